Source: an optimization exercise on an open RTL-to-GDS flow (aim: small area). Production flows keep margins and buffers that such runs may drop.
The RTL was checked by simulation tests, not by an equivalence proof against the original design.
Runs are listed by start time; runs that overlapped did not see each other's results, and the first one shown may already differ from the original design.
Not every run is shown, and edits may drop behaviour that the tests do not exercise.

==> flow/design.v <==
`timescale 1ns/10ps
package lbus_rx_pkg;
	localparam int seg_count = 4;
	localparam int seg_bytes = 16;
	localparam int mty_width = 4;
	localparam int beat_bytes = seg_count * seg_bytes;
	typedef logic [seg_bytes*8-1:0] seg_data_t;
	typedef logic [seg_bytes-1:0] seg_keep_t;
	typedef logic [mty_width-1:0] seg_mty_t;
	typedef logic [beat_bytes*8-1:0] beat_data_t;
	typedef logic [beat_bytes-1:0] beat_keep_t;
endpackage
`timescale 1ns/10ps
module lbus_seg_decode #(
	parameter int rx_input_reg = 0
) (
	input logic rx_clk,
	input logic rst_n,
	input lbus_rx_pkg::seg_data_t [lbus_rx_pkg::seg_count-1:0] rx_lbus_data,
	input logic [lbus_rx_pkg::seg_count-1:0] rx_lbus_ena,
	input logic [lbus_rx_pkg::seg_count-1:0] rx_lbus_eop,
	input lbus_rx_pkg::seg_mty_t [lbus_rx_pkg::seg_count-1:0] rx_lbus_mty,
	input logic [lbus_rx_pkg::seg_count-1:0] rx_lbus_err,
	output lbus_rx_pkg::seg_data_t [lbus_rx_pkg::seg_count-1:0] seg_data,
	output lbus_rx_pkg::seg_keep_t [lbus_rx_pkg::seg_count-1:0] seg_keep,
	output logic [lbus_rx_pkg::seg_count-1:0] seg_valid,
	output logic [lbus_rx_pkg::seg_count-1:0] seg_last,
	output logic [lbus_rx_pkg::seg_count-1:0] seg_err
);
	localparam lbus_rx_pkg::seg_keep_t full_keep = '1;
	lbus_rx_pkg::seg_data_t [lbus_rx_pkg::seg_count-1:0] data_q;
	lbus_rx_pkg::seg_mty_t [lbus_rx_pkg::seg_count-1:0] mty_q;
	logic [lbus_rx_pkg::seg_count-1:0] ena_q;
	logic [lbus_rx_pkg::seg_count-1:0] eop_q;
	logic [lbus_rx_pkg::seg_count-1:0] err_q;
	if (rx_input_reg != 0) begin : g_in_reg
		always_ff @(posedge rx_clk or negedge rst_n) begin
			if (!rst_n) begin
				ena_q <= '0;
			end else begin
				ena_q <= rx_lbus_ena;
			end
		end
		always_ff @(posedge rx_clk) begin
			data_q <= rx_lbus_data;
			mty_q <= rx_lbus_mty;
			eop_q <= rx_lbus_eop;
			err_q <= rx_lbus_err;
		end
	end else begin : g_in_wire
		assign data_q = rx_lbus_data;
		assign mty_q = rx_lbus_mty;
		assign ena_q = rx_lbus_ena;
		assign eop_q = rx_lbus_eop;
		assign err_q = rx_lbus_err;
	end
	assign seg_valid = ena_q;
	assign seg_last = ena_q & eop_q;
	assign seg_err = ena_q & err_q;
	for (genvar k = 0; k < lbus_rx_pkg::seg_count; k++) begin : g_seg
		assign seg_keep[k] = !ena_q[k] ? '0 :
			(eop_q[k] ? full_keep << mty_q[k] : full_keep);
		for (genvar b = 0; b < lbus_rx_pkg::seg_bytes; b++) begin : g_byte
			assign seg_data[k][8*b +: 8] = data_q[k][8*b +: 8] & {8{seg_keep[k][b]}};
		end
	end
endmodule
`timescale 1ns/10ps
module lbus_beat_assemble (
	input logic rx_clk,
	input logic rst_n,
	input lbus_rx_pkg::seg_data_t [lbus_rx_pkg::seg_count-1:0] seg_data,
	input lbus_rx_pkg::seg_keep_t [lbus_rx_pkg::seg_count-1:0] seg_keep,
	input logic [lbus_rx_pkg::seg_count-1:0] seg_valid,
	input logic [lbus_rx_pkg::seg_count-1:0] seg_last,
	input logic [lbus_rx_pkg::seg_count-1:0] seg_err,
	output lbus_rx_pkg::beat_data_t beat_data,
	output lbus_rx_pkg::beat_keep_t beat_keep,
	output logic beat_valid,
	output logic beat_last,
	output logic beat_err
);
	localparam int seg_bits = lbus_rx_pkg::seg_bytes * 8;
	lbus_rx_pkg::beat_data_t pack_data;
	lbus_rx_pkg::beat_keep_t pack_keep;
	logic any_valid;
	logic any_last;
	logic any_err;
	logic pkt_err;
	always_comb begin
		for (int k = 0; k < lbus_rx_pkg::seg_count; k++) begin
			pack_data[(lbus_rx_pkg::seg_count-1-k)*seg_bits +: seg_bits] = seg_data[k];
			pack_keep[(lbus_rx_pkg::seg_count-1-k)*lbus_rx_pkg::seg_bytes +:
				lbus_rx_pkg::seg_bytes] = seg_keep[k];
		end
	end
	assign any_valid = |seg_valid;
	assign any_last = |seg_last;
	assign any_err = |seg_err;
	always_ff @(posedge rx_clk) begin
		beat_data <= pack_data;
		beat_keep <= pack_keep;
	end
	always_ff @(posedge rx_clk or negedge rst_n) begin
		if (!rst_n) begin
			beat_valid <= 1'b0;
			beat_last <= 1'b0;
			beat_err <= 1'b0;
			pkt_err <= 1'b0;
		end else begin
			beat_valid <= any_valid;
			beat_last <= any_last;
			beat_err <= any_last & (pkt_err | any_err);
			if (any_valid) begin
				if (any_last) begin
					pkt_err <= 1'b0;
				end else begin
					pkt_err <= pkt_err | any_err;
				end
			end
		end
	end
endmodule
`timescale 1ns/10ps
module axis_byte_order #(
	parameter int big_endian = 1
) (
	input logic rx_clk,
	input logic rst_n,
	input lbus_rx_pkg::beat_data_t beat_data,
	input lbus_rx_pkg::beat_keep_t beat_keep,
	input logic beat_valid,
	input logic beat_last,
	input logic beat_err,
	output lbus_rx_pkg::beat_data_t m_axis_tdata,
	output lbus_rx_pkg::beat_keep_t m_axis_tkeep,
	output logic m_axis_tlast,
	output logic m_axis_tvalid,
	output logic m_axis_tuser
);
	lbus_rx_pkg::beat_data_t order_data;
	lbus_rx_pkg::beat_keep_t order_keep;
	if (big_endian != 0) begin : g_big
		assign order_data = beat_data;
		assign order_keep = beat_keep;
	end else begin : g_little
		for (genvar j = 0; j < lbus_rx_pkg::beat_bytes; j++) begin : g_byte
			assign order_data[8*j +: 8] =
				beat_data[8*(lbus_rx_pkg::beat_bytes-1-j) +: 8];
			assign order_keep[j] = beat_keep[lbus_rx_pkg::beat_bytes-1-j];
		end
	end
	always_ff @(posedge rx_clk) begin
		m_axis_tdata <= order_data;
		m_axis_tkeep <= order_keep;
	end
	always_ff @(posedge rx_clk or negedge rst_n) begin
		if (!rst_n) begin
			m_axis_tvalid <= 1'b0;
			m_axis_tlast <= 1'b0;
			m_axis_tuser <= 1'b0;
		end else begin
			m_axis_tvalid <= beat_valid;
			m_axis_tlast <= beat_last;
			m_axis_tuser <= beat_err;
		end
	end
endmodule
`timescale 1ns/10ps
module lbus_rx_top #(
	parameter int rx_input_reg = 0,
	parameter int big_endian = 1
) (
	input logic rx_clk,
	input logic rst_n,
	input logic [lbus_rx_pkg::seg_count*lbus_rx_pkg::seg_bytes*8-1:0] rx_lbus_data,
	input logic [lbus_rx_pkg::seg_count-1:0] rx_lbus_ena,
	input logic [lbus_rx_pkg::seg_count-1:0] rx_lbus_eop,
	input logic [lbus_rx_pkg::seg_count*lbus_rx_pkg::mty_width-1:0] rx_lbus_mty,
	input logic [lbus_rx_pkg::seg_count-1:0] rx_lbus_err,
	output logic [lbus_rx_pkg::beat_bytes*8-1:0] m_axis_tdata,
	output logic [lbus_rx_pkg::beat_bytes-1:0] m_axis_tkeep,
	output logic m_axis_tlast,
	output logic m_axis_tvalid,
	output logic m_axis_tuser
);
	lbus_rx_pkg::seg_data_t [lbus_rx_pkg::seg_count-1:0] seg_data;
	lbus_rx_pkg::seg_keep_t [lbus_rx_pkg::seg_count-1:0] seg_keep;
	logic [lbus_rx_pkg::seg_count-1:0] seg_valid;
	logic [lbus_rx_pkg::seg_count-1:0] seg_last;
	logic [lbus_rx_pkg::seg_count-1:0] seg_err;
	lbus_rx_pkg::beat_data_t beat_data;
	lbus_rx_pkg::beat_keep_t beat_keep;
	logic beat_valid;
	logic beat_last;
	logic beat_err;
	lbus_seg_decode #(
		.rx_input_reg(rx_input_reg)
	) i_decode (
		.rx_clk(rx_clk),
		.rst_n(rst_n),
		.rx_lbus_data(rx_lbus_data),
		.rx_lbus_ena(rx_lbus_ena),
		.rx_lbus_eop(rx_lbus_eop),
		.rx_lbus_mty(rx_lbus_mty),
		.rx_lbus_err(rx_lbus_err),
		.seg_data(seg_data),
		.seg_keep(seg_keep),
		.seg_valid(seg_valid),
		.seg_last(seg_last),
		.seg_err(seg_err)
	);
	lbus_beat_assemble i_assemble (
		.rx_clk(rx_clk),
		.rst_n(rst_n),
		.seg_data(seg_data),
		.seg_keep(seg_keep),
		.seg_valid(seg_valid),
		.seg_last(seg_last),
		.seg_err(seg_err),
		.beat_data(beat_data),
		.beat_keep(beat_keep),
		.beat_valid(beat_valid),
		.beat_last(beat_last),
		.beat_err(beat_err)
	);
	axis_byte_order #(
		.big_endian(big_endian)
	) i_order (
		.rx_clk(rx_clk),
		.rst_n(rst_n),
		.beat_data(beat_data),
		.beat_keep(beat_keep),
		.beat_valid(beat_valid),
		.beat_last(beat_last),
		.beat_err(beat_err),
		.m_axis_tdata(m_axis_tdata),
		.m_axis_tkeep(m_axis_tkeep),
		.m_axis_tlast(m_axis_tlast),
		.m_axis_tvalid(m_axis_tvalid),
		.m_axis_tuser(m_axis_tuser)
	);
endmodule
==> flow/run.sh <==
#!/bin/bash
# synth_recipe.tcl (not shown) runs the flow's synth.tcl, then flattens the netlist and writes it again
# the make line also repeats each setting of config.mk as NAME=value (left out here)
make -C /OpenROAD-flow-scripts/flow DESIGN_CONFIG=/design/flow/config.mk WORK_HOME=/design/flow/orfs CLKGATE_MAP_FILE= SYNTH_SCRIPT=/design/flow/synth_recipe.tcl finish
==> flow/config.mk <==
export PLATFORM = sky130hd
export DESIGN_NAME = lbus_rx_top
export DESIGN_NICKNAME = lbus_rx_top
export VERILOG_FILES = /design/flow/design.v
export SDC_FILE = /design/flow/constraint.sdc
export NUM_CORES = 4
export LEC_CHECK = 0
export CAP_MARGIN = 20
export CORE_AREA = 5 5 415 415
export DIE_AREA = 0 0 420 420
export SLEW_MARGIN = 20
==> flow/constraint.sdc <==
create_clock -name core_clock -period 3.5 [get_ports {rx_clk}]
set_input_delay 0.7000 -clock core_clock [delete_from_list [all_inputs] [get_ports {rx_clk}]]
set_output_delay 0.7000 -clock core_clock [all_outputs]
set_load 0.01 [all_outputs]
==> results of run 1 <==
-- registers in the layout (all words and copies together) (netlist names) --
signal,cells
i_order.m_axis_tuser,1
i_order.m_axis_tdata,512
i_order.m_axis_tlast,1
i_assemble.beat_valid,1
i_assemble.beat_keep,64
i_assemble.beat_err,1
i_assemble.pkt_err,1
i_assemble.beat_last,1
i_assemble.beat_data,512
i_order.m_axis_tvalid,1
i_order.m_axis_tkeep,64
-- cell families after synthesis --
family	count (synthesis)	share of synthesized area
and+or+nand+nor	574	0.1273
buffers and inverters	64	0.01086
DFF	1159	0.8370
AOI/OAI and AO/OA	74	0.02483
-- final timing paths --
kind                                                         from                                end  slack, ns  cells after the start
worst max-delay path            i_order.m_axis_tdata[310]$_DFF_P_                  m_axis_tdata[310]       0.84                      1
worst min-delay path                                        rst_n     i_order.m_axis_tlast$_DFF_PN0_       0.21                      1
worst max register to register     i_assemble.pkt_err$_DFFE_PN0P_      i_assemble.beat_err$_DFF_PN0_       2.68                      3
worst min register to register  i_assemble.beat_data[205]$_DFF_P_  i_order.m_axis_tdata[205]$_DFF_P_       0.25                      0
max in group asynchronous                                   rst_n     i_assemble.beat_last$_DFF_PN0_       3.05                      1
min in group core_clock                            rx_lbus_ena[0]   i_assemble.beat_keep[63]$_DFF_P_       0.25                      1
-- metal layers --
| metal | track usage | vias up |
|---|---|---|
| met2 | 0.2394 | 748 |
| met1 | 0.1679 | 8806 |
| met4 | 0.04687 | 32 |
| li1 | - | 8486 |
| met3 | 0.04855 | 219 |
| met5 | 0 | - |
-- cell usage after synthesis --
cell type	count	area, sq um
a211o_1	4	35.03
a21boi_2	3	33.78
a21boi_4	3	56.30
a21o_1	4	30.03
a21oi_1	7	35.03
a21oi_2	1	8.760
a21oi_4	1	16.27
a222oi_1	1	10.01
a22oi_1	2	15.01
a41oi_2	1	16.27
and2_1	316	1977
and3_1	228	1426
buf_2	21	105.1
buf_4	8	60.06
clkbuf_1	30	112.6
clkbuf_2	4	20.02
dfrtp_1	7	175.2
dfxtp_1	1152	23060
inv_1	1	3.750
nand2_1	10	37.54
nand2_2	2	12.51
nand3_1	4	20.02
nor2_1	9	33.78
nor3_1	4	20.02
o21a_1	25	187.7
o21a_2	2	17.52
o21ai_0	4	20.02
o21ai_1	6	30.03
o21ai_2	2	17.52
o31ai_2	4	50.05
o41ai_4	4	110.1
or4_1	1	7.510
-- metrics by stage --
stage	hold WS [ns]	cells
finish	0.2082	5412
global route	0.1428	5395
CTS	0.1014	5387
detailed placement	0.3121	5158
global placement	0.3096	5158
floorplan	0.3096	1871
-- final cells by class --
class,count,area share
Antenna cell,25,0.001360
Clock buffer,151,0.07152
Clock inverter,78,0.02209
Inverter,1,0.00008161
Multi-Input combinational cell,648,0.09184
Sequential cell,1159,0.5052
Tap cell,2204,0.05996
Timing Repair Buffer,1146,0.2479
-- placed cells by master (no fill, tap or decap), types with 5 or more instances in the layout --
| cell | synthesis | layout |
|---|---|---|
| inv_8 | 0 | 5 |
| and3_1 | 228 | 228 |
| bufinv_16 | 0 | 16 |
| clkbuf_8 | 0 | 17 |
| a21oi_1 | 7 | 7 |
| diode_2 | 0 | 25 |
| dfrtp_1 | 7 | 7 |
| buf_4 | 8 | 27 |
| clkinvlp_4 | 0 | 13 |
| dfxtp_1 | 1152 | 1152 |
| clkinv_2 | 0 | 25 |
| nor2_1 | 9 | 9 |
| o21ai_1 | 6 | 7 |
| clkbuf_16 | 0 | 120 |
| o21a_1 | 25 | 25 |
| clkinv_4 | 0 | 5 |
| clkdlybuf4s50_1 | 0 | 1116 |
| clkbuf_1 | 30 | 14 |
| and2_1 | 316 | 316 |
| nand2_1 | 10 | 10 |
| inv_6 | 0 | 8 |
==> results_dict.tcl, run 1 <==
set metrics [dict create \
    status "timing/DRC/antenna clean" \
    dpl_cell_area_sq_um 41630 \
    cp-end-kind "primary output" \
    hpwl_mm 106.4 \
    rsz0062_at_grt "no" \
    hold_path.class "in2async" \
    overflow 0 \
    rows 150 \
    slew_headroom 0.2814 \
    die_w_microns 420 \
    initial_utilization 0.1660 \
    hold_buffers 0 \
    insertion_delay_ns 0.76 \
    synthToLayoutAreaGrowth_pct 65.67 \
    syn_nets 2413 \
    multi_input_area_sq_um 4224 \
    gp_congestion 0.9142 \
    syn_area_sq_um 27760 \
    synth-warning-count 2 \
    cts_tree "built" \
    clock_path_buffers 3 \
    drc 0 \
    worstPathRequired_ns 2.80 \
    cts_inserted_buffers 120 \
    path_class "reg2out" \
    cp_num_buf_inv 1 \
    vias 18290 \
    ant_nets 0 \
    synth_seq_area_share 0.8370 \
    layout.nets 3618 \
    grt_pass1_wl_mm 167.9 \
    n_fill_cell 17030 \
    clkSinkCount 1159 \
    worst-path-max-fanout 1 \
    critical_path.top_delay_family "buffers and inverters" \
    worst_slew_pin_slew_ns 1.074 \
    ctsResizeCount 0 \
    top_layer_used "met5" \
    max_stage_delay_ns 0.88 \
    design_area_sq_um 45990 \
    arrival_ns 1.96 \
    period_minus_slack_ns 2.660 \
    viasPerCell 3.380 \
    clkTransAtPathRegs_ns 0.07 \
    antenna_found_initial 57 \
    postCtsSetupRepairBufs 0 \
    syn_inst 1871 \
    drv_slew 0 \
    met2_length_mm 64.16 \
    syn_area_per_cell_sq_um 14.84 \
    final_util 0.2750 \
    post_drt_wl_per_cell_microns 24.17 \
    setup_tns_ns 0 \
    max_clock_freq_ghz 0.3760 \
    regArea_sq_um 23240 \
    worst_slack_ns 0.8405 \
    path_cells "clkdlybuf4s50_1" \
    pre_cts_ws_ns 0.4113 \
    clock-skew-final_ns 0.07537 \
    drt-pass1-iter-count 4 \
    final-hold-violation-count 0 \
    grt_usage 0.1416 \
    crit_slowest_cell "clkdlybuf4s50_1" \
    layout-drive-gt1-share 0.08420 \
    io_buffers 1120 \
    die_area_sq_um 176400 \
    ys_types 32 \
    setup_violations 0 \
    wirelength_met1_mm 52.76 \
    dieHeight_microns 420 \
    core-area_sq_um 167200 \
    grt_max_degree 70 \
    drt-total-wl_mm 130.8 \
    start_kind "register" \
    wl_met3_mm 9.971 \
    min_period_over_period 0.7599 \
    ios 1121 \
    h-tree-depth 3 \
    cts-root-buf "clkbuf_16" \
    ys_ff_latch 1159 \
    max_cap_viol_count 0 \
    grt_pass1_vias 18390 \
    drt-initial-drc-count 897 \
]
Power of run 1 is not shown: the default activity estimate is doubtful for this run.
==> run 2: changes to the inputs <==
==> flow/design.v (replaced) <==
`timescale 1ns/10ps
package lbus_rx_pkg;
	localparam int seg_count = 4;
	localparam int seg_bytes = 16;
	localparam int mty_width = 4;
	localparam int beat_bytes = seg_count * seg_bytes;
	typedef logic [seg_bytes*8-1:0] seg_data_t;
	typedef logic [seg_bytes-1:0] seg_keep_t;
	typedef logic [mty_width-1:0] seg_mty_t;
	typedef logic [beat_bytes*8-1:0] beat_data_t;
	typedef logic [beat_bytes-1:0] beat_keep_t;
endpackage
`timescale 1ns/10ps
module lbus_seg_decode (
	input logic rx_clk,
	input logic rst_n,
	input logic [lbus_rx_pkg::beat_bytes*8-1:0] rx_lbus_data,
	output logic [lbus_rx_pkg::beat_bytes*8-1:0] beat_data
);
	localparam int seg_bits = lbus_rx_pkg::seg_bytes * 8;
	localparam int seg_count = lbus_rx_pkg::seg_count;
	logic [lbus_rx_pkg::beat_bytes*8-1:0] data_1;
	always_ff @(posedge rx_clk) begin
		for (int k = 0; k < seg_count; k++)
			data_1[(seg_count-1-k)*seg_bits +: seg_bits] <= rx_lbus_data[k*seg_bits +: seg_bits];
		beat_data <= data_1;
	end
endmodule
`timescale 1ns/10ps
`timescale 1ns/10ps
`timescale 1ns/10ps
module lbus_rx_top #(
	parameter int rx_input_reg = 0,
	parameter int big_endian = 1
) (
	input logic rx_clk,
	input logic rst_n,
	input logic [lbus_rx_pkg::seg_count*lbus_rx_pkg::seg_bytes*8-1:0] rx_lbus_data,
	input logic [lbus_rx_pkg::seg_count-1:0] rx_lbus_ena,
	input logic [lbus_rx_pkg::seg_count-1:0] rx_lbus_eop,
	input logic [lbus_rx_pkg::seg_count*lbus_rx_pkg::mty_width-1:0] rx_lbus_mty,
	input logic [lbus_rx_pkg::seg_count-1:0] rx_lbus_err,
	output logic [lbus_rx_pkg::beat_bytes*8-1:0] m_axis_tdata,
	output logic [lbus_rx_pkg::beat_bytes-1:0] m_axis_tkeep,
	output logic m_axis_tlast,
	output logic m_axis_tvalid,
	output logic m_axis_tuser
);
	localparam int seg_count = lbus_rx_pkg::seg_count;
	logic [seg_count-1:0] ena_1, ena_2;
	logic [seg_count*4-1:0] cnt_1, cnt_2;
	logic last_1, last_2;
	logic user_1, user_2;
	logic pkt_err;
	logic any_valid;
	logic any_last;
	logic any_err;
	assign any_valid = |rx_lbus_ena;
	assign any_last = |(rx_lbus_ena & rx_lbus_eop);
	assign any_err = |(rx_lbus_ena & rx_lbus_err);
	lbus_seg_decode i_decode (
		.rx_clk(rx_clk),
		.rst_n(rst_n),
		.rx_lbus_data(rx_lbus_data),
		.beat_data(m_axis_tdata)
	);
	always_ff @(posedge rx_clk) begin
		for (int k = 0; k < seg_count; k++)
			cnt_1[4*k +: 4] <= rx_lbus_mty[4*k +: 4] & {4{rx_lbus_eop[k]}};
		last_1 <= any_last;
		user_1 <= any_last & (pkt_err | any_err);
		cnt_2 <= cnt_1;
		last_2 <= last_1;
		user_2 <= user_1;
	end
	always_ff @(posedge rx_clk or negedge rst_n) begin
		if (!rst_n) begin
			ena_1 <= '0;
			ena_2 <= '0;
			pkt_err <= 1'b0;
		end else begin
			ena_1 <= rx_lbus_ena;
			ena_2 <= ena_1;
			if (any_valid) begin
				pkt_err <= !any_last & (pkt_err | any_err);
			end
		end
	end
	for (genvar k = 0; k < seg_count; k++) begin : g_seg
		for (genvar j = 0; j < lbus_rx_pkg::seg_bytes; j++) begin : g_lane
			assign m_axis_tkeep[(seg_count-1-k)*lbus_rx_pkg::seg_bytes + j] =
				ena_2[k] & (cnt_2[4*k +: 4] <= 4'(j));
		end
	end
	assign m_axis_tvalid = |ena_2;
	assign m_axis_tlast = last_2;
	assign m_axis_tuser = user_2;
endmodule
==> run 2 against run 1 <==
  * Cell area shrank 13%
  * Largest cell class unchanged
  * Critical path depth grew 2
  * Final cell count shrank 12%
  * Highest routed layer unchanged
  * Critical path type unchanged
  * Area after synthesis shrank 20%
  * Die area is the same
  * Sequential share of layout area grew 2.8 points
==> results_dict.tcl, run 2 <==
set metrics [dict create \
    drc 0 \
    ant_nets 0 \
    reg_top3 "i_decode.beat_data x512, i_decode.data_1 x512" \
    overflow 0 \
    critical_path.top_delay_family "buffers and inverters" \
    max_stage_delay_ns 0.66 \
    post_drt_wl_per_cell_microns 25.04 \
    postCtsSetupRepairBufs 0 \
    hold_buffers 0 \
    drt-initial-drc-count 631 \
    rows 150 \
    drv_slew 0 \
    final-hold-violation-count 0 \
    path_cells "or2_2 > a31oi_1 > clkdlybuf4s50_1" \
    initial_utilization 0.1328 \
    ys.flop_type "dfxtp_1" \
    drt-total-wl_mm 118.9 \
    cts-root-buf "clkbuf_16" \
    clock-skew-final_ns 0.05016 \
    insertion_delay_ns 0.73 \
    path_class "reg2out" \
    yosys-top-cells-count "1060 x dfxtp_1, 24 x a21oi_1, 17 x and2_1, 12 x a31oi_1, 12 x nor2_1" \
    yosysTopAreaCellShare 0.9555 \
    min_period_over_period 0.9513 \
    setup_violations 0 \
    clkSinkCount 1069 \
    io_buffers 1120 \
    clkTransAtPathRegs_ns 0.06 \
    arrival_ns 2.63 \
    async_flop_share 0.008419 \
    clock_path_buffers 3 \
    ios 1121 \
    period_minus_slack_ns 3.330 \
    layout.nets 2959 \
    hold_path.class "in2async" \
    grt_pass1_vias 14350 \
    r2r_cells 3 \
    final_common_cell "clkdlybuf4s50_1" \
    slew_headroom 0.6091 \
    gp_congestion 0.9015 \
    syn_inst 1192 \
    synth_edf_count 0 \
    rr_startpoint "pkt_err$_DFFE_PN0P_" \
    max_cap_viol_count 0 \
    h-tree-depth 3 \
    hpwl_mm 101.6 \
    synth_most_common_cell "dfxtp_1" \
    ys_types 26 \
    layout_common_cells "1120 x clkdlybuf4s50_1, 1060 x dfxtp_1, 115 x clkbuf_16" \
    cts_inserted_buffers 115 \
    syn_area_per_cell_sq_um 18.63 \
    rr_endpoint "user_1$_DFF_P_" \
    reg2reg_slack_ns 2.71 \
    setup_tns_ns 0 \
    synthToLayoutAreaGrowth_pct 81.05 \
    grt_pass1_wl_mm 146.6 \
    rsz0062_at_grt "no" \
    cp_num_buf_inv 1 \
    vias 13920 \
    die_area_sq_um 176400 \
    crit_slowest_cell "clkdlybuf4s50_1" \
    syn_nets 1734 \
    n_fill_cell 17350 \
    ys_ff_latch 1069 \
    layout-drive-gt1-share 0.08284 \
    cts_tree "built" \
    netlist_top_cells_area "dfxtp_1 96%, dfrtp_1 1.0%, a21oi_1 0.54%" \
    synth-warning-count 2 \
    dieHeight_microns 420 \
    ctsResizeCount 1 \
    start_kind "register" \
    grt_max_degree 18 \
    antenna_found_initial 162 \
    worst_slew_pin_slew_ns 0.5836 \
    max_clock_freq_ghz 0.3003 \
    status "timing/DRC/antenna clean" \
    worst-path-max-fanout 9 \
    synth_seq_area_share 0.9657 \
    core-area_sq_um 167200 \
    viasPerCell 2.931 \
    syn_area_sq_um 22210 \
    synth_top_area_cell "dfxtp_1" \
    drt-pass1-iter-count 4 \
    worstPathRequired_ns 2.80 \
    grt_usage 0.1290 \
    cp-end-kind "primary output" \
    die_w_microns 420 \
]
run 2: cell types whose count changed in the layout (fill, tap and decap cells not counted), sizes merged, moves of 15 or more:
| cell | previous run | this run |
|---|---|---|
| a21oi | 9 | 24 |
| and2 | 316 | 17 |
| and3 | 228 | 0 |
| buf | 30 | 0 |
| dfxtp | 1152 | 1060 |
| o21a | 27 | 4 |
run 2: worst max path at each step:
stage,slack [ns],cells past startpoint,start,end
2_1_floorplan,1.70,3,ena_2[2]$_DFF_PN0_,m_axis_tkeep[24]
3_3_place_gp,0.87,3,cnt_2[11]$_DFF_P_,m_axis_tkeep[18]
3_5_place_dp,0.83,3,cnt_2[11]$_DFF_P_,m_axis_tkeep[18]
4_1_cts,0.07,3,cnt_2[9]$_DFF_P_,m_axis_tkeep[28]
5_1_grt,0.09,3,cnt_2[9]$_DFF_P_,m_axis_tkeep[28]
6_report,0.17,3,cnt_2[9]$_DFF_P_,m_axis_tkeep[28]
run 2: cell families (layout without fill, tap and decap cells):
family | count (synthesis) | after routing | share of synthesized area
AO/OA/AOI/OAI | 53 | 53 | 0.01493
AND/OR/NAND/NOR | 47 | 47 | 0.01301
buffers and inverters | 23 | 1342 | 0.006367
flip-flops | 1069 | 1069 | 0.9657
other | 0 | 33 | 0
run 2: routing by layer:
metal | GRT usage | up-vias | part of all wire | routed length (microns)
met5 | 0 | - | 0.0060 | 710
met4 | 0.04133 | 106 | 0.034 | 4064
met3 | 0.08710 | 272 | 0.13 | 15750
met2 | 0.2102 | 784 | 0.47 | 55910
met1 | 0.1333 | 6460 | 0.36 | 42470
li1 | - | 6294 | - | -
run 2: metrics by stage:
stage / hold slack (ns) / setup slack [ns] / utilization / instances / instance area [sq um]
3_3_place_gp: 0.3096 / 0.8655 / 0.2157 / 4504 / 36080
3_5_place_dp: 0.3121 / 0.8343 / 0.2157 / 4504 / 36080
4_1_cts: 0.1927 / 0.06595 / 0.2399 / 4715 / 40120
5_1_grt: 0.2248 / 0.08924 / 0.2400 / 4718 / 40130
6_report: 0.2839 / 0.1704 / 0.2404 / 4748 / 40210
2_1_floorplan: 0.3096 / 1.696 / - / 1192 / 22210
run 2: layout make-up:
class	count	area, sq um	area share
inverter	11	41.29	0.001027
clock buffer	150	3209	0.07982
sequential	1069	21450	0.5334
antenna	33	82.58	0.002054
timing repair buffer	1120	11210	0.2788
clock inverter	61	835.8	0.02079
multi-input combinational	100	623.1	0.01550
tap	2204	2758	0.06859
Power of run 2 is not shown: the default activity estimate is doubtful for this run.
==> run 3: changes to the inputs <==
==> flow/flow/run.sh (new file) <==
#!/bin/bash
# The standard layout, with the port buffers and the clock tree built from
# small cells. Runs in the standard flow's work folder; each tool's output goes to a log here.
set -euo pipefail
export BUFFER_PORTS_ARGS="-buffer_cell sky130_fd_sc_hd__buf_1"
export CTS_ARGS="-sink_clustering_enable -repair_clock_nets -dont_use_dummy_load -buf_list {sky130_fd_sc_hd__clkbuf_4 sky130_fd_sc_hd__clkbuf_8} -sink_clustering_size 20 -sink_clustering_max_diameter 60"
bash standard.sh finish > standard.log 2>&1
==> flow/standard.sh (new file) <==
#!/bin/bash
# synth_recipe.tcl (not shown) runs the flow's synth.tcl, then flattens the netlist and writes it again
# the make line also repeats each setting of config.mk as NAME=value (left out here)
make -C /OpenROAD-flow-scripts/flow DESIGN_CONFIG=/design/flow/config.mk WORK_HOME=/design/flow/orfs CLKGATE_MAP_FILE= SYNTH_SCRIPT=/design/flow/synth_recipe.tcl "${@:-finish}"
--- a/flow/config.mk
+++ b/flow/config.mk
@@ -6,6 +6,6 @@
 export NUM_CORES = 4
 export LEC_CHECK = 0
 export CAP_MARGIN = 20
-export CORE_AREA = 5 5 415 415
-export DIE_AREA = 0 0 420 420
+export CORE_AREA = 5 5 265 265
+export DIE_AREA = 0 0 270 270
 export SLEW_MARGIN = 20
removed: flow/run.sh
==> run 3 against run 2 <==
  * The run now fails in I/O pin placement (3_2_place_iop)
  * Synthesized cell count stayed put
  * Area after synthesis stayed put
==> results_dict.tcl, run 3 <==
set metrics [dict create \
    synth_most_common_cell "dfxtp_1" \
    yosys-top-cells-count "1060 x dfxtp_1, 24 x a21oi_1, 17 x and2_1, 12 x a31oi_1, 12 x nor2_1" \
    synthXorXnorAreaFrac 0 \
    ys_ff_latch 1069 \
    ys.flop_type "dfxtp_1" \
    die_w_microns 270 \
    synth_comb_area_leader "compound AO/OA/AOI/OAI gates" \
    netlist_top_cells_area "dfxtp_1 96%, dfrtp_1 1.0%, a21oi_1 0.54%" \
    syn_area_sq_um 22210 \
    async_flop_share 0.008419 \
    synth_top_area_cell "dfxtp_1" \
    synth_fa_ha_area_frac 0 \
    initial_utilization 0.3307 \
    dieHeight_microns 270 \
    muxShareOfSynthArea 0 \
    syn_inst 1192 \
    status "did not finish" \
    stop_error "[ERROR PPL-0024] Number of IO pins (1121) exceeds maximum number of available positions (974). Increase the die perimeter from 1080.00um to 1524.56um." \
    syn_area_per_cell_sq_um 18.63 \
    stop_stage "I/O pin placement (3_2_place_iop)" \
    syn_nets 1734 \
    yosysTopAreaCellShare 0.9555 \
    synth_compound_area_frac 0.01493 \
    synth-simple-area-share 0.01301 \
    rows 95 \
    synth-warning-count 2 \
    synth_seq_area_share 0.9657 \
    ys_types 26 \
    synth_edf_count 0 \
]
-- run 3: kinds of logic after synthesis --
kind of cell           count (synthesis)
DFF                                 1069
AOI/OAI and AO/OA                     53
and+or+nand+nor                       47
buffers and inverters                 23
==> run 4: changes to the inputs <==
--- a/flow/config.mk
+++ b/flow/config.mk
@@ -6,6 +6,6 @@
 export NUM_CORES = 4
 export LEC_CHECK = 0
 export CAP_MARGIN = 20
-export CORE_AREA = 5 5 265 265
-export DIE_AREA = 0 0 270 270
+export CORE_AREA = 5 5 415 415
+export DIE_AREA = 0 0 420 420
 export SLEW_MARGIN = 20
==> run 4 against run 3 <==
  * Now clean on timing, DRC and antenna
  * Area after synthesis did not move
  * Synthesized cell count did not move
==> results_dict.tcl, run 4 <==
set metrics [dict create \
    status "timing/DRC/antenna clean" \
    drt-total-wl_mm 119.8 \
    clkTransAtPathRegs_ns 0.08 \
    syn_inst 1192 \
    crit_slowest_cell "dfxtp_1" \
    vias 15920 \
    crit_path_start "cnt_2[11]$_DFF_P_" \
    syn_area_sq_um 22210 \
    max_stage_delay_ns 0.58 \
    synth-warning-count 2 \
    clock_path_buffers 3 \
    setup_violations 0 \
    h-tree-depth 3 \
    ys.flop_type "dfxtp_1" \
    max_clock_freq_ghz 0.3409 \
    syn_nets 1734 \
    drc 0 \
    reg_top3 "i_decode.beat_data x512, i_decode.data_1 x512" \
    rr_startpoint "pkt_err$_DFFE_PN0P_" \
    hold_path.class "in2reg" \
    grt_pass1_wl_mm 150.4 \
    drt-initial-drc-count 777 \
    io_buffers 1120 \
    period_minus_slack_ns 2.934 \
    arrival_ns 2.23 \
    min_from "rx_lbus_mty[10]" \
    layout_common_cells "1120 x buf_1, 1060 x dfxtp_1, 530 x dlygate4sd3_1" \
    clock-skew-final_ns 0.08627 \
    overflow 0 \
    die_w_microns 420 \
    antenna_found_initial 159 \
    ys_ff_latch 1069 \
    rsz0062_at_grt "no" \
    drv_slew 0 \
    gp_congestion 0.8927 \
    worst_slew_pin_slew_ns 0.6276 \
    clkSinkCount 1069 \
    max_cap_viol_count 0 \
    post_drt_wl_per_cell_microns 23.00 \
    layout-drive-gt1-share 0.03788 \
    drt-pass1-iter-count 5 \
    netlist_top_cells_area "dfxtp_1 96%, dfrtp_1 1.0%, a21oi_1 0.54%" \
    viasPerCell 3.057 \
    hpwl_mm 100.5 \
    ys_types 26 \
    start_kind "register" \
    synth_edf_count 0 \
    grt_max_degree 21 \
    ant_nets 0 \
    initial_utilization 0.1328 \
    setup_tns_ns 0 \
    synth_top_area_cell "dfxtp_1" \
    layout.nets 3474 \
    cts_tree "built" \
    insertion_delay_ns 0.79 \
    rows 150 \
    worstPathRequired_ns 2.80 \
    slew_headroom 0.5811 \
    async_flop_share 0.008419 \
    path_class "reg2out" \
    core-area_sq_um 167200 \
    ios 1121 \
    grt_usage 0.1290 \
    cts_inserted_buffers 99 \
    final-hold-violation-count 0 \
    final_common_cell "buf_1" \
    cp-end-kind "primary output" \
    dieHeight_microns 420 \
    synth_seq_area_share 0.9657 \
    yosysTopAreaCellShare 0.9555 \
    worst-path-max-fanout 9 \
    cts-root-buf "clkbuf_8" \
    n_fill_cell 17800 \
    synth_most_common_cell "dfxtp_1" \
    yosys-top-cells-count "1060 x dfxtp_1, 24 x a21oi_1, 17 x and2_1, 12 x a31oi_1, 12 x nor2_1" \
    path_cells "nand2b_1 > inv_1 > buf_1" \
    min_period_over_period 0.8382 \
    synthToLayoutAreaGrowth_pct 61.79 \
    grt_pass1_vias 16270 \
    syn_area_per_cell_sq_um 18.63 \
    ctsResizeCount 0 \
    die_area_sq_um 176400 \
]
==> run 4: cell type report <==
type	count	area (sq um)	area share
Tap cell	2204	2758	0.07675
Timing Repair Buffer	1651	9517	0.2649
Multi-Input combinational cell	100	620.6	0.01727
Clock buffer	99	1363	0.03792
Inverter	11	41.29	0.001149
Antenna cell	74	185.2	0.005154
Sequential cell	1069	21450	0.5969
==> run 4: worst max-delay path: cells and delay by family, from the launching register on <==
| family | cells | cell delay, ns |
|---|---|---|
| DFF | 1 | 0.58 |
| and+or+nand+nor | 1 | 0.49 |
| buffers and inverters | 2 | 0.36 |
==> run 4: per-stage QoR <==
stage	instances	worst slack, ns	hold slack (ns)	area (sq um)	utilization
6_report	5208	0.5662	0.1950	35930	0.2149
3_3_place_gp	4505	1.377	0.3095	29080	0.1739
3_5_place_dp	4505	1.349	0.3121	29080	0.1739
4_1_cts	5134	0.3710	0.01711	35740	0.2138
5_1_grt	5165	0.3598	0.06443	35820	0.2142
2_1_floorplan	1192	1.696	0.3096	22210	-
==> run 4: path summary, 6_finish.rpt <==
kind / cells after the start / slack [ns] / end
setup / recovery: 3 / 0.57 / m_axis_tkeep[23]
hold / removal: 2 / 0.20 / cnt_1[10]$_DFF_P_
setup reg to reg: 3 / 2.71 / user_1$_DFF_P_
hold reg to reg: 0 / 0.26 / i_decode.beat_data[74]$_DFF_P_
max in group asynchronous: 3 / 2.98 / ena_1[2]$_DFF_PN0_
min in group asynchronous: 3 / 0.30 / ena_2[2]$_DFF_PN0_
==> run 4: what timing repair did <==
item	in CTS	in global routing
endpoints found under the hold margin	538	0
setup endpoints to repair	0	0
hold buffers	530	0
setup buffers	0	0
==> run 4: layer usage <==
| layer | vias up | global-route usage | part of all wire |
|---|---|---|---|
| met2 | 805 | 0.2097 | 0.47 |
| li1 | 7250 | - | - |
| met1 | 7491 | 0.1452 | 0.38 |
| met4 | 90 | 0.04880 | 0.042 |
| met3 | 283 | 0.06413 | 0.11 |
| met5 | - | 0 | 0.0046 |
==> run 4: cells by family after synthesis <==
logic type      after synthesis  synth area share
compound gates               53           0.01493
buf+inv                      23          0.006367
flops                      1069            0.9657
simple gates                 47           0.01301
Power of run 4 is not shown: the default activity estimate is doubtful for this run.
==> run 5: changes to the inputs <==
--- a/flow/flow/run.sh
+++ b/flow/flow/run.sh
@@ -4,4 +4,5 @@
 set -euo pipefail
 export BUFFER_PORTS_ARGS="-buffer_cell sky130_fd_sc_hd__buf_1"
 export CTS_ARGS="-sink_clustering_enable -repair_clock_nets -dont_use_dummy_load -buf_list {sky130_fd_sc_hd__clkbuf_4 sky130_fd_sc_hd__clkbuf_8} -sink_clustering_size 20 -sink_clustering_max_diameter 60"
+export PLACE_PINS_ARGS="-min_distance 1 -min_distance_in_tracks"
 bash standard.sh finish > standard.log 2>&1
--- a/flow/config.mk
+++ b/flow/config.mk
@@ -5,7 +5,8 @@
 export SDC_FILE = /design/flow/constraint.sdc
 export NUM_CORES = 4
 export LEC_CHECK = 0
+export ABC_AREA = 1
 export CAP_MARGIN = 20
-export CORE_AREA = 5 5 415 415
-export DIE_AREA = 0 0 420 420
+export CORE_AREA = 5 5 325 325
+export DIE_AREA = 0 0 330 330
 export SLEW_MARGIN = 20
==> run 5 against run 4 <==
  * The flow now stops in global routing (5_1_grt)
  * Area after synthesis decreased by 0.26%
  * Synthesized cell count is 3.0% higher
==> results_dict.tcl, run 5 <==
set metrics [dict create \
    syn_nets 1770 \
    grt_max_degree 21 \
    syn_area_per_cell_sq_um 18.04 \
    ctsResizeCount 0 \
    synth_most_common_cell "dfxtp_1" \
    grt_pass1_wl_mm 117.8 \
    gp_congestion 0.9435 \
    grt_pass1_vias 18200 \
    postCtsSetupRepairBufs 0 \
    ys_types 18 \
    synth_top_area_cell "dfxtp_1" \
    dieHeight_microns 330 \
    netlist_top_cells_area "dfxtp_1 96%, dfrtp_1 1.0%, nand2_1 0.93%" \
    stop_error "[ERROR GRT-0116] Global routing finished with congestion. Check the congestion regions in the DRC Viewer." \
    initial_utilization 0.2177 \
    yosysTopAreaCellShare 0.9581 \
    async_flop_share 0.008419 \
    cts-root-buf "clkbuf_8" \
    ios 1121 \
    hpwl_mm 64.37 \
    overflow 4 \
    syn_inst 1228 \
    grt_usage 0.1524 \
    synth-warning-count 2 \
    h-tree-depth 3 \
    cts_inserted_buffers 81 \
    status "did not finish" \
    ys_ff_latch 1069 \
    stop_stage "global routing (5_1_grt)" \
    hold_buffers 457 \
    synth_edf_count 0 \
    clkSinkCount 1069 \
    rows 117 \
    yosys-top-cells-count "1060 x dfxtp_1, 55 x nand2_1, 38 x inv_1, 15 x nor2_1, 12 x a21oi_1" \
    io_buffers 1120 \
    synth_seq_area_share 0.9683 \
    ys.flop_type "dfxtp_1" \
    clock_path_buffers 3 \
    die_w_microns 330 \
    syn_area_sq_um 22150 \
]
[run 5: cell count changes after synthesis, sizes merged, moves of 9 or more]
cell,before,now
a31oi,12,1
nand2,1,59
buf,9,0
and2,17,0
a21oi,24,12
inv,11,38
o21ai,0,12
[run 5: worst max-delay path by stage]
stage | to | slack [ns] | depth (start not counted)
4_1_cts | m_axis_tkeep[44] | 0.71 | 3
3_5_place_dp | m_axis_tkeep[44] | 1.59 | 3
2_1_floorplan | m_axis_tkeep[44] | 1.91 | 2
3_3_place_gp | m_axis_tkeep[44] | 1.58 | 3
[run 5: logic make-up after synthesis]
group | count (synthesis) | share of synthesized area
and+or+nand+nor | 93 | 0.01859
buffers and inverters | 38 | 0.006440
AOI/OAI and AO/OA | 28 | 0.006722
DFF | 1069 | 0.9683
[run 5: per-stage QoR]
stage          instance area (sq um)  instances    util  worst slack, ns  hold WS, ns
2_1_floorplan                  22150       1228       -            1.908       0.3096
4_1_cts                        33750       4254  0.3318           0.7092    0.0009902
3_3_place_gp                   28060       3716  0.2758            1.581       0.3095
3_5_place_dp                   28060       3716  0.2758            1.586       0.3121
[run 5: layer usage]
metal,overflow,track usage
met1,0,0.1321
met2,3,0.2508
met3,0,0.07622
met5,0,0
met4,1,0.1507
==> run 6: changes to the inputs <==
==> flow/flow/run.sh (replaced) <==
#!/bin/bash
# The standard layout, with the port buffers and the clock tree built from
# small cells. Runs in the standard flow's work folder; each tool's output goes to a log here.
set -euo pipefail
export BUFFER_PORTS_ARGS="-buffer_cell sky130_fd_sc_hd__buf_1"
export CTS_ARGS="-sink_clustering_enable -repair_clock_nets -dont_use_dummy_load -root_buf sky130_fd_sc_hd__clkbuf_16 -buf_list {sky130_fd_sc_hd__clkbuf_8 sky130_fd_sc_hd__clkbuf_16} -sink_clustering_size 24 -sink_clustering_max_diameter 80"
bash standard.sh finish > standard.log 2>&1
--- a/flow/config.mk
+++ b/flow/config.mk
@@ -7,6 +7,6 @@
 export LEC_CHECK = 0
 export ABC_AREA = 1
 export CAP_MARGIN = 20
-export CORE_AREA = 5 5 325 325
-export DIE_AREA = 0 0 330 330
+export CORE_AREA = 5 5 385 385
+export DIE_AREA = 0 0 390 390
 export SLEW_MARGIN = 20
==> run 6 against run 5 <==
  * Now clean on timing, DRC and antenna
  * Area after synthesis is the same
  * Synthesized cell count is the same
==> results_dict.tcl, run 6 <==
set metrics [dict create \
    status "timing/DRC/antenna clean" \
    ys.flop_type "dfxtp_1" \
    drc 0 \
    syn_nets 1770 \
    hpwl_mm 88.72 \
    grt_pass1_wl_mm 128.2 \
    reg_top3 "i_decode.beat_data x512, i_decode.data_1 x512" \
    cp-end-kind "primary output" \
    cts_tree "built" \
    drv_slew 0 \
    layout.nets 2966 \
    period_minus_slack_ns 2.534 \
    crit_end "m_axis_tkeep[26]" \
    overflow 0 \
    post_drt_wl_per_cell_microns 23.68 \
    reg2reg_slack_ns 2.67 \
    grt_usage 0.1287 \
    ys_ff_latch 1069 \
    async_flop_share 0.008419 \
    die_w_microns 390 \
    final-hold-violation-count 0 \
    viasPerCell 3.103 \
    syn_inst 1228 \
    clock_path_buffers 3 \
    worstPathRequired_ns 2.80 \
    slew_headroom 0.4295 \
    synth_edf_count 0 \
    yosysTopAreaCellShare 0.9581 \
    path_class "reg2out" \
    layout-drive-gt1-share 0.03509 \
    worst_slew_pin_slew_ns 0.8558 \
    clkSinkCount 1069 \
    ant_nets 0 \
    syn_area_per_cell_sq_um 18.04 \
    clkTransAtPathRegs_ns 0.09 \
    r2r_cells 4 \
    synth_top_area_cell "dfxtp_1" \
    yosys-top-cells-count "1060 x dfxtp_1, 55 x nand2_1, 38 x inv_1, 15 x nor2_1, 12 x a21oi_1" \
    setup_violations 0 \
    hold_path.class "in2async" \
    min_period_over_period 0.7239 \
    h-tree-depth 3 \
    max_clock_freq_ghz 0.3947 \
    clock-skew-final_ns 0.06377 \
    synth-warning-count 2 \
    drt-initial-drc-count 466 \
    drt-pass1-iter-count 5 \
    hold_buffers 0 \
    regArea_sq_um 21450 \
    insertion_delay_ns 0.66 \
    drt-total-wl_mm 103.3 \
    ys_types 18 \
    gp_congestion 0.8898 \
    layout_common_cells "1120 x buf_1, 1060 x dfxtp_1, 74 x clkbuf_16" \
    rsz0062_at_grt "no" \
    worst-path-max-fanout 5 \
    antenna_found_initial 129 \
    final_common_cell "buf_1" \
    ios 1121 \
    synthToLayoutAreaGrowth_pct 38.50 \
    max_cap_viol_count 0 \
    final_util 0.2138 \
    rr_startpoint "pkt_err$_DFFE_PN0P_" \
    start_kind "register" \
    postCtsSetupRepairBufs 0 \
    synth_most_common_cell "dfxtp_1" \
    dieHeight_microns 390 \
    die_area_sq_um 152100 \
    netlist_top_cells_area "dfxtp_1 96%, dfrtp_1 1.0%, nand2_1 0.93%" \
    cts_inserted_buffers 74 \
    core-area_sq_um 143500 \
    syn_area_sq_um 22150 \
    initial_utilization 0.1544 \
    setup_tns_ns 0 \
    rows 139 \
    grt_max_degree 25 \
    synth_seq_area_share 0.9683 \
    ctsResizeCount 0 \
    crit_path_start "ena_2[2]$_DFF_PN0_" \
    io_buffers 1120 \
    vias 13530 \
    arrival_ns 1.83 \
    multi_input_area_sq_um 560.5 \
    cts-root-buf "clkbuf_16" \
    rr_endpoint "pkt_err$_DFFE_PN0P_" \
    grt_pass1_vias 13880 \
    n_fill_cell 15520 \
]
-- run 6: cell counts after synthesis --
No cell type changed its count.
-- run 6: cell families (layout without fill, tap and decap cells) --
family,Yosys count,count (layout),share of synthesized area
AO/OA/AOI/OAI,28,28,0.006722
buffers and inverters,38,1232,0.006440
flip-flops,1069,1069,0.9683
other,0,36,0
AND/OR/NAND/NOR,93,93,0.01859
-- run 6: worst min-delay path by stage --
stage | startpoint | endpoint | cells past startpoint
2_1_floorplan | cnt_1[0]$_DFF_P_ | cnt_2[0]$_DFF_P_ | 0
3_3_place_gp | i_decode.data_1[508]$_DFF_P_ | i_decode.beat_data[508]$_DFF_P_ | 0
3_5_place_dp | i_decode.data_1[2]$_DFF_P_ | i_decode.beat_data[2]$_DFF_P_ | 0
4_1_cts | rx_lbus_data[236] | i_decode.data_1[364]$_DFF_P_ | 1
5_1_grt | rx_lbus_data[5] | i_decode.data_1[389]$_DFF_P_ | 1
6_report | rst_n | ena_2[1]$_DFF_PN0_ | 1
-- run 6: per-stage QoR --
step                setup WS (ns)  cell area [sq um]  hold WS (ns)  std cells
floorplan                   1.908              22150        0.3096       1228
global placement            1.626              28730        0.3095       4251
detailed placement          1.631              28730        0.3121       4251
CTS                        0.8571              30590       0.02288       4325
global route               0.8450              30650       0.05650       4351
finish                     0.9663              30680        0.1083       4361
-- run 6: worst max-delay path, cell delays in order, from the launching register on --
cell	delay [ns]
dfrtp_1	0.44
nand2_1	0.09
or2_1	0.24
nand2_1	0.07
buf_1	0.33
-- run 6: area by class of cell --
type / instances / area share
clock buffers: 74 / 0.06037
repair buffers: 1120 / 0.1370
flip-flops and latches: 1069 / 0.6991
multi-input cells: 121 / 0.01827
inverters: 38 / 0.004650
well taps: 1903 / 0.07762
diodes: 36 / 0.002937
-- run 6: layer usage --
metal	vias to the layer above	track usage	routed length, microns
met3	291	0.09301	16370
met2	837	0.2079	48170
met1	6241	0.1288	35620
met5	-	0.01563	52
met4	8	0.04306	3051
li1	6156	-	-
Power of run 6 is not shown: the default activity estimate is doubtful for this run.
==> run 7: changes to the inputs <==
==> flow/flow/run.sh (replaced) <==
#!/bin/bash
# The standard layout, with the port buffers and the clock tree built from
# small cells. Runs in the standard flow's work folder; each tool's output goes to a log here.
set -euo pipefail
export BUFFER_PORTS_ARGS="-buffer_cell sky130_fd_sc_hd__buf_1"
export CTS_ARGS="-sink_clustering_enable -repair_clock_nets -dont_use_dummy_load -root_buf sky130_fd_sc_hd__clkbuf_16 -buf_list {sky130_fd_sc_hd__clkbuf_8} -sink_clustering_size 20 -sink_clustering_max_diameter 60"
bash standard.sh finish > standard.log 2>&1
==> run 7 against run 6 <==
  * First-iteration DRC count rose by 5.4%
  * Highest routed layer unchanged
  * Critical endpoint unchanged
  * Largest cell class unchanged
  * Clock skew grew 0.0074 ns
  * Area after synthesis stayed put
  * Register-to-register slack barely moved
  * Critical path type unchanged
  * Setup slack improved by 0.011 ns
  * Final cell count increased by 0.18%
  * Flip-flop and latch count is the same
==> results_dict.tcl, run 7 <==
set metrics [dict create \
    status "timing/DRC/antenna clean" \
    arrival_ns 1.82 \
    hold_depth 1 \
    synth_seq_area_share 0.9683 \
    cp_num_buf_inv 1 \
    post_drt_wl_per_cell_microns 23.63 \
    clkTransAtPathRegs_ns 0.11 \
    critical_path.top_delay_family "flip-flops" \
    ant_nets 0 \
    worst_slew_pin_slew_ns 0.8638 \
    synth_most_common_cell "dfxtp_1" \
    synth_edf_count 0 \
    path_cells "nand2_1 > or2_1 > nand2_1 > buf_1" \
    cp-end-kind "primary output" \
    grt_usage 0.1289 \
    dieHeight_microns 390 \
    drv_slew 0 \
    slew_headroom 0.4241 \
    gp_congestion 0.8898 \
    h-tree-depth 3 \
    layout.nets 2990 \
    async_flop_share 0.008419 \
    syn_area_sq_um 22150 \
    ys_types 18 \
    drc 0 \
    overflow 0 \
    max_stage_delay_ns 0.45 \
    postCtsSetupRepairBufs 0 \
    yosys-top-cells-count "1060 x dfxtp_1, 55 x nand2_1, 38 x inv_1, 15 x nor2_1, 12 x a21oi_1" \
    grt_pass1_vias 13950 \
    rows 139 \
    setup_violations 0 \
    ctsResizeCount 0 \
    initial_utilization 0.1544 \
    r2r_cells 4 \
    netlist_top_cells_area "dfxtp_1 96%, dfrtp_1 1.0%, nand2_1 0.93%" \
    hold_buffers 0 \
    cts_tree "built" \
    crit_slowest_cell "dfrtp_1" \
    n_fill_cell 15600 \
    max_cap_viol_count 0 \
    worst-path-max-fanout 5 \
    drt-total-wl_mm 103.2 \
    syn_inst 1228 \
    grt_max_degree 21 \
    drt-initial-drc-count 491 \
    max_clock_freq_ghz 0.3964 \
    rsz0062_at_grt "no" \
    insertion_delay_ns 0.67 \
    period_minus_slack_ns 2.523 \
    synthToLayoutAreaGrowth_pct 36.50 \
    critical_path_depth 4 \
    setup_tns_ns 0 \
    ys.flop_type "dfxtp_1" \
    clkSinkCount 1069 \
    core-area_sq_um 143500 \
    hold_path.class "in2reg" \
    worstPathRequired_ns 2.80 \
    clock-skew-final_ns 0.07119 \
    final_common_cell "buf_1" \
    die_w_microns 390 \
    layout-drive-gt1-share 0.04456 \
    drt-pass1-iter-count 4 \
    syn_nets 1770 \
    ios 1121 \
    cts_inserted_buffers 98 \
    ys_ff_latch 1069 \
    viasPerCell 3.112 \
    path_class "reg2out" \
    start_kind "register" \
    yosysTopAreaCellShare 0.9581 \
    clock_path_buffers 3 \
    final-hold-violation-count 0 \
    worst_path_most_repeated_cell "nand2_1" \
    antenna_found_initial 124 \
    io_buffers 1120 \
    hpwl_mm 88.72 \
    synth-warning-count 2 \
    die_area_sq_um 152100 \
    grt_pass1_wl_mm 128.3 \
    synth_top_area_cell "dfxtp_1" \
    vias 13600 \
    min_period_over_period 0.7208 \
    cts-root-buf "clkbuf_16" \
    reg_top3 "i_decode.beat_data x512, i_decode.data_1 x512" \
    syn_area_per_cell_sq_um 18.04 \
    layout_common_cells "1120 x buf_1, 1060 x dfxtp_1, 89 x clkbuf_8" \
]
run 7: final timing paths:
check                      slack (ns)                              to                        start
setup / recovery                 0.98                m_axis_tkeep[26]           ena_2[2]$_DFF_PN0_
hold / removal                   0.10    i_decode.data_1[258]$_DFF_P_            rx_lbus_data[130]
setup reg to reg                 2.67             pkt_err$_DFFE_PN0P_          pkt_err$_DFFE_PN0P_
hold reg to reg                  0.27  i_decode.beat_data[12]$_DFF_P_  i_decode.data_1[12]$_DFF_P_
max in group asynchronous        2.78              ena_2[0]$_DFF_PN0_                        rst_n
min in group asynchronous        0.11              ena_1[0]$_DFF_PN0_                        rst_n
run 7: logic make-up (layout without fill, tap and decap cells):
family / Yosys count / in the layout / synth area share
other: 0 / 20 / 0
buffers and inverters: 38 / 1256 / 0.006440
AND/OR/NAND/NOR: 93 / 93 / 0.01859
AO/OA/AOI/OAI: 28 / 28 / 0.006722
flip-flops: 1069 / 1069 / 0.9683
run 7: worst register-to-register path, delay by kind of cell, from the launching register on:
kind | cells | cell delay [ns]
AND/OR/NAND/NOR | 3 | 0.29
flip-flops | 1 | 0.40
buffers and inverters | 1 | 0.06
run 7: cell type report:
class | instances | area, sq um | area share
antenna | 20 | 50.05 | 0.001655
timing repair buffer | 1120 | 4204 | 0.1390
clock buffer | 98 | 1450 | 0.04796
tap | 1903 | 2381 | 0.07875
multi-input combinational | 121 | 560.5 | 0.01854
inverter | 38 | 142.6 | 0.004718
sequential | 1069 | 21450 | 0.7093
run 7: per-layer routing:
layer	GRT usage	vias up	routed length [microns]
met5	0	-	82
met4	0.03372	12	3290
met3	0.1006	308	16960
met2	0.2092	890	47800
met1	0.1286	6221	35100
li1	-	6166	-
run 7: per-stage QoR:
step | utilization | cells | setup slack [ns] | area, sq um | hold WS [ns]
2_1_floorplan | - | 1228 | 1.908 | 22150 | 0.3096
3_3_place_gp | 0.2003 | 4251 | 1.626 | 28730 | 0.3095
3_5_place_dp | 0.2003 | 4251 | 1.631 | 28730 | 0.3121
4_1_cts | 0.2104 | 4349 | 0.8427 | 30180 | 0.006644
5_1_grt | 0.2105 | 4357 | 0.8094 | 30200 | 0.01311
6_report | 0.2107 | 4369 | 0.9772 | 30230 | 0.1047
Power of run 7 is not shown: the default activity estimate is doubtful for this run.
==> run 8: changes to the inputs <==
--- a/flow/design.v
+++ b/flow/design.v
@@ -48,7 +48,7 @@
 );
 	localparam int seg_count = lbus_rx_pkg::seg_count;
 	logic [seg_count-1:0] ena_1, ena_2;
-	logic [seg_count*4-1:0] cnt_1, cnt_2;
+	logic [seg_count*4-1:0] ncnt_1, ncnt_2;
 	logic last_1, last_2;
 	logic user_1, user_2;
 	logic pkt_err;
@@ -66,10 +66,10 @@
 	);
 	always_ff @(posedge rx_clk) begin
 		for (int k = 0; k < seg_count; k++)
-			cnt_1[4*k +: 4] <= rx_lbus_mty[4*k +: 4] & {4{rx_lbus_eop[k]}};
+			ncnt_1[4*k +: 4] <= ~(rx_lbus_mty[4*k +: 4] & {4{rx_lbus_eop[k]}});
 		last_1 <= any_last;
 		user_1 <= any_last & (pkt_err | any_err);
-		cnt_2 <= cnt_1;
+		ncnt_2 <= ncnt_1;
 		last_2 <= last_1;
 		user_2 <= user_1;
 	end
@@ -87,10 +87,31 @@
 		end
 	end
 	for (genvar k = 0; k < seg_count; k++) begin : g_seg
-		for (genvar j = 0; j < lbus_rx_pkg::seg_bytes; j++) begin : g_lane
-			assign m_axis_tkeep[(seg_count-1-k)*lbus_rx_pkg::seg_bytes + j] =
-				ena_2[k] & (cnt_2[4*k +: 4] <= 4'(j));
+		logic e;
+		logic na1, na0, nb1, nb0;
+		logic [3:0] ng;  
+		logic [2:0] nt;  
+		logic [15:0] keep;
+		assign e = ena_2[k];
+		assign {na1, na0, nb1, nb0} = ncnt_2[4*k +: 4];
+		assign ng[0] = ~(e & na1 & na0);
+		assign ng[1] = ~(e & na1);
+		assign ng[2] = ~(e & (na1 | na0));
+		assign ng[3] = ~e;
+		assign nt[0] = ~(nb1 & nb0);
+		assign nt[1] = ~nb1;
+		assign nt[2] = ~(nb1 | nb0);
+		for (genvar h = 0; h < 4; h++) begin : g_grp
+			for (genvar l = 0; l < 3; l++) begin : g_lane
+				if (h == 0) begin : g_first
+					assign keep[l] = ~(ng[0] | nt[l]);
+				end else begin : g_rest
+					assign keep[4*h+l] = ~(ng[h] | (ng[h-1] & nt[l]));
+				end
+			end
+			assign keep[4*h+3] = ~ng[h];
 		end
+		assign m_axis_tkeep[(seg_count-1-k)*lbus_rx_pkg::seg_bytes +: lbus_rx_pkg::seg_bytes] = keep;
 	end
 	assign m_axis_tvalid = |ena_2;
 	assign m_axis_tlast = last_2;
==> run 8 against run 7 <==
  * Still clean on timing, DRC and antenna
  * Clock skew up 0.024 ns
  * Setup slack worse by 0.44 ns
  * Register-to-register slack about the same
  * Sequential share of layout area up 0.27 points
  * Critical endpoint is now m_axis_tkeep[4]
==> results_dict.tcl, run 8 <==
set metrics [dict create \
    final_common_cell "buf_1" \
    overflow 0 \
    ant_nets 0 \
    syn_inst 1222 \
    io_buffers 1120 \
    ios 1121 \
    rows 139 \
    h-tree-depth 3 \
    grt_pass1_vias 13840 \
    insertion_delay_ns 0.66 \
    synthToLayoutAreaGrowth_pct 36.32 \
    cts-root-buf "clkbuf_16" \
    post_drt_wl_per_cell_microns 24.20 \
    crit_slowest_cell "buf_1" \
    die_w_microns 390 \
    syn_area_per_cell_sq_um 18.08 \
    cp-end-kind "primary output" \
    hold_path.class "in2reg" \
    ys_types 11 \
    drt-pass1-iter-count 4 \
    yosys-top-cells-count "1060 x dfxtp_1, 52 x nand2_1, 32 x nor2_1, 31 x inv_1, 20 x o21ai_0" \
    dp_cells 4239 \
    synth_most_common_cell "dfxtp_1" \
    max_clock_freq_ghz 0.3372 \
    layout-drive-gt1-share 0.04107 \
    synth_edf_count 0 \
    slew_headroom 0.5404 \
    cts_inserted_buffers 98 \
    drt-initial-drc-count 583 \
    rsz0062_at_grt "no" \
    status "timing/DRC/antenna clean" \
    die_area_sq_um 152100 \
    yosysTopAreaCellShare 0.9605 \
    clock-skew-final_ns 0.09520 \
    ys_ff_latch 1069 \
    cts_tree "built" \
    syn_area_sq_um 22090 \
    ctsResizeCount 0 \
    grt_pass1_wl_mm 130.5 \
    layout.nets 2979 \
    gp_congestion 0.9005 \
    min_period_over_period 0.8473 \
    clkSinkCount 1069 \
    ys.flop_type "dfxtp_1" \
    n_fill_cell 15560 \
    viasPerCell 3.144 \
    worst-path-max-fanout 4 \
    drc 0 \
    final-hold-violation-count 0 \
    start_kind "register" \
    worst_slew_pin_slew_ns 0.6887 \
    postCtsSetupRepairBufs 0 \
    path_class "reg2out" \
    drt-total-wl_mm 105.2 \
    async_flop_share 0.008419 \
    vias 13670 \
    clock_path_buffers 3 \
    reg_top3 "i_decode.beat_data x512, i_decode.data_1 x512" \
    final_cells 4348 \
    netlist_top_cells_area "dfxtp_1 96%, dfrtp_1 1.0%, nand2_1 0.88%" \
    setup_tns_ns 0 \
    syn_nets 1764 \
    core-area_sq_um 143500 \
    worstPathRequired_ns 2.80 \
    layout_common_cells "1120 x buf_1, 1060 x dfxtp_1, 89 x clkbuf_8" \
    max_stage_delay_ns 0.52 \
    dieHeight_microns 390 \
    grt_usage 0.1311 \
    clkTransAtPathRegs_ns 0.11 \
    period_minus_slack_ns 2.966 \
    max_cap_viol_count 0 \
    setup_violations 0 \
    antenna_found_initial 118 \
    arrival_ns 2.27 \
    synth_seq_area_share 0.9707 \
    initial_utilization 0.1540 \
    synth-warning-count 2 \
    grt_max_degree 21 \
    synth_top_area_cell "dfxtp_1" \
    hold_buffers 1 \
    path_cells "nand2_1 > a21oi_1 > buf_1" \
    drv_slew 0 \
    hpwl_mm 90.84 \
]
-- run 8: cell types whose count changed in the layout (fill, tap and decap cells not counted), moves of 4 or more --
cell / before / now
or2_1: 6 / 0
a21oi_1: 12 / 4
o21ai_0: 7 / 20
nand2_2: 4 / 0
diode_2: 20 / 10
o21ai_1: 5 / 0
inv_1: 38 / 31
nor2_1: 15 / 32
-- run 8: path summary, 6_finish.rpt --
kind	startpoint	end	slack, ns	cells after the start
worst max-delay path	ncnt_2[13]$_DFF_P_	m_axis_tkeep[4]	0.53	3
worst min-delay path	rx_lbus_data[246]	i_decode.data_1[374]$_DFF_P_	0.12	1
worst max register to register	pkt_err$_DFFE_PN0P_	pkt_err$_DFFE_PN0P_	2.68	4
worst min register to register	i_decode.data_1[20]$_DFF_P_	i_decode.beat_data[20]$_DFF_P_	0.25	0
max in group asynchronous	rst_n	ena_1[1]$_DFF_PN0_	2.68	3
min in group asynchronous	rst_n	ena_2[2]$_DFF_PN0_	0.55	3
-- run 8: area by class of cell --
type | instances | area, sq um | share of cell area
Multi-Input combinational cell | 114 | 471.7 | 0.01566
Antenna cell | 10 | 25.02 | 0.0008308
Sequential cell | 1069 | 21450 | 0.7120
Inverter | 31 | 116.4 | 0.003863
Clock buffer | 98 | 1450 | 0.04815
Tap cell | 1903 | 2381 | 0.07905
Timing Repair Buffer | 1123 | 4229 | 0.1404
-- run 8: layer usage --
| metal | part of all wire | global-route usage |
|---|---|---|
| met2 | 0.46 | 0.2124 |
| met4 | 0.029 | 0.03138 |
| met5 | 0.00056 | 0 |
| met3 | 0.13 | 0.07452 |
| met1 | 0.38 | 0.1497 |
-- run 8: kinds of logic (layout without fill, tap and decap cells) --
| logic type | count (synthesis) | count (layout) | synth area share |
|---|---|---|---|
| AND/OR/NAND/NOR | 86 | 86 | 0.01478 |
| buffers and inverters | 39 | 1252 | 0.007985 |
| AO/OA/AOI/OAI | 28 | 28 | 0.006569 |
| other | 0 | 10 | 0 |
| flip-flops | 1069 | 1069 | 0.9707 |
-- run 8: worst max-delay path, delay by kind of cell (launching register included) --
| family | cells | cell delay, ns |
|---|---|---|
| buffers and inverters | 1 | 0.52 |
| DFF | 1 | 0.37 |
| and+or+nand+nor | 1 | 0.43 |
| AOI/OAI and AO/OA | 1 | 0.33 |
-- run 8: metrics by stage --
step	utilization	instance area, sq um	setup slack, ns	hold slack, ns
final	0.2099	30120	0.5345	0.1187
after global placement	0.1996	28630	1.151	0.3095
after floorplan	-	22090	1.998	0.3096
after global routing	0.2098	30100	0.3576	0.04741
after CTS	0.2097	30090	0.3948	0.02369
after detailed placement	0.1996	28630	1.129	0.3121
Power of run 8 is not shown: the default activity estimate is doubtful for this run.
==> run 9: changes to the inputs <==
==> flow/flow/run.sh (replaced) <==
#!/bin/bash
# The standard layout, with the port buffers and the clock tree built from
# small cells. Runs in the standard flow's work folder; each tool's output goes to a log here.
set -euo pipefail
export BUFFER_PORTS_ARGS="-buffer_cell sky130_fd_sc_hd__buf_1"
export CTS_ARGS="-sink_clustering_enable -repair_clock_nets -dont_use_dummy_load -root_buf sky130_fd_sc_hd__clkbuf_16 -buf_list {sky130_fd_sc_hd__clkbuf_8} -sink_clustering_size 18 -sink_clustering_max_diameter 120"
bash standard.sh finish > standard.log 2>&1
==> run 9 against run 8 <==
  * Flip-flop and latch count unchanged
  * Worst hold slack improved by 0.025 ns
  * Cell area decreased by 1.3%
  * Sequential share of layout area increased by 0.91 points
  * First-iteration DRC count decreased by 2.4%
  * Critical path type unchanged
  * Final cell count decreased by 0.69%
  * Global-route usage about the same
==> results_dict.tcl, run 9 <==
set metrics [dict create \
    status "timing/DRC/antenna clean" \
    multi_input_area_sq_um 471.7 \
    rr_startpoint "pkt_err$_DFFE_PN0P_" \
    async_flop_share 0.008419 \
    n_fill_cell 15590 \
    synth_top_area_cell "dfxtp_1" \
    reg_top3 "i_decode.beat_data x512, i_decode.data_1 x512" \
    yosys-top-cells-count "1060 x dfxtp_1, 52 x nand2_1, 32 x nor2_1, 31 x inv_1, 20 x o21ai_0" \
    crit_path_start "ncnt_2[13]$_DFF_P_" \
    ios 1121 \
    dieHeight_microns 390 \
    syn_area_sq_um 22090 \
    antenna_found_initial 118 \
    ys_ff_latch 1069 \
    hold_buffers 1 \
    cts_inserted_buffers 71 \
    ys.flop_type "dfxtp_1" \
    crit_end "m_axis_tkeep[4]" \
    yosysTopAreaCellShare 0.9605 \
    drt-pass1-iter-count 4 \
    synth-warning-count 2 \
    postCtsSetupRepairBufs 0 \
    rsz0062_at_grt "no" \
    overflow 0 \
    ctsResizeCount 0 \
    synthToLayoutAreaGrowth_pct 34.61 \
    synth_most_common_cell "dfxtp_1" \
    worstPathRequired_ns 2.80 \
    start_kind "register" \
    h-tree-depth 3 \
    clock_path_buffers 3 \
    die_area_sq_um 152100 \
    ys_types 11 \
    insertion_delay_ns 0.62 \
    netlist_top_cells_area "dfxtp_1 96%, dfrtp_1 1.0%, nand2_1 0.88%" \
    syn_nets 1764 \
    core-area_sq_um 143500 \
    final_common_cell "buf_1" \
    viasPerCell 3.132 \
    die_w_microns 390 \
    drv_slew 0 \
    layout_common_cells "1120 x buf_1, 1060 x dfxtp_1, 62 x clkbuf_8" \
    final-hold-violation-count 0 \
    hpwl_mm 90.84 \
    grt_pass1_wl_mm 130.7 \
    cts-root-buf "clkbuf_16" \
    post_drt_wl_per_cell_microns 24.43 \
    ant_nets 0 \
    max_stage_delay_ns 0.51 \
    regArea_sq_um 21450 \
    r2r_cells 4 \
    path_class "reg2out" \
    setup_violations 0 \
    layout-drive-gt1-share 0.03032 \
    grt_max_degree 19 \
    reg2reg_slack_ns 2.67 \
    gp_congestion 0.9005 \
    io_buffers 1120 \
    clock-skew-final_ns 0.05794 \
    worst_slew_pin_slew_ns 0.6970 \
    rr_endpoint "pkt_err$_DFFE_PN0P_" \
    max_clock_freq_ghz 0.3333 \
    drc 0 \
    cp-end-kind "primary output" \
    path_cells "nand2_1 > a21oi_1 > buf_1" \
    dp_cells 4239 \
    min_from "rx_lbus_data[406]" \
    rows 139 \
    synth_seq_area_share 0.9707 \
    period_minus_slack_ns 3.000 \
    slew_headroom 0.5342 \
    clkSinkCount 1069 \
    final_cells 4318 \
    min_period_over_period 0.8573 \
    vias 13520 \
    layout.nets 2952 \
    cts_tree "built" \
    crit_slowest_cell "buf_1" \
    clkTransAtPathRegs_ns 0.12 \
    setup_tns_ns 0 \
    hold_path.class "in2reg" \
    drt-initial-drc-count 569 \
    grt_pass1_vias 13660 \
    max_cap_viol_count 0 \
    synth_edf_count 0 \
    drt-total-wl_mm 105.5 \
    syn_inst 1222 \
    grt_usage 0.1315 \
    worst-path-max-fanout 4 \
    syn_area_per_cell_sq_um 18.08 \
    initial_utilization 0.1540 \
    arrival_ns 2.30 \
    hold_ws_ns 0.1442 \
]
==> run 9: cell count changes in the layout (fill, tap and decap cells not counted), sizes merged <==
| cell | delta |
|---|---|
| diode | -3 |
| clkbuf | -27 |
==> run 9: worst max-delay path: cells and delay by family (launching register included) <==
family,cells,cell delay (ns)
buffers and inverters,1,0.51
AND/OR/NAND/NOR,1,0.44
flip-flops,1,0.38
AO/OA/AOI/OAI,1,0.33
==> run 9: per-layer routing <==
| layer | track usage | wire length [microns] |
|---|---|---|
| met1 | 0.1523 | 40410 |
| met2 | 0.2131 | 48350 |
| met3 | 0.07215 | 13760 |
| met4 | 0.02951 | 2881 |
| met5 | 0 | 74 |
==> run 9: layout make-up <==
class                   count  area share
well taps                1903     0.08006
clock buffers              71     0.03627
multi-input cells         114     0.01586
diodes                      7   0.0005890
inverters                  31    0.003913
flip-flops and latches   1069      0.7211
repair buffers           1123      0.1422
==> run 9: per-stage QoR <==
step	worst slack, ns	instance area [sq um]	utilization
6_report	0.4996	29740	0.2073
5_1_grt	0.3129	29720	0.2072
4_1_cts	0.3485	29720	0.2072
3_5_place_dp	1.129	28630	0.1996
3_3_place_gp	1.151	28630	0.1996
2_1_floorplan	1.998	22090	-
==> run 9: worst min path at each step <==
| stage | slack, ns | depth (start not counted) | endpoint |
|---|---|---|---|
| floorplan | 0.31 | 0 | i_decode.beat_data[0]$_DFF_P_ |
| global placement | 0.31 | 0 | i_decode.beat_data[59]$_DFF_P_ |
| detailed placement | 0.31 | 0 | i_decode.beat_data[134]$_DFF_P_ |
| CTS | 0.02 | 1 | i_decode.data_1[331]$_DFF_P_ |
| global route | 0.06 | 1 | i_decode.data_1[446]$_DFF_P_ |
| finish | 0.14 | 1 | i_decode.data_1[22]$_DFF_P_ |
==> run 9: kinds of logic (layout without fill, tap and decap cells) <==
| group | count (synthesis) | after routing | share of synthesized area |
|---|---|---|---|
| AO/OA/AOI/OAI | 28 | 28 | 0.006569 |
| buffers and inverters | 39 | 1225 | 0.007985 |
| flip-flops | 1069 | 1069 | 0.9707 |
| other | 0 | 7 | 0 |
| AND/OR/NAND/NOR | 86 | 86 | 0.01478 |
Power of run 9 is not shown: the default activity estimate is doubtful for this run.
==> run 10: changes to the inputs <==
==> flow/flow/run.sh (replaced) <==
#!/bin/bash
# The standard layout, with the port buffers and the clock tree built from
# small cells. Runs in the standard flow's work folder; each tool's output goes to a log here.
set -euo pipefail
export BUFFER_PORTS_ARGS="-buffer_cell sky130_fd_sc_hd__buf_1"
export CTS_ARGS="-sink_clustering_enable -repair_clock_nets -dont_use_dummy_load -root_buf sky130_fd_sc_hd__clkbuf_16 -buf_list {sky130_fd_sc_hd__clkbuf_8} -sink_clustering_size 20 -sink_clustering_max_diameter 90"
bash standard.sh finish > standard.log 2>&1
==> run 10 against run 9 <==
  * Cell area stayed put
  * Count of clock-buffer cells in the layout stayed put
  * Setup slack better by 0.0082 ns
  * Final cell count stayed put
==> results_dict.tcl, run 10 <==
set metrics [dict create \
    core-area_sq_um 143500 \
    slew_headroom 0.5401 \
    cts-root-buf "clkbuf_16" \
    gp_congestion 0.9005 \
    hold_path.class "in2reg" \
    ios 1121 \
    clock_path_buffers 3 \
    syn_area_per_cell_sq_um 18.08 \
    ys_ff_latch 1069 \
    yosysTopAreaCellShare 0.9605 \
    synth_top_area_cell "dfxtp_1" \
    synthToLayoutAreaGrowth_pct 34.61 \
    netlist_top_cells_area "dfxtp_1 96%, dfrtp_1 1.0%, nand2_1 0.88%" \
    clkSinkCount 1069 \
    start_kind "register" \
    layout-drive-gt1-share 0.03032 \
    status "timing/DRC/antenna clean" \
    worst_slack_ns 0.5078 \
    period_minus_slack_ns 2.992 \
    drv_slew 0 \
    worstPathRequired_ns 2.80 \
    drt-pass1-iter-count 4 \
    insertion_delay_ns 0.62 \
    synth_most_common_cell "dfxtp_1" \
    die_w_microns 390 \
    dp_cells 4239 \
    final-hold-violation-count 0 \
    io_buffers 1120 \
    critical_path.top_delay_family "buffers and inverters" \
    setup_violations 0 \
    pre_cts_ws_ns 1.129 \
    path_cells "nand2_1 > a21oi_1 > buf_1" \
    ant_nets 0 \
    final_cells 4318 \
    cp-end-kind "primary output" \
    synth_edf_count 0 \
    post_drt_wl_per_cell_microns 24.34 \
    drt-initial-drc-count 598 \
    overflow 0 \
    ys.flop_type "dfxtp_1" \
    h-tree-depth 3 \
    drc 0 \
    vias 13540 \
    antenna_found_initial 119 \
    cts_tree "built" \
    cts_inserted_buffers 71 \
    die_area_sq_um 152100 \
    grt_usage 0.1310 \
    dieHeight_microns 390 \
    crit_slowest_cell "buf_1" \
    grt_pass1_wl_mm 130.1 \
    drt-total-wl_mm 105.1 \
    final_common_cell "buf_1" \
    syn_nets 1764 \
    min_period_over_period 0.8549 \
    grt_pass1_vias 13590 \
    max_stage_delay_ns 0.52 \
    initial_utilization 0.1540 \
    synth-warning-count 2 \
    max_clock_freq_ghz 0.3342 \
    grt_max_degree 21 \
    max_cap_viol_count 0 \
    postCtsSetupRepairBufs 0 \
    worst-path-max-fanout 4 \
    arrival_ns 2.29 \
    path_class "reg2out" \
    clock-skew-final_ns 0.06266 \
    layout.nets 2952 \
    setup_tns_ns 0 \
    n_fill_cell 15590 \
    yosys-top-cells-count "1060 x dfxtp_1, 52 x nand2_1, 32 x nor2_1, 31 x inv_1, 20 x o21ai_0" \
    syn_inst 1222 \
    rsz0062_at_grt "no" \
    syn_area_sq_um 22090 \
    viasPerCell 3.135 \
    async_flop_share 0.008419 \
    rows 139 \
    final_util 0.2073 \
    clkTransAtPathRegs_ns 0.12 \
    worst_slew_pin_slew_ns 0.6891 \
    reg_top3 "i_decode.beat_data x512, i_decode.data_1 x512" \
    hpwl_mm 90.84 \
    layout_common_cells "1120 x buf_1, 1060 x dfxtp_1, 62 x clkbuf_8" \
    cp_num_buf_inv 1 \
    ys_types 11 \
    synth_seq_area_share 0.9707 \
]
run 10: worst paths after layout:
| check | depth (start not counted) | endpoint | slack (ns) | start |
|---|---|---|---|---|
| setup / recovery | 3 | m_axis_tkeep[4] | 0.51 | ncnt_2[13]$_DFF_P_ |
| hold / removal | 1 | i_decode.data_1[31]$_DFF_P_ | 0.14 | rx_lbus_data[415] |
| setup reg to reg | 4 | pkt_err$_DFFE_PN0P_ | 2.67 | pkt_err$_DFFE_PN0P_ |
| hold reg to reg | 0 | i_decode.beat_data[469]$_DFF_P_ | 0.29 | i_decode.data_1[469]$_DFF_P_ |
| max in group asynchronous | 3 | ena_1[1]$_DFF_PN0_ | 2.67 | rst_n |
| min in group asynchronous | 3 | ena_1[0]$_DFF_PN0_ | 0.57 | rst_n |
run 10: cells by family after synthesis:
group,synth area share
DFF,0.9707
and+or+nand+nor,0.01478
buffers and inverters,0.007985
AOI/OAI and AO/OA,0.006569
run 10: layer usage:
metal / track usage / share of wire
met5: 0 / 0.00052
met4: 0.02984 / 0.028
met2: 0.2120 / 0.46
met3: 0.07346 / 0.13
met1: 0.1508 / 0.38
run 10: worst reg2reg max path: cells and delay by family (launching register included):
family / cells / cell delay [ns]
simple gates: 3 / 0.29
flops: 1 / 0.40
buf+inv: 1 / 0.06
run 10: metrics by stage:
step,hold WS [ns],instance area [sq um]
after floorplan,0.3096,22090
after global placement,0.3095,28630
after detailed placement,0.3121,28630
after CTS,0.04262,29720
after global routing,0.06679,29720
final,0.1384,29740
run 10: what timing repair did:
| item | 4_1_cts | 5_1_grt |
|---|---|---|
| hold buffers | 1 | 0 |
| hold endpoints to repair | 8 | 0 |
| setup endpoints to repair | 0 | 0 |
| resized for setup | 0 | 0 |
run 10: area by class of cell:
class,instances,area (sq um),area share
Antenna cell,7,17.52,0.0005890
Tap cell,1903,2381,0.08006
Clock buffer,71,1079,0.03627
Inverter,31,116.4,0.003913
Timing Repair Buffer,1123,4229,0.1422
Multi-Input combinational cell,114,471.7,0.01586
Sequential cell,1069,21450,0.7211
Power of run 10 is not shown: the default activity estimate is doubtful for this run.
==> run 11: changes to the inputs <==
==> flow/flow/run.sh (replaced) <==
#!/bin/bash
# The standard layout, with the port buffers and the clock tree built from
# small cells. Runs in the standard flow's work folder; each tool's output goes to a log here.
set -euo pipefail
export BUFFER_PORTS_ARGS="-buffer_cell sky130_fd_sc_hd__buf_1"
export CTS_ARGS="-sink_clustering_enable -repair_clock_nets -dont_use_dummy_load -root_buf sky130_fd_sc_hd__clkbuf_16 -buf_list {sky130_fd_sc_hd__clkbuf_8} -sink_clustering_size 18 -sink_clustering_max_diameter 120"
bash standard.sh finish > standard.log 2>&1
--- a/flow/config.mk
+++ b/flow/config.mk
@@ -7,6 +7,6 @@
 export LEC_CHECK = 0
 export ABC_AREA = 1
 export CAP_MARGIN = 20
-export CORE_AREA = 5 5 385 385
-export DIE_AREA = 0 0 390 390
+export CORE_AREA = 5 5 555 125
+export DIE_AREA = 0 0 560 130
 export SLEW_MARGIN = 20
==> run 11 against run 10 <==
  * Setup slack improved by 0.48 ns
  * Register-to-register slack improved by 0.02 ns
  * Critical path depth increased by 2
  * Cell area decreased by 4.7%
  * Synthesized cell count unchanged
  * Via count decreased by 1.4%
  * Flip-flop and latch count unchanged
  * Clock skew decreased by 0.0042 ns
  * Fmax increased by 19%
  * Critical path type unchanged
  * Critical endpoint is now m_axis_tkeep[1]
  * Largest cell class unchanged
==> results_dict.tcl, run 11 <==
set metrics [dict create \
    slew_headroom 0.4413 \
    status "timing/DRC/antenna clean" \
    top_layer_used "met5" \
    setup_tns_ns 0 \
    clkSinkCount 1069 \
    grt_usage 0.2549 \
    die_w_microns 560 \
    hold_path.class "in2reg" \
    drt-initial-drc-count 1099 \
    clock-skew-final_ns 0.05849 \
    syn_nets 1764 \
    final_common_cell "buf_1" \
    hold_depth 1 \
    rsz0062_at_grt "no" \
    viasPerCell 4.050 \
    async_flop_share 0.008419 \
    post_drt_wl_per_cell_microns 29.80 \
    start_kind "register" \
    layout.nets 2949 \
    layout-drive-gt1-share 0.02911 \
    arrival_ns 1.81 \
    min_from "rx_lbus_data[182]" \
    synth_most_common_cell "dfxtp_1" \
    rr_startpoint "pkt_err$_DFFE_PN0P_" \
    rows 43 \
    worstPathRequired_ns 2.80 \
    reg_top3 "i_decode.beat_data x512, i_decode.data_1 x512" \
    insertion_delay_ns 0.62 \
    grt_pass1_vias 12870 \
    layout_common_cells "1120 x buf_1, 1060 x dfxtp_1, 68 x clkbuf_8" \
    final_cells 3296 \
    vias 13350 \
    dpl_cell_area_sq_um 27340 \
    synth_edf_count 0 \
    synth_top_area_cell "dfxtp_1" \
    io_buffers 1120 \
    dp_cells 3212 \
    yosysTopAreaCellShare 0.9605 \
    cts-root-buf "clkbuf_16" \
    ios 1121 \
    final-hold-violation-count 0 \
    grt_max_degree 19 \
    met2_length_mm 42.82 \
    hpwl_mm 84.23 \
    ys_ff_latch 1069 \
    core-area_sq_um 64290 \
    rr_endpoint "pkt_err$_DFFE_PN0P_" \
    clock_path_buffers 3 \
    ys_types 11 \
    worst_slack_ns 0.9915 \
    syn_area_sq_um 22090 \
    path_class "reg2out" \
    overflow 0 \
    ys.flop_type "dfxtp_1" \
    ant_nets 0 \
    antenna_found_initial 35 \
    synth_seq_area_share 0.9707 \
    wl_met3_mm 4.818 \
    r2r_cells 4 \
    ctsResizeCount 0 \
    syn_inst 1222 \
    wirelength_met1_mm 49.79 \
    yosys-top-cells-count "1060 x dfxtp_1, 52 x nand2_1, 32 x nor2_1, 31 x inv_1, 20 x o21ai_0" \
    grt_pass1_wl_mm 121.5 \
    syn_area_per_cell_sq_um 18.08 \
    cp-end-kind "primary output" \
    gp_congestion 1.045 \
    drt-total-wl_mm 98.24 \
    setup_violations 0 \
    initial_utilization 0.3436 \
    reg2reg_slack_ns 2.69 \
    die_area_sq_um 72800 \
    worst_slew_pin_slew_ns 0.8381 \
    netlist_top_cells_area "dfxtp_1 96%, dfrtp_1 1.0%, nand2_1 0.88%" \
    pre_cts_ws_ns 1.668 \
    dieHeight_microns 130 \
    cts_inserted_buffers 69 \
    drt-pass1-iter-count 5 \
    design_area_sq_um 28350 \
    worst-path-max-fanout 11 \
    cts_tree "built" \
    drv_slew 0 \
    synthToLayoutAreaGrowth_pct 28.31 \
    max_clock_freq_ghz 0.3987 \
    min_period_over_period 0.7167 \
    max_cap_viol_count 0 \
    period_minus_slack_ns 2.508 \
    h-tree-depth 3 \
    drc 0 \
    clkTransAtPathRegs_ns 0.11 \
    synth-warning-count 2 \
    holdPathEnd "i_decode.data_1[310]$_DFF_P_" \
]
[run 11: cell counts after synthesis]
No cell type changed its count.
[run 11: worst max-delay path by stage]
stage,start,end,slack (ns)
2_1_floorplan,ena_2[3]$_DFF_PN0_,m_axis_tkeep[0],2.00
3_3_place_gp,rx_lbus_eop[1],pkt_err$_DFFE_PN0P_,1.64
3_5_place_dp,ena_2[3]$_DFF_PN0_,m_axis_tkeep[1],1.67
4_1_cts,ena_2[3]$_DFF_PN0_,m_axis_tkeep[1],0.96
5_1_grt,ena_2[0]$_DFF_PN0_,m_axis_tkeep[48],0.81
6_report,ena_2[3]$_DFF_PN0_,m_axis_tkeep[1],0.99
[run 11: timing repair]
item / CTS / global route
setup buffers: 0 / 0
hold endpoints to repair: 2 / 0
hold buffers: 1 / 0
[run 11: kinds of logic after synthesis]
group,share of synthesized area
DFF,0.9707
and+or+nand+nor,0.01478
buffers and inverters,0.007985
AOI/OAI and AO/OA,0.006569
[run 11: metrics by stage]
stage / hold slack, ns / util
2_1_floorplan: 0.3096 / -
3_3_place_gp: 0.3096 / 0.4253
3_5_place_dp: 0.3121 / 0.4253
4_1_cts: 0.1139 / 0.4404
5_1_grt: 0.09637 / 0.4404
6_report: 0.1608 / 0.4409
[run 11: final cells by class]
type | instances | area, sq um
multi-input cells | 114 | 471.7
repair buffers | 1122 | 4222
well taps | 877 | 1097
inverters | 31 | 116.4
clock buffers | 69 | 960.9
diodes | 14 | 35.03
fillers | 6109 | 35940
flip-flops and latches | 1069 | 21450
[run 11: worst max-delay path: stages, from the launching register on]
cell and delay (ns):
dfrtp_1 0.41, nand2_1 0.23, inv_1 0.14, nand2_1 0.12, nor2_1 0.13, buf_1 0.17
[run 11: routing by layer]
metal | track usage | vias up
met5 | 0 | -
met2 | 0.3709 | 362
met3 | 0.04433 | 79
met1 | 0.4025 | 6845
li1 | - | 6054
met4 | 0.03264 | 8
Power of run 11 is not shown: the default activity estimate is doubtful for this run.
==> run 12: changes to the inputs <==
--- a/flow/config.mk
+++ b/flow/config.mk
@@ -7,6 +7,6 @@
 export LEC_CHECK = 0
 export ABC_AREA = 1
 export CAP_MARGIN = 20
-export CORE_AREA = 5 5 555 125
-export DIE_AREA = 0 0 560 130
+export CORE_AREA = 5 5 555 95
+export DIE_AREA = 0 0 560 100
 export SLEW_MARGIN = 20
==> run 12 against run 11 <==
  * Flip-flop and latch count unchanged
  * Non-clock buffer count decreased by 2
  * Utilization grew 14 points
  * Sequential share of layout area rose by 0.85 points
  * Cell area down 1.1%
  * Synthesized cell count is the same
  * Global-route usage is 3.4 points lower
  * Final cell count down 6.9%
  * Critical endpoint is now m_axis_tkeep[35]
  * Largest cell class unchanged
  * Fmax rose by 2.8%
==> results_dict.tcl, run 12 <==
set metrics [dict create \
    status "timing/DRC/antenna clean" \
    synthToLayoutAreaGrowth_pct 26.88 \
    core-area_sq_um 47850 \
    ios 1121 \
    ys.flop_type "dfxtp_1" \
    cts_inserted_buffers 69 \
    clkSinkCount 1069 \
    rr_startpoint "pkt_err$_DFFE_PN0P_" \
    rows 32 \
    final-hold-violation-count 0 \
    hold_path.class "in2reg" \
    synth_compound_area_frac 0.006569 \
    cts_tree "built" \
    synth_fa_ha_area_frac 0 \
    arrival_ns 1.74 \
    grt_pass1_wl_mm 87.95 \
    setup_violations 0 \
    postCtsSetupRepairBufs 0 \
    layout-drive-gt1-share 0.02871 \
    min_period_over_period 0.6970 \
    syn_area_sq_um 22090 \
    synth-simple-area-share 0.01478 \
    layout_common_cells "1120 x buf_1, 1060 x dfxtp_1, 68 x clkbuf_8" \
    syn_nets 1764 \
    drv_slew 0 \
    dieHeight_microns 100 \
    n_fill_cell 4059 \
    met2_usage 0.4033 \
    post_drt_wl_per_cell_microns 21.16 \
    reg_top3 "i_decode.beat_data x512, i_decode.data_1 x512" \
    ant_nets 0 \
    path_class "reg2out" \
    clkTransAtPathRegs_ns 0.12 \
    die_area_sq_um 56000 \
    netlist_top_cells_area "dfxtp_1 96%, dfrtp_1 1.0%, nand2_1 0.88%" \
    grt_pass1_vias 12890 \
    syn_area_per_cell_sq_um 18.08 \
    rsz0062_at_grt "no" \
    cts-root-buf "clkbuf_16" \
    async_flop_share 0.008419 \
    insertion_delay_ns 0.58 \
    period_minus_slack_ns 2.440 \
    grt_max_degree 19 \
    use_met3 0.04558 \
    initial_utilization 0.4618 \
    r2r_cells 4 \
    reg2reg_slack_ns 2.52 \
    ys_ff_latch 1069 \
    viasPerCell 4.053 \
    clock_path_buffers 3 \
    synth-warning-count 2 \
    synth_most_common_cell "dfxtp_1" \
    overflow 0 \
    yosys-top-cells-count "1060 x dfxtp_1, 52 x nand2_1, 32 x nor2_1, 31 x inv_1, 20 x o21ai_0" \
    hpwl_mm 52.66 \
    antenna_found_initial 15 \
    grt_usage 0.2204 \
    clock-skew-final_ns 0.04285 \
    ys_types 11 \
    worstPathRequired_ns 2.80 \
    holdPathEnd "i_decode.data_1[102]$_DFF_P_" \
    worst-path-max-fanout 11 \
    io_buffers 1120 \
    synth_top_area_cell "dfxtp_1" \
    drt-pass1-iter-count 5 \
    start_kind "register" \
    setup_tns_ns 0 \
    hold_depth 1 \
    muxShareOfSynthArea 0 \
    min_from "rx_lbus_data[486]" \
    ctsResizeCount 0 \
    synthXorXnorAreaFrac 0 \
    final_common_cell "buf_1" \
    synth_seq_area_share 0.9707 \
    busiest_layer "met2" \
    synth_comb_area_leader "simple AND/OR/NAND/NOR gates" \
    syn_inst 1222 \
    vias 12440 \
    slew_headroom 0.3722 \
    worst_slew_pin_slew_ns 0.9417 \
    rr_endpoint "user_1$_DFF_P_" \
    synth_edf_count 0 \
    die_w_microns 560 \
    gp_congestion 0.9602 \
    layout.nets 2947 \
    drc 0 \
    yosysTopAreaCellShare 0.9605 \
    drt-initial-drc-count 754 \
    max_cap_viol_count 0 \
    hold_buffers 0 \
    drt-total-wl_mm 64.93 \
    use_met1 0.2788 \
    cp-end-kind "primary output" \
    h-tree-depth 3 \
    max_clock_freq_ghz 0.4099 \
]
## run 12: changes by cell type in the layout (fill, tap and decap cells not counted)
cell | previous run | this run
diode_2 | 14 | 2
buf_4 | 1 | 0
dlygate4sd3_1 | 1 | 0
## run 12: routing by layer
metal  up-vias  share of wire
li1       6041              -
met1      6085           0.41
met2       240           0.53
met3        67          0.047
met4         2         0.0096
met5         -        0.00020
## run 12: critical path: stages, from the launching register on
cell	delay, ns
dfrtp_1	0.42
nand2_1	0.22
inv_1	0.13
nand2_1	0.11
inv_1	0.11
buf_1	0.17
## run 12: cells by family (layout without fill, tap and decap cells)
group / count (synthesis) / count (layout)
other: 0 / 2
AOI/OAI and AO/OA: 28 / 28
and+or+nand+nor: 86 / 86
buffers and inverters: 39 / 1220
DFF: 1069 / 1069
## run 12: stage by stage
step	worst slack, ns	area (sq um)	utilization	hold WS [ns]	instances
after floorplan	1.998	22090	-	0.3096	1222
after global placement	1.773	27070	0.5657	0.3095	2997
after detailed placement	1.711	27070	0.5657	0.3121	2997
after CTS	1.037	28030	0.5858	0.1377	3066
after global routing	0.8492	28030	0.5858	0.1297	3066
final	1.060	28030	0.5859	0.1974	3068
## run 12: final cells by class
cell class | count | area [sq um] | share of cell area
antenna | 2 | 5.005 | 0.0001785
clock buffer | 69 | 960.9 | 0.03428
inverter | 31 | 116.4 | 0.004151
multi-input combinational | 114 | 471.7 | 0.01683
sequential | 1069 | 21450 | 0.7650
tap | 663 | 829.5 | 0.02959
timing repair buffer | 1120 | 4204 | 0.1500
## run 12: worst max path at each step
stage                       end               start  slack, ns  cells past startpoint
2_1_floorplan   m_axis_tkeep[0]  ena_2[3]$_DFF_PN0_       2.00                      4
3_3_place_gp   m_axis_tkeep[35]  ena_2[1]$_DFF_PN0_       1.77                      5
3_5_place_dp   m_axis_tkeep[49]  ena_2[0]$_DFF_PN0_       1.71                      5
4_1_cts        m_axis_tkeep[35]  ena_2[1]$_DFF_PN0_       1.04                      5
5_1_grt        m_axis_tkeep[49]  ena_2[0]$_DFF_PN0_       0.85                      5
6_report       m_axis_tkeep[35]  ena_2[1]$_DFF_PN0_       1.06                      5
Power of run 12 is not shown: the default activity estimate is doubtful for this run.
==> run 13: changes to the inputs <==
==> flow/flow/run.sh (replaced) <==
#!/bin/bash
# The standard layout, with the port buffers and the clock tree built from
# small cells. Runs in the standard flow's work folder; each tool's output goes to a log here.
set -euo pipefail
export BUFFER_PORTS_ARGS="-buffer_cell sky130_fd_sc_hd__buf_1"
export CTS_ARGS="-sink_clustering_enable -repair_clock_nets -dont_use_dummy_load -root_buf sky130_fd_sc_hd__clkbuf_16 -buf_list {sky130_fd_sc_hd__clkbuf_8} -sink_clustering_size 18 -sink_clustering_max_diameter 160"
bash standard.sh finish > standard.log 2>&1
--- a/flow/config.mk
+++ b/flow/config.mk
@@ -7,6 +7,6 @@
 export LEC_CHECK = 0
 export ABC_AREA = 1
 export CAP_MARGIN = 20
-export CORE_AREA = 5 5 555 95
-export DIE_AREA = 0 0 560 100
+export CORE_AREA = 5 5 555 125
+export DIE_AREA = 0 0 560 130
 export SLEW_MARGIN = 20
==> run 13 against run 12 <==
  * Still clean on timing, DRC and antenna
  * First-iteration DRC count up 46%
  * Synthesized cell count unchanged
  * Utilization down 14 points
  * Routed wire length up 51%
  * Clock skew up 0.016 ns
  * Count of clock-buffer cells in the layout unchanged
  * Critical path depth unchanged
  * Via count up 7.3%
  * Worst hold slack worse by 0.037 ns
  * Sequential share of layout area down 0.85 points
  * Final cell count up 7.4%
==> results_dict.tcl, run 13 <==
set metrics [dict create \
    layout.nets 2949 \
    clkTransAtPathRegs_ns 0.11 \
    synth_edf_count 0 \
    clock-skew-final_ns 0.05849 \
    yosys-top-cells-count "1060 x dfxtp_1, 52 x nand2_1, 32 x nor2_1, 31 x inv_1, 20 x o21ai_0" \
    ys_types 11 \
    hold_depth 1 \
    path_class "reg2out" \
    worst-path-max-fanout 11 \
    start_kind "register" \
    cts_inserted_buffers 69 \
    worst_slew_pin_slew_ns 0.8381 \
    cts-root-buf "clkbuf_16" \
    viasPerCell 4.050 \
    syn_nets 1764 \
    io_buffers 1120 \
    gp_congestion 1.045 \
    ant_nets 0 \
    cp-end-kind "primary output" \
    slew_headroom 0.4413 \
    hold_path.class "in2reg" \
    die_area_sq_um 72800 \
    regArea_sq_um 21450 \
    antenna_found_initial 35 \
    multi_input_area_sq_um 471.7 \
    ctsResizeCount 0 \
    arrival_ns 1.81 \
    async_flop_share 0.008419 \
    ios 1121 \
    rows 43 \
    setup_violations 0 \
    yosysTopAreaCellShare 0.9605 \
    synth_most_common_cell "dfxtp_1" \
    syn_area_per_cell_sq_um 18.08 \
    min_from "rx_lbus_data[182]" \
    core-area_sq_um 64290 \
    grt_pass1_vias 12870 \
    die_w_microns 560 \
    syn_inst 1222 \
    overflow 0 \
    clkSinkCount 1069 \
    rsz0062_at_grt "no" \
    layout-drive-gt1-share 0.02911 \
    setup_tns_ns 0 \
    initial_utilization 0.3436 \
    vias 13350 \
    netlist_top_cells_area "dfxtp_1 96%, dfrtp_1 1.0%, nand2_1 0.88%" \
    rr_startpoint "pkt_err$_DFFE_PN0P_" \
    reg2reg_slack_ns 2.69 \
    syn_area_sq_um 22090 \
    status "timing/DRC/antenna clean" \
    layout_common_cells "1120 x buf_1, 1060 x dfxtp_1, 68 x clkbuf_8" \
    rr_endpoint "pkt_err$_DFFE_PN0P_" \
    drt-initial-drc-count 1099 \
    worstPathRequired_ns 2.80 \
    synth_top_area_cell "dfxtp_1" \
    grt_pass1_wl_mm 121.5 \
    cts_tree "built" \
    grt_max_degree 19 \
    max_clock_freq_ghz 0.3987 \
    r2r_cells 4 \
    dieHeight_microns 130 \
    ys_ff_latch 1069 \
    final-hold-violation-count 0 \
    post_drt_wl_per_cell_microns 29.80 \
    max_cap_viol_count 0 \
    drt-pass1-iter-count 5 \
    insertion_delay_ns 0.62 \
    hpwl_mm 84.23 \
    holdPathEnd "i_decode.data_1[310]$_DFF_P_" \
    clock_path_buffers 3 \
    drv_slew 0 \
    final_common_cell "buf_1" \
    drt-total-wl_mm 98.24 \
    reg_top3 "i_decode.beat_data x512, i_decode.data_1 x512" \
    drc 0 \
    postCtsSetupRepairBufs 0 \
    grt_usage 0.2549 \
    n_fill_cell 6109 \
    synth-warning-count 2 \
    ys.flop_type "dfxtp_1" \
    h-tree-depth 3 \
    min_period_over_period 0.7167 \
    synthToLayoutAreaGrowth_pct 28.31 \
    synth_seq_area_share 0.9707 \
    period_minus_slack_ns 2.508 \
]
## run 13: worst max path at each step
stage                  startpoint             endpoint  slack, ns  cells after the start
3_5_place_dp   ena_2[3]$_DFF_PN0_      m_axis_tkeep[1]       1.67                      5
2_1_floorplan  ena_2[3]$_DFF_PN0_      m_axis_tkeep[0]       2.00                      4
6_report       ena_2[3]$_DFF_PN0_      m_axis_tkeep[1]       0.99                      5
5_1_grt        ena_2[0]$_DFF_PN0_     m_axis_tkeep[48]       0.81                      5
3_3_place_gp       rx_lbus_eop[1]  pkt_err$_DFFE_PN0P_       1.64                      6
4_1_cts        ena_2[3]$_DFF_PN0_      m_axis_tkeep[1]       0.96                      5
## run 13: kinds of logic after synthesis
group,count (synthesis),share of synthesized area
AO/OA/AOI/OAI,28,0.006569
flip-flops,1069,0.9707
buffers and inverters,39,0.007985
AND/OR/NAND/NOR,86,0.01478
## run 13: stage by stage
| stage | std cells | worst slack (ns) | hold slack (ns) | util | instance area, sq um |
|---|---|---|---|---|---|
| after detailed placement | 3212 | 1.668 | 0.3121 | 0.4253 | 27340 |
| after global placement | 3212 | 1.644 | 0.3096 | 0.4253 | 27340 |
| after floorplan | 1222 | 1.998 | 0.3096 | - | 22090 |
| after global routing | 3282 | 0.8132 | 0.09637 | 0.4404 | 28310 |
| final | 3296 | 0.9915 | 0.1608 | 0.4409 | 28350 |
| after CTS | 3282 | 0.9612 | 0.1139 | 0.4404 | 28310 |
## run 13: critical path, stage by stage, from the launching register on
cell     delay, ns
dfrtp_1       0.41
nand2_1       0.23
inv_1         0.14
nand2_1       0.12
nor2_1        0.13
buf_1         0.17
## run 13: cell type report
type / instances / share of cell area
antenna: 14 / 0.001236
clock buffer: 69 / 0.03390
inverter: 31 / 0.004105
multi-input combinational: 114 / 0.01664
sequential: 1069 / 0.7565
tap: 877 / 0.03871
timing repair buffer: 1122 / 0.1489
## run 13: layer usage
| metal | up-vias | track usage | share of wire |
|---|---|---|---|
| li1 | 6054 | - | - |
| met1 | 6845 | 0.4025 | 0.51 |
| met2 | 362 | 0.3709 | 0.44 |
| met3 | 79 | 0.04433 | 0.049 |
| met4 | 8 | 0.03264 | 0.0077 |
| met5 | - | 0 | 0.00054 |
## run 13: timing repair
| action | CTS | global route |
|---|---|---|
| endpoints found under the setup margin | 0 | 0 |
| endpoints found under the hold margin | 2 | 0 |
| hold buffers | 1 | 0 |
Power of run 13 is not shown: the default activity estimate is doubtful for this run.
==> run 14: changes to the inputs <==
==> flow/flow/run.sh (replaced) <==
#!/bin/bash
# The standard layout, with an area-oriented ABC script in synthesis, the
# port buffers and the clock tree built from small cells. Runs in the standard flow's
# work folder; each tool's output goes to a log here.
set -euo pipefail
cat flow/synth_head.tcl synth_recipe.tcl > area_synth.tcl
export AREA_ABC_SCRIPT="$PWD/flow/area.script"
export BUFFER_PORTS_ARGS="-buffer_cell sky130_fd_sc_hd__buf_1"
export CTS_ARGS="-sink_clustering_enable -repair_clock_nets -dont_use_dummy_load -root_buf sky130_fd_sc_hd__clkbuf_16 -buf_list {sky130_fd_sc_hd__clkbuf_8} -sink_clustering_size 18 -sink_clustering_max_diameter 120 -distance_between_buffers 2000"
bash standard.sh "SYNTH_SCRIPT=$PWD/area_synth.tcl" finish > standard.log 2>&1
==> flow/flow/area.script (new file) <==
strash
&get -n
&st
&synch2
&if -K 6 -a
&mfs
&st
&dch -f
&nf -a -R 1000
&put
topo
stime -c
==> flow/flow/synth_head.tcl (new file) <==
# Prepended to the standard flow's synthesis script: the same synthesis, except that the
# technology mapping uses area.script (an area-oriented ABC script) in place
# of ORFS's own.
proc abc {args} {
  set i [lsearch -exact $args -script]
  if {$i >= 0} { lset args [expr {$i+1}] $::env(AREA_ABC_SCRIPT) }
  yosys abc {*}$args
}
==> run 14 against run 13 <==
  * Sequential share of layout area is essentially flat
  * Routed wire length up 5.9%
  * Count of clock-buffer cells in the layout unchanged
  * Synthesized cell count is 2.9% lower
  * Die area unchanged
==> results_dict.tcl, run 14 <==
set metrics [dict create \
    ys_ff_latch 1069 \
    yosysTopAreaCellShare 0.9647 \
    worst_slew_pin_slew_ns 0.7272 \
    die_area_sq_um 72800 \
    syn_inst 1186 \
    netlist_top_cells_area "dfxtp_1 96%, dfrtp_1 1.0%, nand2_1 0.51%" \
    ys_types 12 \
    worstPathRequired_ns 2.80 \
    grt_pass1_wl_mm 127.4 \
    multi_input_area_sq_um 460.4 \
    synth_seq_area_share 0.9750 \
    drc 0 \
    layout_common_cells "1120 x buf_1, 1060 x dfxtp_1, 60 x clkbuf_8" \
    wl_met3_mm 8.967 \
    rsz0062_at_grt "no" \
    initial_utilization 0.3421 \
    met2_length_mm 42.60 \
    clkSinkCount 1069 \
    clock-skew-final_ns 0.05090 \
    ctsResizeCount 0 \
    h-tree-depth 3 \
    rows 43 \
    cts_tree "built" \
    viasPerCell 4.126 \
    layout.nets 2915 \
    path_cells "o21ai_0 > a21boi_0 > buf_1" \
    clock_path_buffers 3 \
    drv_slew 0 \
    insertion_delay_ns 0.61 \
    drt-pass1-iter-count 5 \
    vias 13460 \
    final_util 0.4410 \
    syn_area_sq_um 22000 \
    syn_area_per_cell_sq_um 18.55 \
    post_drt_wl_per_cell_microns 31.88 \
    min_period_over_period 0.7665 \
    crit_slowest_cell "dfrtp_1" \
    synth_most_common_cell "dfxtp_1" \
    drt-total-wl_mm 104.0 \
    arrival_ns 1.98 \
    final_common_cell "buf_1" \
    critical_path.top_delay_family "compound AO/OA/AOI/OAI gates" \
    synth_top_area_cell "dfxtp_1" \
    cp_num_buf_inv 1 \
    yosys-top-cells-count "1060 x dfxtp_1, 30 x nand2_1, 25 x nor2_1, 16 x clkinv_1, 14 x a21oi_1" \
    ant_nets 0 \
    die_w_microns 560 \
    start_kind "register" \
    reg_top3 "i_decode.beat_data x512, i_decode.data_1 x512" \
    hold_buffers 0 \
    synthToLayoutAreaGrowth_pct 28.90 \
    hpwl_mm 89.46 \
    worst-path-max-fanout 7 \
    cts_inserted_buffers 69 \
    overflow 0 \
    postCtsSetupRepairBufs 0 \
    setup_tns_ns 0 \
    dieHeight_microns 130 \
    path_class "reg2out" \
    max_clock_freq_ghz 0.3727 \
    n_fill_cell 5983 \
    final-hold-violation-count 0 \
    hold_ws_ns 0.1185 \
    status "timing/DRC/antenna clean" \
    layout-drive-gt1-share 0.02910 \
    drt-initial-drc-count 1343 \
    grt_pass1_vias 12890 \
    ios 1121 \
    grt_max_degree 19 \
    slew_headroom 0.5101 \
    async_flop_share 0.008419 \
    ys.flop_type "dfxtp_1" \
    synth_edf_count 0 \
    cts-root-buf "clkbuf_16" \
    setup_violations 0 \
    top_layer_used "met5" \
    hold_path.class "in2async" \
    syn_nets 1728 \
    synth-warning-count 2 \
    max_cap_viol_count 0 \
    period_minus_slack_ns 2.683 \
    clkTransAtPathRegs_ns 0.12 \
    io_buffers 1120 \
    grt_usage 0.2716 \
    wirelength_met1_mm 51.57 \
    core-area_sq_um 64290 \
    regArea_sq_um 21450 \
    max_stage_delay_ns 0.50 \
    cp-end-kind "primary output" \
    antenna_found_initial 52 \
    gp_congestion 1.171 \
]
-- run 14: logic make-up (layout without fill, tap and decap cells) --
| logic type | Yosys count | count (layout) | synth area share |
|---|---|---|---|
| and+or+nand+nor | 57 | 57 | 0.01001 |
| other | 0 | 14 | 0 |
| buffers and inverters | 20 | 1205 | 0.004096 |
| DFF | 1069 | 1069 | 0.9750 |
| AOI/OAI and AO/OA | 40 | 40 | 0.01092 |
-- run 14: final timing paths --
path / depth (start not counted) / slack (ns) / from / endpoint
worst max-delay path: 3 / 0.82 / ena_2[2]$_DFF_PN0_ / m_axis_tkeep[29]
worst min-delay path: 1 / 0.12 / rst_n / ena_1[0]$_DFF_PN0_
worst max register to register: 3 / 2.68 / pkt_err$_DFFE_PN0P_ / user_1$_DFF_P_
worst min register to register: 0 / 0.31 / i_decode.data_1[323]$_DFF_P_ / i_decode.beat_data[323]$_DFF_P_
max in group asynchronous: 1 / 2.92 / rst_n / ena_1[1]$_DFF_PN0_
min in group core_clock: 1 / 0.16 / rx_lbus_data[193] / i_decode.data_1[321]$_DFF_P_
-- run 14: stage by stage --
stage | cell area (sq um) | std cells | setup slack (ns)
3_5_place_dp | 27270 | 3179 | 1.463
2_1_floorplan | 22000 | 1186 | 1.766
4_1_cts | 28320 | 3248 | 0.7663
5_1_grt | 28320 | 3248 | 0.6641
6_report | 28350 | 3262 | 0.8171
3_3_place_gp | 27270 | 3179 | 1.599
-- run 14: cell type report --
cell class / count / share of cell area
timing repair buffer: 1120 / 0.1483
antenna: 14 / 0.001236
inverter: 16 / 0.002118
sequential: 1069 / 0.7564
clock buffer: 69 / 0.03707
multi-input combinational: 97 / 0.01624
tap: 877 / 0.03870
-- run 14: per-layer routing --
metal | global-route usage | vias up
met1 | 0.4264 | 6885
met2 | 0.3662 | 471
met4 | 0.03432 | 16
met5 | 0 | -
li1 | - | 5995
met3 | 0.08717 | 92
-- run 14: worst register-to-register path, cell delays in order (launching register included) --
cell and delay (ns):
dfrtp_1 0.38, a21oi_1 0.11, and2_0 0.17, a21oi_1 0.05
Power of run 14 is not shown: the default activity estimate is doubtful for this run.
==> run 15: changes to the inputs <==
==> flow/flow/run.sh (replaced) <==
#!/bin/bash
# The standard layout, with an area-oriented ABC script in synthesis, the
# port buffers and the clock tree built from small cells. Runs in the standard flow's
# work folder; each tool's output goes to a log here.
set -euo pipefail
cat flow/synth_head.tcl synth_recipe.tcl > area_synth.tcl
export AREA_ABC_SCRIPT="$PWD/flow/area.script"
export BUFFER_PORTS_ARGS="-buffer_cell sky130_fd_sc_hd__buf_1"
export CTS_ARGS="-sink_clustering_enable -repair_clock_nets -dont_use_dummy_load -root_buf sky130_fd_sc_hd__clkbuf_16 -buf_list {sky130_fd_sc_hd__clkbuf_8} -sink_clustering_size 18 -sink_clustering_max_diameter 120"
bash standard.sh "SYNTH_SCRIPT=$PWD/area_synth.tcl" finish > standard.log 2>&1
==> run 15 against run 14 <==
  * Still clean
  * Setup slack got worse by 0.0096 ns
  * Register-to-register slack barely moved
  * Sequential share of layout area rose by 0.18 points
  * Global-route usage fell by 0.081 points
  * Critical endpoint unchanged
  * Largest cell class unchanged
  * Highest routed layer unchanged
==> results_dict.tcl, run 15 <==
set metrics [dict create \
    rsz0062_at_grt "no" \
    syn_inst 1186 \
    cts-root-buf "clkbuf_16" \
    setup_tns_ns 0 \
    max_clock_freq_ghz 0.3714 \
    synth-warning-count 2 \
    vias 13370 \
    io_buffers 1120 \
    grt_usage 0.2708 \
    muxShareOfSynthArea 0 \
    core-area_sq_um 64290 \
    final_common_cell "buf_1" \
    viasPerCell 4.087 \
    arrival_ns 1.99 \
    path_cells "o21ai_0 > a21boi_0 > buf_1" \
    clkTransAtPathRegs_ns 0.12 \
    slew_headroom 0.5101 \
    cp-end-kind "primary output" \
    antenna_found_initial 50 \
    drt-pass1-iter-count 5 \
    dieHeight_microns 130 \
    overflow 0 \
    async_flop_share 0.008419 \
    synth_most_common_cell "dfxtp_1" \
    clock_path_buffers 3 \
    netlist_top_cells_area "dfxtp_1 96%, dfrtp_1 1.0%, nand2_1 0.51%" \
    clock-skew-final_ns 0.05127 \
    rows 43 \
    yosys-top-cells-count "1060 x dfxtp_1, 30 x nand2_1, 25 x nor2_1, 16 x clkinv_1, 14 x a21oi_1" \
    ys_types 12 \
    synth_comb_area_leader "compound AO/OA/AOI/OAI gates" \
    layout-drive-gt1-share 0.02910 \
    reg_top3 "i_decode.beat_data x512, i_decode.data_1 x512" \
    period_minus_slack_ns 2.692 \
    ant_nets 0 \
    synth_seq_area_share 0.9750 \
    synth_top_area_cell "dfxtp_1" \
    r2r_cells 3 \
    start_kind "register" \
    synthXorXnorAreaFrac 0 \
    clkSinkCount 1069 \
    reg2reg_slack_ns 2.67 \
    status "timing/DRC/antenna clean" \
    synth_edf_count 0 \
    rr_startpoint "pkt_err$_DFFE_PN0P_" \
    drc 0 \
    syn_nets 1728 \
    insertion_delay_ns 0.62 \
    ys_ff_latch 1069 \
    final-hold-violation-count 0 \
    hold_buffers 0 \
    path_class "reg2out" \
    layout.nets 2915 \
    die_w_microns 560 \
    worst-path-max-fanout 7 \
    grt_pass1_vias 12890 \
    synthToLayoutAreaGrowth_pct 28.60 \
    drv_slew 0 \
    synth_fa_ha_area_frac 0 \
    grt_pass1_wl_mm 127.3 \
    die_area_sq_um 72800 \
    postCtsSetupRepairBufs 0 \
    cts_tree "built" \
    max_cap_viol_count 0 \
    setup_violations 0 \
    drt-total-wl_mm 103.8 \
    min_period_over_period 0.7693 \
    layout_common_cells "1120 x buf_1, 1060 x dfxtp_1, 68 x clkbuf_8" \
    syn_area_sq_um 22000 \
    grt_max_degree 19 \
    worst_slew_pin_slew_ns 0.7272 \
    ios 1121 \
    initial_utilization 0.3421 \
    hpwl_mm 89.46 \
    ctsResizeCount 0 \
    cp_num_buf_inv 1 \
    cts_inserted_buffers 69 \
    crit_slowest_cell "dfrtp_1" \
    hold_path.class "in2async" \
    syn_area_per_cell_sq_um 18.55 \
    gp_congestion 1.171 \
    h-tree-depth 3 \
    worstPathRequired_ns 2.80 \
    synth-simple-area-share 0.01001 \
    drt-initial-drc-count 1434 \
    synth_compound_area_frac 0.01092 \
    post_drt_wl_per_cell_microns 31.74 \
    ys.flop_type "dfxtp_1" \
    max_stage_delay_ns 0.51 \
    critical_path.top_delay_family "compound AO/OA/AOI/OAI gates" \
    rr_endpoint "user_1$_DFF_P_" \
    yosysTopAreaCellShare 0.9647 \
]
run 15: cell counts after synthesis:
No cell type changed its count.
run 15: worst max path at each step:
stage	cells after the start	startpoint	slack, ns	to
final	3	ena_2[2]$_DFF_PN0_	0.81	m_axis_tkeep[29]
after global routing	3	ena_2[2]$_DFF_PN0_	0.67	m_axis_tkeep[29]
after CTS	3	ena_2[2]$_DFF_PN0_	0.77	m_axis_tkeep[29]
after detailed placement	3	ena_2[2]$_DFF_PN0_	1.46	m_axis_tkeep[29]
after global placement	3	ena_2[1]$_DFF_PN0_	1.60	m_axis_tkeep[46]
after floorplan	4	ena_2[1]$_DFF_PN0_	1.77	m_axis_tkeep[36]
run 15: per-layer routing:
| layer | vias to the layer above | global-route usage | wire, microns |
|---|---|---|---|
| met5 | - | 0 | 108 |
| met4 | 16 | 0.02911 | 830 |
| met3 | 100 | 0.08421 | 9427 |
| met2 | 455 | 0.3659 | 42330 |
| met1 | 6792 | 0.4280 | 51120 |
| li1 | 6007 | - | - |
run 15: worst reg2reg max path: cells and delay by family (launching register included):
| family | cells | cell delay [ns] |
|---|---|---|
| DFF | 1 | 0.38 |
| AOI/OAI and AO/OA | 2 | 0.16 |
| and+or+nand+nor | 1 | 0.17 |
run 15: kinds of logic after synthesis:
logic type / after synthesis
AOI/OAI and AO/OA: 40
buffers and inverters: 20
DFF: 1069
and+or+nand+nor: 57
run 15: cell type report:
cell class,instances,area [sq um]
antenna,23,57.56
clock buffer,69,960.9
fill,5991,36010
inverter,16,60.06
multi-input combinational,97,460.4
sequential,1069,21450
tap,877,1097
timing repair buffer,1120,4204
run 15: metrics by stage:
| step | instances | hold slack [ns] | setup WS [ns] | utilization | instance area, sq um |
|---|---|---|---|---|---|
| CTS | 3248 | 0.06797 | 0.7669 | 0.4391 | 28230 |
| global route | 3248 | 0.09446 | 0.6657 | 0.4391 | 28230 |
| global placement | 3179 | 0.3096 | 1.599 | 0.4241 | 27270 |
| floorplan | 1186 | 0.3096 | 1.766 | - | 22000 |
| finish | 3271 | 0.1055 | 0.8076 | 0.4400 | 28290 |
| detailed placement | 3179 | 0.3121 | 1.463 | 0.4241 | 27270 |
Power of run 15 is not shown: the default activity estimate is doubtful for this run.
==> run 16: changes to the inputs <==
--- a/flow/design.v
+++ b/flow/design.v
@@ -50,12 +50,11 @@
 	logic [seg_count-1:0] ena_1, ena_2;
 	logic [seg_count*4-1:0] ncnt_1, ncnt_2;
 	logic last_1, last_2;
-	logic user_1, user_2;
+	logic user_2;
+	logic err_1;
 	logic pkt_err;
-	logic any_valid;
 	logic any_last;
 	logic any_err;
-	assign any_valid = |rx_lbus_ena;
 	assign any_last = |(rx_lbus_ena & rx_lbus_eop);
 	assign any_err = |(rx_lbus_ena & rx_lbus_err);
 	lbus_seg_decode i_decode (
@@ -68,24 +67,22 @@
 		for (int k = 0; k < seg_count; k++)
 			ncnt_1[4*k +: 4] <= ~(rx_lbus_mty[4*k +: 4] & {4{rx_lbus_eop[k]}});
 		last_1 <= any_last;
-		user_1 <= any_last & (pkt_err | any_err);
 		ncnt_2 <= ncnt_1;
 		last_2 <= last_1;
-		user_2 <= user_1;
+		user_2 <= last_1 & err_1;
 	end
 	always_ff @(posedge rx_clk or negedge rst_n) begin
 		if (!rst_n) begin
 			ena_1 <= '0;
 			ena_2 <= '0;
-			pkt_err <= 1'b0;
+			err_1 <= 1'b0;
 		end else begin
 			ena_1 <= rx_lbus_ena;
 			ena_2 <= ena_1;
-			if (any_valid) begin
-				pkt_err <= !any_last & (pkt_err | any_err);
-			end
+			err_1 <= pkt_err | any_err;
 		end
 	end
+	assign pkt_err = !last_1 & err_1;
 	for (genvar k = 0; k < seg_count; k++) begin : g_seg
 		logic e;
 		logic na1, na0, nb1, nb0;
==> run 16 against run 15 <==
  * Fmax is 1.4% higher
  * Still clean
  * First-iteration DRC count fell by 17%
  * Utilization decreased by 0.060 points
  * Flip-flop and latch count is 1 lower
  * Setup slack better by 0.037 ns
  * Synthesized cell count about the same
==> results_dict.tcl, run 16 <==
set metrics [dict create \
    status "timing/DRC/antenna clean" \
    setup_tns_ns 0 \
    synth-simple-area-share 0.01053 \
    viasPerCell 4.053 \
    slew_headroom 0.3530 \
    synth_fa_ha_area_frac 0 \
    rows 43 \
    hpwl_mm 77.64 \
    drt-total-wl_mm 91.64 \
    max_cap_viol_count 0 \
    syn_inst 1185 \
    initial_utilization 0.3418 \
    cp-end-kind "primary output" \
    worst_slew_pin_slew_ns 0.9705 \
    muxShareOfSynthArea 0 \
    clkSinkCount 1068 \
    postCtsSetupRepairBufs 0 \
    grt_max_degree 19 \
    cp_num_buf_inv 2 \
    clock-skew-final_ns 0.04647 \
    worst-path-max-fanout 7 \
    cts_tree "built" \
    cts_inserted_buffers 69 \
    insertion_delay_ns 0.61 \
    grt_usage 0.2363 \
    synthToLayoutAreaGrowth_pct 28.53 \
    drc 0 \
    rsz0062_at_grt "no" \
    io_buffers 1120 \
    synth_top_area_cell "dfxtp_1" \
    yosys-top-cells-count "1059 x dfxtp_1, 31 x nand2_1, 24 x nor2_1, 16 x clkinv_1" \
    synth_edf_count 0 \
    overflow 0 \
    syn_nets 1727 \
    crit_slowest_cell "dfrtp_1" \
    cts-root-buf "clkbuf_16" \
    post_drt_wl_per_cell_microns 28.09 \
    ctsResizeCount 0 \
    clock_path_buffers 3 \
    grt_pass1_wl_mm 114.7 \
    ys_types 14 \
    final-hold-violation-count 0 \
    max_clock_freq_ghz 0.3766 \
    hold_path.class "in2reg" \
    worstPathRequired_ns 2.80 \
    worst_path_most_repeated_cell "nand2_1" \
    min_period_over_period 0.7586 \
    die_area_sq_um 72800 \
    path_class "reg2out" \
    antenna_found_initial 45 \
    dieHeight_microns 130 \
    h-tree-depth 3 \
    drt-initial-drc-count 1194 \
    async_flop_share 0.008427 \
    reg_top3 "i_decode.beat_data x512, i_decode.data_1 x512" \
    synth-warning-count 2 \
    drv_slew 0 \
    gp_congestion 1.103 \
    yosysTopAreaCellShare 0.9646 \
    period_minus_slack_ns 2.655 \
    layout_common_cells "1120 x buf_1, 1059 x dfxtp_1, 68 x clkbuf_8" \
    netlist_top_cells_area "dfxtp_1 96%, dfrtp_1 1.0%, nand2_1 0.53%" \
    layout.nets 2914 \
    final_common_cell "buf_1" \
    grt_pass1_vias 12810 \
    arrival_ns 1.95 \
    setup_violations 0 \
    synth_seq_area_share 0.9749 \
    n_fill_cell 6082 \
    vias 13220 \
    hold_buffers 0 \
    die_w_microns 560 \
    ys.flop_type "dfxtp_1" \
    synthXorXnorAreaFrac 0 \
    multi_input_area_sq_um 461.7 \
    start_kind "register" \
    drt-pass1-iter-count 5 \
    path_cells "nand2_1 > clkinv_1 > nand2_1 > nor2_1 > buf_1" \
    clkTransAtPathRegs_ns 0.11 \
    regArea_sq_um 21430 \
    synth_compound_area_frac 0.01048 \
    syn_area_per_cell_sq_um 18.55 \
    core-area_sq_um 64290 \
    ys_ff_latch 1068 \
    ios 1121 \
    syn_area_sq_um 21980 \
    layout-drive-gt1-share 0.02911 \
    synth_most_common_cell "dfxtp_1" \
    max_stage_delay_ns 0.52 \
    critical_path.top_delay_family "simple AND/OR/NAND/NOR gates" \
    ant_nets 0 \
    synth_comb_area_leader "simple AND/OR/NAND/NOR gates" \
]
## run 16: changes by cell type after synthesis
| cell | before | now |
|---|---|---|
| nand2_1 | 30 | 31 |
| nor2_1 | 25 | 24 |
| dfxtp_1 | 1060 | 1059 |
| nand3_1 | 0 | 1 |
| a21oi_1 | 14 | 12 |
| nand2b_1 | 0 | 1 |
## run 16: final timing paths
kind                                                    from                               to  slack [ns]  cells after the start
worst min-delay path                       rx_lbus_data[483]      i_decode.data_1[99]$_DFF_P_        0.17                      1
max in group asynchronous                              rst_n               ena_1[2]$_DFF_PN0_        2.64                      1
min in group asynchronous                              rst_n                  err_1$_DFF_PN0_        0.22                      1
worst max register to register                last_1$_DFF_P_                  err_1$_DFF_PN0_        2.47                      2
worst min register to register  i_decode.data_1[391]$_DFF_P_  i_decode.beat_data[391]$_DFF_P_        0.32                      0
worst max-delay path                      ena_2[1]$_DFF_PN0_                 m_axis_tkeep[32]        0.85                      5
## run 16: cells by family after synthesis
group,after synthesis
AO/OA/AOI/OAI,38
AND/OR/NAND/NOR,59
buffers and inverters,20
flip-flops,1068
## run 16: worst register-to-register path, delay by kind of cell (launching register included)
| kind | cells | cell delay (ns) |
|---|---|---|
| simple gates | 2 | 0.30 |
| flops | 1 | 0.60 |
## run 16: routing by layer
| metal | GRT usage | part of all wire |
|---|---|---|
| met4 | 0.02835 | 0.0087 |
| met1 | 0.3601 | 0.48 |
| met5 | 0 | 0.0014 |
| met3 | 0.06920 | 0.080 |
| met2 | 0.3388 | 0.43 |
## run 16: layout make-up
class                           count  share of cell area
Inverter                           16            0.002126
Timing Repair Buffer             1120              0.1488
Multi-Input combinational cell     97             0.01634
Clock buffer                       69             0.03402
Antenna cell                       15            0.001329
Tap cell                          877             0.03885
Sequential cell                  1068              0.7585
## run 16: metrics by stage
stage | hold slack [ns] | instances | utilization | setup WS (ns) | area (sq um)
6_report | 0.1701 | 3262 | 0.4394 | 0.8450 | 28250
4_1_cts | 0.1087 | 3247 | 0.4388 | 0.8230 | 28210
3_5_place_dp | 0.3121 | 3178 | 0.4238 | 1.488 | 27250
5_1_grt | 0.09860 | 3247 | 0.4388 | 0.6985 | 28210
2_1_floorplan | 0.3096 | 1185 | - | 1.766 | 21980
3_3_place_gp | 0.3096 | 3178 | 0.4238 | 1.539 | 27250
Power of run 16 is not shown: the default activity estimate is doubtful for this run.
==> run 17: changes to the inputs <==
==> flow/flow/run.sh (replaced) <==
#!/bin/bash
# The standard layout, with an area-oriented ABC script in synthesis, the
# port buffers and the clock tree built from small cells. Runs in the standard flow's
# work folder; each tool's output goes to a log here.
set -euo pipefail
cat flow/synth_head.tcl synth_recipe.tcl > area_synth.tcl
export AREA_ABC_SCRIPT="$PWD/flow/area.script"
export BUFFER_PORTS_ARGS="-buffer_cell sky130_fd_sc_hd__buf_1"
export CTS_ARGS="-sink_clustering_enable -repair_clock_nets -dont_use_dummy_load -root_buf sky130_fd_sc_hd__clkbuf_8 -tree_buf sky130_fd_sc_hd__clkbuf_4 -buf_list {sky130_fd_sc_hd__clkbuf_8} -sink_clustering_size 18 -sink_clustering_max_diameter 120"
bash standard.sh "SYNTH_SCRIPT=$PWD/area_synth.tcl" finish > standard.log 2>&1
==> run 17 against run 16 <==
  * Critical path depth did not move
  * Critical path type unchanged
  * Register-to-register slack got worse by 0.04 ns
  * Highest routed layer unchanged
  * Largest cell class unchanged
  * Sequential share of layout area fell by 6.8 points
  * Cell area rose by 9.8%
  * Count of clock-buffer cells in the layout did not move
  * Global-route usage rose by 0.67 points
  * Area after synthesis did not move
  * Synthesized cell count did not move
  * Routed wire length rose by 2.4%
  * Worst hold slack got worse by 0.090 ns
==> results_dict.tcl, run 17 <==
set metrics [dict create \
    layout.nets 3197 \
    die_area_sq_um 72800 \
    cts_inserted_buffers 69 \
    wirelength_met1_mm 43.13 \
    ys.flop_type "dfxtp_1" \
    max_clock_freq_ghz 0.3615 \
    die_w_microns 560 \
    setup_violations 0 \
    overflow 0 \
    synth_seq_area_share 0.9749 \
    initial_utilization 0.3418 \
    ios 1121 \
    min_from "rx_lbus_data[284]" \
    drc 0 \
    synth_top_area_cell "dfxtp_1" \
    synthToLayoutAreaGrowth_pct 41.15 \
    syn_inst 1185 \
    postCtsSetupRepairBufs 0 \
    drt-total-wl_mm 93.88 \
    grt_pass1_vias 14390 \
    cp-end-kind "primary output" \
    met2_length_mm 41.20 \
    async_flop_share 0.008427 \
    rr_startpoint "last_1$_DFF_P_" \
    clock-skew-final_ns 0.05923 \
    antenna_found_initial 33 \
    ys_ff_latch 1068 \
    ys_types 14 \
    min_period_over_period 0.7903 \
    hold_path.class "in2reg" \
    drt-initial-drc-count 1495 \
    synth-warning-count 2 \
    start_kind "register" \
    layout-drive-gt1-share 0.02601 \
    io_buffers 1120 \
    h-tree-depth 3 \
    holdPathEnd "i_decode.data_1[156]$_DFF_P_" \
    reg2reg_slack_ns 2.43 \
    setup_tns_ns 0 \
    syn_area_sq_um 21980 \
    path_class "reg2out" \
    cts-root-buf "clkbuf_8" \
    status "timing/DRC/antenna clean" \
    hpwl_mm 77.64 \
    drv_slew 0 \
    clkTransAtPathRegs_ns 0.11 \
    clock_path_buffers 3 \
    insertion_delay_ns 0.73 \
    dieHeight_microns 130 \
    max_cap_viol_count 0 \
    rows 43 \
    viasPerCell 4.094 \
    wl_met3_mm 8.496 \
    ant_nets 0 \
    vias 14520 \
    worstPathRequired_ns 2.80 \
    yosys-top-cells-count "1059 x dfxtp_1, 31 x nand2_1, 24 x nor2_1, 16 x clkinv_1" \
    top_layer_used "met5" \
    synth_edf_count 0 \
    post_drt_wl_per_cell_microns 26.48 \
    syn_nets 1727 \
    hold_depth 1 \
    cts_tree "built" \
    final-hold-violation-count 0 \
    drt-pass1-iter-count 5 \
    clkSinkCount 1068 \
    syn_area_per_cell_sq_um 18.55 \
    grt_pass1_wl_mm 120.0 \
    ctsResizeCount 0 \
    r2r_cells 2 \
    final_common_cell "buf_1" \
    worst_slew_pin_slew_ns 0.9763 \
    gp_congestion 1.103 \
    hold_buffers 257 \
    worst-path-max-fanout 7 \
    grt_usage 0.2430 \
    reg_top3 "i_decode.beat_data x512, i_decode.data_1 x512" \
    core-area_sq_um 64290 \
    synth_most_common_cell "dfxtp_1" \
    rsz0062_at_grt "no" \
    grt_max_degree 19 \
    netlist_top_cells_area "dfxtp_1 96%, dfrtp_1 1.0%, nand2_1 0.53%" \
    rr_endpoint "err_1$_DFF_PN0_" \
    slew_headroom 0.3492 \
    arrival_ns 2.07 \
    layout_common_cells "1120 x buf_1, 1059 x dfxtp_1, 283 x dlygate4sd3_1" \
    yosysTopAreaCellShare 0.9646 \
    period_minus_slack_ns 2.766 \
]
## run 17: cell types whose count changed in the layout (fill, tap and decap cells not counted), sizes merged
cell	before	now
diode	15	16
dlygate4sd3	0	283
## run 17: worst max path at each step
stage                                   from                to  slack, ns  depth (start not counted)
final                     ena_2[1]$_DFF_PN0_  m_axis_tkeep[32]       0.73                          5
after global routing      ena_2[1]$_DFF_PN0_  m_axis_tkeep[32]       0.54                          5
after CTS                 ena_2[1]$_DFF_PN0_  m_axis_tkeep[32]       0.67                          5
after detailed placement  ena_2[1]$_DFF_PN0_  m_axis_tkeep[32]       1.49                          5
after global placement    ena_2[1]$_DFF_PN0_  m_axis_tkeep[32]       1.54                          5
after floorplan           ena_2[1]$_DFF_PN0_  m_axis_tkeep[36]       1.77                          4
## run 17: stage by stage
stage / setup slack [ns] / util / cell area, sq um / hold WS [ns] / std cells
after floorplan: 1.766 / - / 21980 / 0.3096 / 1185
after global placement: 1.539 / 0.4238 / 27250 / 0.3096 / 3178
after detailed placement: 1.488 / 0.4238 / 27250 / 0.3121 / 3178
after CTS: 0.6697 / 0.4778 / 30720 / 0.00007516 / 3504
after global routing: 0.5444 / 0.4820 / 30990 / 0.003908 / 3532
final: 0.7341 / 0.4825 / 31020 / 0.07962 / 3546
## run 17: cell type report
class | count | area (sq um)
Sequential cell | 1068 | 21430
Multi-Input combinational cell | 97 | 461.7
Antenna cell | 16 | 40.04
Inverter | 16 | 60.06
Tap cell | 877 | 1097
Fill cell | 5833 | 33270
Clock buffer | 69 | 899.6
Timing Repair Buffer | 1403 | 7037
## run 17: worst max-delay path, cell delays in order (launching register included)
cell and delay (ns):
dfrtp_1 0.52, nand2_1 0.21, clkinv_1 0.10, nand2_1 0.14, nor2_1 0.21, buf_1 0.18
## run 17: metal layers
metal	GRT usage	vias up
met4	0.03249	12
li1	-	6556
met2	0.3561	504
met1	0.3606	7333
met3	0.07531	112
met5	0	-
## run 17: logic make-up after synthesis
| kind of cell | Yosys count | share of synthesized area |
|---|---|---|
| flip-flops | 1068 | 0.9749 |
| AND/OR/NAND/NOR | 59 | 0.01053 |
| AO/OA/AOI/OAI | 38 | 0.01048 |
| buffers and inverters | 20 | 0.004099 |
Power of run 17 is not shown: the default activity estimate is doubtful for this run.
==> run 18: changes to the inputs <==
==> flow/flow/run.sh (replaced) <==
#!/bin/bash
# The standard layout, with an area-oriented ABC script in synthesis, the
# port buffers and the clock tree built from small cells. Runs in the standard flow's
# work folder; each tool's output goes to a log here.
set -euo pipefail
cat flow/synth_head.tcl synth_recipe.tcl > area_synth.tcl
export AREA_ABC_SCRIPT="$PWD/flow/area.script"
export BUFFER_PORTS_ARGS="-buffer_cell sky130_fd_sc_hd__buf_1"
export CTS_ARGS="-sink_clustering_enable -repair_clock_nets -dont_use_dummy_load -root_buf sky130_fd_sc_hd__clkbuf_8 -buf_list {sky130_fd_sc_hd__clkbuf_8} -sink_clustering_size 18 -sink_clustering_max_diameter 120"
bash standard.sh "SYNTH_SCRIPT=$PWD/area_synth.tcl" finish > standard.log 2>&1
==> run 18 against run 17 <==
  * Clock skew decreased by 0.0099 ns
  * Cell area decreased by 9.0%
  * Worst hold slack improved by 0.028 ns
  * Register-to-register slack improved by 0.02 ns
  * First-iteration DRC count decreased by 18%
  * Routed wire length decreased by 2.4%
  * Setup slack improved by 0.057 ns
  * Count of clock-buffer cells in the layout unchanged
  * Highest routed layer unchanged
==> results_dict.tcl, run 18 <==
set metrics [dict create \
    status "timing/DRC/antenna clean" \
    yosys-top-cells-count "1059 x dfxtp_1, 31 x nand2_1, 24 x nor2_1, 16 x clkinv_1" \
    syn_area_per_cell_sq_um 18.55 \
    grt_pass1_wl_mm 114.7 \
    gp_congestion 1.103 \
    synth_top_area_cell "dfxtp_1" \
    netlist_top_cells_area "dfxtp_1 96%, dfrtp_1 1.0%, nand2_1 0.53%" \
    met2_length_mm 39.78 \
    ys_ff_latch 1068 \
    clkSinkCount 1068 \
    synth_most_common_cell "dfxtp_1" \
    rsz0062_at_grt "no" \
    ant_nets 0 \
    synthToLayoutAreaGrowth_pct 28.50 \
    max_cap_viol_count 0 \
    syn_nets 1727 \
    syn_inst 1185 \
    layout-drive-gt1-share 0.02911 \
    cts_inserted_buffers 69 \
    wirelength_met1_mm 43.28 \
    async_flop_share 0.008427 \
    period_minus_slack_ns 2.709 \
    die_area_sq_um 72800 \
    final_common_cell "buf_1" \
    synth-warning-count 2 \
    cp-end-kind "primary output" \
    setup_tns_ns 0 \
    insertion_delay_ns 0.67 \
    core-area_sq_um 64290 \
    vias 13170 \
    drv_slew 0 \
    start_kind "register" \
    drt-pass1-iter-count 5 \
    synth_seq_area_share 0.9749 \
    cts-root-buf "clkbuf_8" \
    hold_path.class "in2reg" \
    setup_violations 0 \
    n_fill_cell 6083 \
    overflow 0 \
    ys_types 14 \
    clock-skew-final_ns 0.04935 \
    rows 43 \
    drc 0 \
    hold_buffers 0 \
    layout.nets 2914 \
    multi_input_area_sq_um 461.7 \
    grt_pass1_vias 12810 \
    drt-total-wl_mm 91.65 \
    wl_met3_mm 7.684 \
    die_w_microns 560 \
    worst_path_most_repeated_cell "nand2_1" \
    top_layer_used "met5" \
    antenna_found_initial 45 \
    drt-initial-drc-count 1232 \
    ys.flop_type "dfxtp_1" \
    clock_path_buffers 3 \
    ios 1121 \
    worst_slew_pin_slew_ns 0.9464 \
    yosysTopAreaCellShare 0.9646 \
    synth_edf_count 0 \
    postCtsSetupRepairBufs 0 \
    h-tree-depth 3 \
    final-hold-violation-count 0 \
    layout_common_cells "1120 x buf_1, 1059 x dfxtp_1, 69 x clkbuf_8" \
    syn_area_sq_um 21980 \
    hpwl_mm 77.64 \
    dieHeight_microns 130 \
    path_class "reg2out" \
    worst-path-max-fanout 7 \
    arrival_ns 2.01 \
    ctsResizeCount 0 \
    clkTransAtPathRegs_ns 0.11 \
    worstPathRequired_ns 2.80 \
    slew_headroom 0.3691 \
    cts_tree "built" \
    io_buffers 1120 \
    max_clock_freq_ghz 0.3691 \
    initial_utilization 0.3418 \
    post_drt_wl_per_cell_microns 28.08 \
    path_cells "nand2_1 > clkinv_1 > nand2_1 > nor2_1 > buf_1" \
    grt_max_degree 19 \
    min_period_over_period 0.7741 \
    viasPerCell 4.034 \
    max_stage_delay_ns 0.52 \
    crit_slowest_cell "dfrtp_1" \
    grt_usage 0.2362 \
    reg_top3 "i_decode.beat_data x512, i_decode.data_1 x512" \
    regArea_sq_um 21430 \
]
## run 18: path summary, 6_finish.rpt
path / slack [ns] / start / endpoint / cells after the start
worst max-delay path: 0.79 / ena_2[1]$_DFF_PN0_ / m_axis_tkeep[32] / 5
worst min register to register: 0.31 / i_decode.data_1[133]$_DFF_P_ / i_decode.beat_data[133]$_DFF_P_ / 0
worst max register to register: 2.45 / last_1$_DFF_P_ / err_1$_DFF_PN0_ / 2
min in group asynchronous: 0.15 / rst_n / ena_1[1]$_DFF_PN0_ / 1
max in group asynchronous: 2.72 / rst_n / ena_1[2]$_DFF_PN0_ / 1
worst min-delay path: 0.11 / rx_lbus_data[483] / i_decode.data_1[99]$_DFF_P_ / 1
## run 18: metal layers
layer,GRT usage,up-vias
met3,0.06841,93
met1,0.3601,6664
met4,0.02927,20
li1,-,5991
met2,0.3388,399
met5,0,-
## run 18: kinds of logic after synthesis
family                 after synthesis  synth area share
AOI/OAI and AO/OA                   38           0.01048
buffers and inverters               20          0.004099
DFF                               1068            0.9749
and+or+nand+nor                     59           0.01053
## run 18: cell type report
cell class / instances / share of cell area
tap: 877 / 0.03886
inverter: 16 / 0.002127
timing repair buffer: 1120 / 0.1489
sequential: 1068 / 0.7587
antenna: 17 / 0.001506
clock buffer: 69 / 0.03363
multi-input combinational: 97 / 0.01635
## run 18: through the flow
step / util / cells / area [sq um] / hold slack [ns] / worst slack [ns]
after floorplan: - / 1185 / 21980 / 0.3096 / 1.766
after global placement: 0.4238 / 3178 / 27250 / 0.3096 / 1.539
after detailed placement: 0.4238 / 3178 / 27250 / 0.3121 / 1.488
after CTS: 0.4386 / 3247 / 28200 / 0.02259 / 0.7369
after global routing: 0.4386 / 3247 / 28200 / 0.01524 / 0.6152
final: 0.4393 / 3264 / 28240 / 0.1077 / 0.7907
## run 18: worst max-delay path, delay by kind of cell (launching register included)
kind          cells  cell delay, ns
simple gates      3            0.55
flops             1            0.52
buf+inv           2            0.29
Power of run 18 is not shown: the default activity estimate is doubtful for this run.

re-timing with driven ports:
Ports are ideal in the flow. The routed layouts listed here were re-timed in OpenROAD.
Step 1, drivers: a clkbuf_16 drives rx_clk and a buf_2 each remaining input, both assumed.
Step 2 adds t to the input delays and takes it off the output delays; t is the mean of the earliest and latest rising clock arrival at the registers after step 1. Input paths then give back, and output paths get back, about the clock's delay inside the block.
a / b / c = no drivers / after step 1 / after step 2; a / b = the first two.
run | t (ns) | setup WS [ns] | hold WS [ns] | latest minus earliest clock arrival (ns)
run 1 | 0.803 | 0.840 / 0.758 / 0.323 | 0.208 / 0.206 / 0.250 | 0.081 / 0.081
run 2 | 0.768 | 0.170 / 0.112 / 0.880 | 0.284 / 0.268 / 0.290 | 0.063 / 0.063
run 4 | 0.821 | 0.566 / 0.512 / 1.333 | 0.195 / 0.172 / 0.259 | 0.157 / 0.157
run 6 | 0.681 | 0.966 / 0.907 / 1.589 | 0.108 / 0.076 / 0.277 | 0.103 / 0.103
run 7 | 0.673 | 0.977 / 0.919 / 1.592 | 0.105 / 0.073 / 0.267 | 0.119 / 0.119
run 8 | 0.673 | 0.534 / 0.477 / 1.150 | 0.119 / 0.088 / 0.251 | 0.100 / 0.100
run 9 | 0.661 | 0.500 / 0.439 / 1.100 | 0.144 / 0.117 / 0.297 | 0.072 / 0.072
run 10 | 0.652 | 0.508 / 0.449 / 1.101 | 0.138 / 0.106 / 0.294 | 0.095 / 0.094
run 11 | 0.637 | 0.992 / 0.941 / 1.578 | 0.161 / 0.140 / 0.275 | 0.069 / 0.070
run 12 | 0.621 | 1.060 / 0.998 / 1.619 | 0.197 / 0.161 / 0.283 | 0.049 / 0.049
run 13 | 0.637 | 0.992 / 0.941 / 1.578 | 0.161 / 0.140 / 0.275 | 0.069 / 0.070
run 14 | 0.636 | 0.817 / 0.769 / 1.405 | 0.118 / 0.116 / 0.306 | 0.066 / 0.066
run 15 | 0.645 | 0.808 / 0.761 / 1.406 | 0.106 / 0.103 / 0.304 | 0.066 / 0.066
run 16 | 0.631 | 0.845 / 0.799 / 1.430 | 0.170 / 0.150 / 0.316 | 0.053 / 0.053
run 17 | 0.746 | 0.734 / 0.693 / 1.439 | 0.080 / 0.063 / 0.299 | 0.084 / 0.084
run 18 | 0.687 | 0.791 / 0.750 / 1.437 | 0.108 / 0.093 / 0.314 | 0.054 / 0.054
After both steps setup and hold are still met in every run listed. The setup slack of run 1, which loses most, moves by -0.082 ns with the drivers and by -0.517 ns with both steps.
